This is an optimization exercise on Yosys and OpenROAD, whose aim is small area, a short achievable clock period and few clock cycles per item, not a production implementation. Where RTL was checked, it was by simulation tests only, not by an equivalence proof against the original. The runs stand in the order in which they began. Some may have run side by side, so a run need not build on the results above it, and the first need not be the original design. Not every run is shown, and edits may drop behaviour that the tests do not exercise. For runs 2 and 3, only the layout was checked, not whether the RTL still works. Power and IR drop assume default switching activity.

**flow/design.v**
```verilog
`default_nettype none
package lucs_pkg;
	localparam int FIELD_W = 12;
	localparam int SIZE_COUNT = 4;
	localparam int SIZE_IDX_W = $clog2(SIZE_COUNT);
	typedef enum logic [2:0] {
		ST_IDLE,
		ST_CLEAR,
		ST_SELECT,
		ST_SWEEP,
		ST_SCAN,
		ST_SCAN_LAST,
		ST_FINISH
	} lucs_state_t;
endpackage
`default_nettype wire
`default_nettype none
module lucs_bitmem #(
	parameter int DEPTH = 4096,
	parameter int AW = $clog2(DEPTH)
) (
	input  wire logic          clk,
	input  wire logic          wr_en,
	input  wire logic [AW-1:0] wr_addr,
	input  wire logic          wr_data,
	input  wire logic [AW-1:0] rd_addr,
	output logic               rd_data
);
	logic mem [DEPTH];
	always_ff @(posedge clk) begin
		if (wr_en) begin
			mem[wr_addr] <= wr_data;
		end
		rd_data <= mem[rd_addr];
	end
endmodule
`default_nettype wire
`default_nettype none
module largest_unreachable_coin_sum_core #(
	parameter int MAX_TOTAL = 4096
) (
	input  wire logic               clk,
	input  wire logic               arst_n,
	input  wire logic               in_valid,
	output logic                    in_stall,
	input  wire logic [lucs_pkg::FIELD_W-1:0] size_first,
	input  wire logic [lucs_pkg::FIELD_W-1:0] size_second,
	input  wire logic [lucs_pkg::FIELD_W-1:0] size_third,
	input  wire logic [lucs_pkg::FIELD_W-1:0] size_fourth,
	input  wire logic [lucs_pkg::FIELD_W-1:0] upper_limit,
	output logic                    out_valid,
	input  wire logic               out_stall,
	output logic [lucs_pkg::FIELD_W-1:0]      largest_gap,
	output logic                    all_reachable
);
	localparam int AW = $clog2(MAX_TOTAL);
	localparam int CW = (AW > lucs_pkg::FIELD_W) ? AW : lucs_pkg::FIELD_W;
	localparam logic [lucs_pkg::SIZE_IDX_W-1:0] LAST_SIZE = lucs_pkg::SIZE_IDX_W'(lucs_pkg::SIZE_COUNT - 1);
	typedef struct packed {
		logic          valid;
		logic          is_scan;
		logic [AW-1:0] tgt;
		logic          fwd;
	} pipe_t;
	lucs_pkg::lucs_state_t state_q, state_d;
	logic [lucs_pkg::FIELD_W-1:0]    size_q [lucs_pkg::SIZE_COUNT];
	logic [AW-1:0]         lim_q;
	logic [AW-1:0]         t_q;
	logic [AW-1:0]         s_q;
	logic [lucs_pkg::SIZE_IDX_W-1:0] k_q;
	pipe_t                 pipe_s1;
	logic [AW-1:0]         gap_q;
	logic                  all_q;
	logic                  out_valid_q;
	logic [lucs_pkg::FIELD_W-1:0]    out_gap_q;
	logic                  out_all_q;
	logic          issue;
	logic          issue_scan;
	logic          load_out;
	logic [AW-1:0] rd_addr;
	logic          rd_data_s1;
	logic          wr_en;
	logic [AW-1:0] wr_addr;
	logic          wr_data;
	logic [CW-1:0] lim_ext;
	logic [CW-1:0] lim_sat;
	assign lim_ext = CW'(upper_limit);
	assign lim_sat = (lim_ext > CW'(MAX_TOTAL - 1)) ? CW'(MAX_TOTAL - 1) : lim_ext;
	logic [CW-1:0] size_ext;
	logic          size_skip;
	assign size_ext  = CW'(size_q[k_q]);
	assign size_skip = (size_ext == '0) || (size_ext > CW'(lim_q));
	logic eff_rd;
	logic sweep_wr;
	logic resolve;
	assign eff_rd   = rd_data_s1 | pipe_s1.fwd;
	assign sweep_wr = pipe_s1.valid && !pipe_s1.is_scan && eff_rd;
	assign resolve  = pipe_s1.valid && pipe_s1.is_scan && (!eff_rd || (pipe_s1.tgt == '0));
	lucs_bitmem #(
		.DEPTH(MAX_TOTAL),
		.AW   (AW)
	) u_bitmem (
		.clk    (clk),
		.wr_en  (wr_en),
		.wr_addr(wr_addr),
		.wr_data(wr_data),
		.rd_addr(rd_addr),
		.rd_data(rd_data_s1)
	);
	always_comb begin
		state_d    = state_q;
		issue      = 1'b0;
		issue_scan = 1'b0;
		load_out   = 1'b0;
		rd_addr    = t_q;
		wr_en      = sweep_wr;
		wr_addr    = pipe_s1.tgt;
		wr_data    = 1'b1;
		in_stall   = (state_q != lucs_pkg::ST_IDLE);
		case (state_q)
			lucs_pkg::ST_IDLE: begin
				if (in_valid) begin
					state_d = lucs_pkg::ST_CLEAR;
				end
			end
			lucs_pkg::ST_CLEAR: begin
				wr_en   = 1'b1;
				wr_addr = t_q;
				wr_data = (t_q == '0);
				if (t_q == lim_q) begin
					state_d = lucs_pkg::ST_SELECT;
				end
			end
			lucs_pkg::ST_SELECT: begin
				if (!size_skip) begin
					state_d = lucs_pkg::ST_SWEEP;
				end else if (k_q == LAST_SIZE) begin
					state_d = lucs_pkg::ST_SCAN;
				end
			end
			lucs_pkg::ST_SWEEP: begin
				issue   = 1'b1;
				rd_addr = t_q - s_q;
				if (t_q == lim_q) begin
					state_d = (k_q == LAST_SIZE) ? lucs_pkg::ST_SCAN : lucs_pkg::ST_SELECT;
				end
			end
			lucs_pkg::ST_SCAN: begin
				issue      = 1'b1;
				issue_scan = 1'b1;
				if (resolve) begin
					state_d = lucs_pkg::ST_FINISH;
				end else if (t_q == '0) begin
					state_d = lucs_pkg::ST_SCAN_LAST;
				end
			end
			lucs_pkg::ST_SCAN_LAST: begin
				if (resolve) begin
					state_d = lucs_pkg::ST_FINISH;
				end
			end
			lucs_pkg::ST_FINISH: begin
				if (!out_valid_q || !out_stall) begin
					load_out = 1'b1;
					state_d  = lucs_pkg::ST_IDLE;
				end
			end
			default: begin
				state_d = lucs_pkg::ST_IDLE;
			end
		endcase
	end
	always_ff @(posedge clk or negedge arst_n) begin
		if (!arst_n) begin
			state_q     <= lucs_pkg::ST_IDLE;
			pipe_s1     <= '0;
			out_valid_q <= 1'b0;
		end else begin
			state_q         <= state_d;
			pipe_s1.valid   <= issue && !resolve;
			pipe_s1.is_scan <= issue_scan;
			pipe_s1.tgt     <= t_q;
			pipe_s1.fwd     <= wr_en && wr_data && (wr_addr == rd_addr);
			if (load_out) begin
				out_valid_q <= 1'b1;
			end else if (!out_stall) begin
				out_valid_q <= 1'b0;
			end
		end
	end
	always_ff @(posedge clk) begin
		case (state_q)
			lucs_pkg::ST_IDLE: begin
				if (in_valid) begin
					size_q[0] <= size_first;
					size_q[1] <= size_second;
					size_q[2] <= size_third;
					size_q[3] <= size_fourth;
					lim_q     <= lim_sat[AW-1:0];
					t_q       <= '0;
					k_q       <= '0;
				end
			end
			lucs_pkg::ST_CLEAR: begin
				t_q <= t_q + 1'b1;
			end
			lucs_pkg::ST_SELECT: begin
				if (!size_skip) begin
					s_q <= size_ext[AW-1:0];
					t_q <= size_ext[AW-1:0];
				end else begin
					k_q <= k_q + 1'b1;
					if (k_q == LAST_SIZE) begin
						t_q <= lim_q;
					end
				end
			end
			lucs_pkg::ST_SWEEP: begin
				t_q <= t_q + 1'b1;
				if (t_q == lim_q) begin
					k_q <= k_q + 1'b1;
					if (k_q == LAST_SIZE) begin
						t_q <= lim_q;
					end
				end
			end
			lucs_pkg::ST_SCAN: begin
				t_q <= t_q - 1'b1;
			end
			default: begin
			end
		endcase
		if (resolve) begin
			all_q <= eff_rd;
			gap_q <= eff_rd ? '0 : pipe_s1.tgt;
		end
		if (load_out) begin
			out_gap_q <= lucs_pkg::FIELD_W'(gap_q);
			out_all_q <= all_q;
		end
	end
	assign out_valid     = out_valid_q;
	assign largest_gap   = out_gap_q;
	assign all_reachable = out_all_q;
endmodule
`default_nettype wire
```
**flow/run.sh**
```bash
#!/bin/bash
# synth_recipe.tcl (not shown) runs the flow's synth.tcl, then flattens the netlist and writes it again
# the make line also repeats each setting of config.mk as NAME=value (left out here)
make -C /OpenROAD-flow-scripts/flow DESIGN_CONFIG=/design/flow/config.mk WORK_HOME=/design/flow/orfs CLKGATE_MAP_FILE= SYNTH_SCRIPT=/design/flow/synth_recipe.tcl finish
```
**flow/config.mk**
```make
export PLATFORM = sky130hd
export DESIGN_NAME = largest_unreachable_coin_sum_core
export DESIGN_NICKNAME = largest_unreachable_coin_sum_core
export VERILOG_FILES = /design/flow/design.v
export SDC_FILE = /design/flow/constraint.sdc
export NUM_CORES = 8
export LEC_CHECK = 0
export CAP_MARGIN = 20
export CORE_MARGIN = 2
export CORE_UTILIZATION = 45
export PLACE_DENSITY = 0.6
export SLEW_MARGIN = 20
```
**flow/constraint.sdc**
```tcl
create_clock -name core_clock -period 10.0 [get_ports {clk}]
set_input_delay 2.0000 -clock core_clock [delete_from_list [all_inputs] [get_ports {clk}]]
set_output_delay 2.0000 -clock core_clock [all_outputs]
set_load 0.01 [all_outputs]
```
==> flow_summary.json, run 1 <==
{
  "reg2reg_depth": 19,
  "syn_inst": 17350,
  "worstPathMaxFanout": 117,
  "die_y_um": 648.2,
  "yosys_warnings": 3,
  "worst-endpoint-required_ns": 10.92,
  "synth.net_count": 17440,
  "antenna_found_initial": 57,
  "timing.setup.tns_ns": 0,
  "hold_class": "flop to flop",
  "setup_viol": 0,
  "netlist_top_cells_area": "edfxtp_1 (68%), nor2_1 (8.4%), nand2_1 (7.1%)",
  "run_status": "no timing/DRC/antenna violations",
  "startpoint": "t_q[0]$_DFFE_PP_",
  "fin_util_pct": 49.99,
  "drtAntennaViolNets": 0,
  "die-area_mm2": 0.4201,
  "hold_viol": 0,
  "r2r-start": "t_q[0]$_DFFE_PP_",
  "root_buffer": "clkbuf_16",
  "rsz0062_at_grt": "false",
  "area_delta_synth_final_pct": 10.59,
  "pwr_density_cell_mw_per_mm2": 363.7,
  "finalCriticalPeriod_ns": 7.509,
  "post_drt_via_cell_ratio": 6.272,
  "synth_edf_count": 4208,
  "synthFlopType": "edfxtp_1",
  "worstHoldEndpoint": "out_gap_q[5]$_DFFE_PP_",
  "peakVddDrop_v": 0.0003599,
  "cp-end-kind": "flop",
  "arrival_ns": 8.42,
  "drive_gt1_share_pct": 7.225,
  "worst_pin_slew_ns": 1.353,
  "ys_async_sr_fraction_pct": 0.4494,
  "crit_chain": "inv_1 -> ha_1 -> inv_1 -> fa_1 -> and4b_1 -> buf_4 -> a21oi_4 -> buf_4 -> buf_12 -> nand2_1 -> nand3_1 -> a32oi_1 -> nand4_1 -> nand4_1 -> nand3_1 -> a41oi_1 -> a311oi_1 -> a22oi_1 -> o31ai_1",
  "yosysTopAreaCell": "edfxtp_1",
  "dp_hpwl_um": 358000,
  "track_usage_pct": 32.34,
  "critical-path-max-stage-delay_ns": 0.90,
  "setup_ws_ns": 2.491,
  "dr.pass1.iters": 7,
  "num_rows": 236,
  "clock_path_buffers": 4,
  "hold_start": "gap_q[5]$_SDFFCE_PP0P_",
  "ys_types": 80,
  "max_freq_mhz": 133.2,
  "p_leak_nw": 65.58,
  "period_share_pct": 75.09,
  "dpl_cell_area_mm2": 0.1923,
  "numCtsBuffers": 449,
  "fin_area_mm2": 0.2065,
  "crit_slowest_cell": "a21oi_4",
  "clkTransAtPathRegs_ns": 0.06,
  "ys_seq_area_share_pct": 67.94,
  "worstSetupStartpointType": "flop",
  "r2r-end": "u_bitmem.rd_data$_DFF_P_",
  "crit_buf_inv": 5,
  "ys_seq_elements": 4228,
  "timing.max_cap.violations": 0,
  "cts_resized": 0,
  "fin_nets": 16790,
  "cts_tree": "built",
  "min_path_cells": 0,
  "route.vias.total": 141600,
  "path_class": "flop to flop",
  "slew_headroom_pct": 8.862,
  "grt_pass1_vias": 128100,
  "wl_per_cell_um": 30.87,
  "worst-r2r-setup-slack_ns": 2.49,
  "overflow": 0,
  "initial_core_util_pct": 45.20,
  "grt_pass1_wl_um": 968300,
  "cts_setup_buffers": 0,
  "yosysTopAreaCellShare_pct": 67.67,
  "place_ws_ns": 2.833,
  "cts_sinks": 4228,
  "ios": 79,
  "htreeDepth": 5,
  "drt_iter0_markers": 25450,
  "cts_hold_buf": 0,
  "routed_wl_um": 697000,
  "avgSynthCellArea_um2": 10.76,
  "portBuffers": 78,
  "fin_worst_skew_ns": 0.04505,
  "crit_family": "simple AND/OR/NAND/NOR gates",
  "slew_violations": 0,
  "drcViolationCount": 0,
  "die_x_um": 648.2,
  "gp_congestion": 0.8856,
  "clock_latency_ns": 1.00,
  "grt_max_degree": 275,
  "syn-cell-area_mm2": 0.1867,
  "core-area_mm2": 0.4131,
  "whs_ns": 0.4218
}
per-layer routing:
metal	wire length, um	GRT usage (%)	vias to the layer above
met2	306500	48.62	9863
met3	93340	7.319	1852
met4	41570	16.92	22
li1	-	-	59000
met5	138	0	-
met1	255400	43.91	70860
metrics by stage:
stage / power (mW) / instances
5_1_grt: 76.86 / 22540
3_3_place_gp: 57.64 / 21710
2_1_floorplan: 43.62 / 17350
6_report: 75.11 / 22580
3_5_place_dp: 57.80 / 21710
4_1_cts: 73.77 / 22540
synthesized netlist by cell type, drive strengths merged, types with 31 or more instances:
library cell	count
a32oi	144
mux2i	376
nand4	184
a31oi	147
nor4	31
and3	93
nand2	3556
a21oi	272
nor2	4191
a22oi	110
inv	68
nor3	68
a221oi	34
edfxtp	4208
a211oi	61
o22ai	36
o2111ai	47
nand3	1743
buf	673
a311oi	31
clkbuf	912
o21ai	80
cell type report:
| type | count | area (um^2) |
|---|---|---|
| repair buffers | 480 | 4556 |
| clock buffers | 555 | 11820 |
| flip-flops and latches | 4228 | 126900 |
| fillers | 37120 | 206600 |
| clock inverters | 268 | 2137 |
| multi-input cells | 11470 | 53930 |
| diodes | 37 | 92.59 |
| well taps | 5474 | 6849 |
| inverters | 68 | 255.2 |
how the worst max path moves through the flow:
stage          depth (start not counted)                         to
6_report                              19   u_bitmem.rd_data$_DFF_P_
3_5_place_dp                          19   u_bitmem.rd_data$_DFF_P_
4_1_cts                               19   u_bitmem.rd_data$_DFF_P_
5_1_grt                               19   u_bitmem.rd_data$_DFF_P_
3_3_place_gp                          19   u_bitmem.rd_data$_DFF_P_
2_1_floorplan                          7  u_bitmem.mem[0]$_DFFE_PP_
cell usage in the layout, fill, tap and decap left out, types with 13 or more instances in the layout:
cell type        instances
a211oi_1                61
a21oi_1                267
a221oi_1                34
a22oi_1                110
a311oi_1                30
a31oi_1                147
a32o_1                  14
a32oi_1                144
and2_1                  13
and3_1                  91
buf_12                  57
buf_4                  342
bufinv_16               29
clkbuf_1                96
clkbuf_16              457
clkdlybuf4s50_1         78
clkinv_1               121
clkinv_2                90
dfrtp_1                 19
diode_2                 37
edfxtp_1              4208
ha_1                    30
inv_1                   67
mux2i_1                373
nand2_1               3425
nand2_2                 64
nand2_4                 60
nand3_1               1739
nand4_1                184
nor2_1                4161
nor2_4                  21
nor3_1                  56
nor4_1                  26
o2111ai_1               47
o211ai_1                14
o21ai_0                 69
o22ai_1                 33
xnor2_1                 27
state kept, by name (all words and copies together), names as in the netlist:
name	flops
state_q	3
pipe_s1	15
lim_q	12
out_all_q	1
out_valid_q	1
t_q	12
s_q	12
u_bitmem.rd_data	1
gap_q	12
u_bitmem.mem	4096
k_q	2
size_q	48
all_q	1
out_gap_q	12
where the power goes:
group	internal (mW)	switching, mW	total [mW]	leakage [nW]
logic	8.41	28.5	36.9	21.3
clock network	9.09	7.10	16.2	6.85
registers	21.9	0.157	22.0	37.4
total	39.4	35.7	75.1	65.6
kinds of logic (layout without fill, tap and decap cells):
| group | Yosys count | count (layout) | synth area share (%) |
|---|---|---|---|
| and+or+nand+nor | 9918 | 9918 | 21.69 |
| DFF | 4228 | 4228 | 67.94 |
| buffers and inverters | 1653 | 1371 | 3.816 |
| AOI/OAI and AO/OA | 1098 | 1098 | 4.099 |
| muxes | 386 | 386 | 2.084 |
| xor gates and xnor gates | 34 | 34 | 0.1595 |
| adders and majority gates | 31 | 31 | 0.2118 |
| other | 0 | 37 | 0 |
worst reg2reg max path, delay by kind of cell (launching register included):
family | cells | cell delay (ns)
buffers and inverters | 5 | 1.61
and+or+nand+nor | 6 | 2.26
DFF | 1 | 0.73
adders and majority gates | 2 | 0.70
AOI/OAI and AO/OA | 6 | 2.15
Testbench counts, summed over its fixed seeds: cycles 1,301,881, items 192.
==> run 2, diff against run 1 <==
==> flow/design.v (replaced) <==
`default_nettype none
package lucs_pkg;
	localparam int FIELD_W = 12;
	localparam int SIZE_COUNT = 4;
	localparam int WORD_W = 64;
	localparam int WORD_LW = $clog2(WORD_W);
	localparam int N_WORDS = 4096 / WORD_W;
	localparam int QW = FIELD_W - WORD_LW;
endpackage
`default_nettype wire
`default_nettype none
module lucs_bitmem #(
	parameter int W = 64,
	parameter int DEPTH = 62
) (
	input  wire logic                 clk,
	input  wire logic [W-1:0]         wr_word,
	output logic [DEPTH-1:0][W-1:0]   hist
);
	always_ff @(posedge clk) begin
		hist <= {hist[DEPTH-2:0], wr_word};
	end
endmodule
`default_nettype wire
`default_nettype none
module largest_unreachable_coin_sum_core (
	input  wire logic               clk,
	input  wire logic               arst_n,
	input  wire logic               in_valid,
	output logic                    in_stall,
	input  wire logic [lucs_pkg::FIELD_W-1:0] size_first,
	input  wire logic [lucs_pkg::FIELD_W-1:0] size_second,
	input  wire logic [lucs_pkg::FIELD_W-1:0] size_third,
	input  wire logic [lucs_pkg::FIELD_W-1:0] size_fourth,
	input  wire logic [lucs_pkg::FIELD_W-1:0] upper_limit,
	output logic                    out_valid,
	input  wire logic               out_stall,
	output logic [lucs_pkg::FIELD_W-1:0]      largest_gap,
	output logic                    all_reachable
);
	localparam int FW = lucs_pkg::FIELD_W;
	localparam int NS = lucs_pkg::SIZE_COUNT;
	localparam int W  = lucs_pkg::WORD_W;
	localparam int LW = lucs_pkg::WORD_LW;
	localparam int QW = lucs_pkg::QW;
	localparam int NW = lucs_pkg::N_WORDS;
	localparam int HD = NW - 2;
	localparam int NF = 3;
	logic          a_valid;
	logic [FW-1:0] a_size [NS];
	logic [FW-1:0] a_lim;
	logic          b_valid;
	logic [FW-1:0] b_size [NS];
	logic [FW-1:0] b_lim;
	logic [FW-1:0] b_lorig;
	logic          b_red;
	logic          a_move;
	logic          take;
	assign in_stall = a_valid;
	assign a_move   = a_valid && (!b_valid || take);
	always_ff @(posedge clk or negedge arst_n) begin
		if (!arst_n) begin
			a_valid <= 1'b0;
		end else if (a_valid) begin
			a_valid <= !a_move;
		end else begin
			a_valid <= in_valid;
		end
	end
	always_ff @(posedge clk) begin
		if (!a_valid) begin
			a_size[0] <= size_first;
			a_size[1] <= size_second;
			a_size[2] <= size_third;
			a_size[3] <= size_fourth;
			a_lim     <= upper_limit;
		end
	end
	logic [NS-1:0] b_use;
	logic          b_any;
	logic          b_even;
	logic          b_half;
	logic          b_ready;
	always_comb begin
		b_even = 1'b1;
		for (int k = 0; k < NS; k++) begin
			b_use[k] = (b_size[k] != '0) && (b_size[k] <= b_lim);
			if (b_use[k] && b_size[k][0]) b_even = 1'b0;
		end
		b_any   = |b_use;
		b_half  = b_any && b_even && !b_lim[0];
		b_ready = b_valid && !b_half;
	end
	always_ff @(posedge clk or negedge arst_n) begin
		if (!arst_n) begin
			b_valid <= 1'b0;
		end else if (a_move) begin
			b_valid <= 1'b1;
		end else if (take) begin
			b_valid <= 1'b0;
		end
	end
	always_ff @(posedge clk) begin
		if (a_move) begin
			for (int k = 0; k < NS; k++) b_size[k] <= a_size[k];
			b_lim   <= a_lim;
			b_lorig <= a_lim;
			b_red   <= 1'b0;
		end else if (b_valid && b_half) begin
			for (int k = 0; k < NS; k++) b_size[k] <= b_use[k] ? (b_size[k] >> 1) : '0;
			b_lim <= b_lim >> 1;
			b_red <= 1'b1;
		end
	end
	logic          b_direct;
	logic [FW-1:0] b_dgap;
	logic          b_dall;
	logic [6:0]    b_amin;      
	logic          b_asmall;
	logic [2:0]    b_nsq;
	logic [W-1:0]  b_r0;
	logic [NS-1:0] b_small;
	always_comb begin
		b_amin   = 7'd127;
		b_r0     = '0;
		b_r0[0]  = 1'b1;
		for (int k = 0; k < NS; k++) begin
			b_small[k] = b_use[k] && (b_size[k] <= FW'(W));
			if (b_small[k] && (b_size[k][6:0] < b_amin)) b_amin = b_size[k][6:0];
			if (b_use[k] && (b_size[k] < FW'(W))) b_r0[b_size[k][LW-1:0]] = 1'b1;
		end
		b_asmall = |b_small;
		if (b_amin >= 7'd32)      b_nsq = 3'd0;
		else if (b_amin >= 7'd22) b_nsq = 3'd1;
		else if (b_amin >= 7'd13) b_nsq = 3'd2;
		else if (b_amin >= 7'd8)  b_nsq = 3'd3;
		else if (b_amin >= 7'd4)  b_nsq = 3'd4;
		else if (b_amin >= 7'd2)  b_nsq = 3'd5;
		else                      b_nsq = 3'd6;
		b_direct = 1'b0;
		b_dgap   = b_lorig;
		b_dall   = 1'b0;
		if (!b_any) begin
			b_direct = 1'b1;
			b_dall   = (b_lorig == '0);
		end else if (b_even) begin
			b_direct = 1'b1;
		end else if (b_amin == 7'd1) begin
			b_direct = 1'b1;
			if (b_red) begin
				b_dgap = b_lorig - 1'b1;
			end else begin
				b_dgap = '0;
				b_dall = 1'b1;
			end
		end
	end
	typedef enum logic [1:0] {
		DP_IDLE,
		DP_SQ,
		DP_RUN,
		DP_DIRECT
	} dp_state_t;
	dp_state_t     st;
	logic [QW-1:0] c;
	logic [2:0]    sqn;
	logic [NS-1:0] cu;
	logic [QW-1:0] cq [NS];
	logic [LW-1:0] cr [NS];
	logic [W-1:0]  r0;
	logic [QW-1:0] clast;
	logic [LW-1:0] cllo;
	logic [6:0]    ca;
	logic          casmall;
	logic          cred;
	logic [FW-1:0] clorig;
	logic [FW-1:0] cdgap;
	logic          cdall;
	logic          abort;
	logic          dp_free;
	logic [2:0]    npend;
	logic          room;
	logic          pop;
	assign room    = (npend < 3'(NF));
	assign dp_free = (st == DP_IDLE) || (st == DP_DIRECT) || ((st == DP_RUN) && ((c == clast) || abort));
	assign take    = dp_free && b_ready && room;
	logic [HD-1:0][W-1:0] hist;
	logic [W-1:0] y;
	lucs_bitmem #(
		.W    (W),
		.DEPTH(HD)
	) u_hist (
		.clk    (clk),
		.wr_word(y),
		.hist   (hist)
	);
	logic [NS-1:0][W-1:0] far_q;
	logic [NS-1:0][W-1:0] wb_q;
	logic [NS-1:0][W-1:0] wa_raw;
	logic [NS-1:0][W-1:0] win;
	logic [NS-1:0][W-1:0] far_d;
	logic [W-1:0]   wa;
	logic [W-1:0]   wb;
	logic [2*W-1:0] pair;
	always_comb begin
		for (int k = 0; k < NS; k++) begin
			wa_raw[k] = (cq[k] == QW'(1)) ? hist[0] : far_q[k];
			wa = (cu[k] && (cq[k] != '0) && (c >= cq[k])) ? wa_raw[k] : '0;
			wb = (cu[k] && (c > cq[k])) ? ((cq[k] == '0) ? hist[0] : wb_q[k]) : '0;
			pair   = {wa, wb} << cr[k];
			win[k] = pair[2*W-1:W];
			far_d[k] = '0;
			for (int j = 0; j < HD; j++) begin
				if (cq[k] == QW'(j + 2)) far_d[k] = far_d[k] | hist[j];
			end
		end
	end
	always_ff @(posedge clk) begin
		for (int k = 0; k < NS; k++) begin
			far_q[k] <= far_d[k];
			wb_q[k]  <= wa_raw[k];
		end
	end
	logic [W-1:0] x;
	always_comb begin
		x = '0;
		for (int k = 0; k < NS; k++) x = x | win[k];
		if (c == '0) x[0] = 1'b1;
		if (st == DP_SQ) x = x | r0;
		for (int i = 0; i < W; i++) begin
			y[i] = x[i];
			for (int d = 1; d <= i; d++) begin
				y[i] = y[i] | (r0[d] & x[i-d]);
			end
		end
	end
	always_ff @(posedge clk or negedge arst_n) begin
		if (!arst_n) begin
			st <= DP_IDLE;
		end else if (take) begin
			if (b_direct)            st <= DP_DIRECT;
			else if (b_nsq != '0)    st <= DP_SQ;
			else                     st <= DP_RUN;
		end else if (dp_free) begin
			st <= DP_IDLE;
		end else if ((st == DP_SQ) && (sqn == 3'd1)) begin
			st <= DP_RUN;
		end
	end
	always_ff @(posedge clk) begin
		if (take) begin
			c      <= '0;
			sqn    <= b_nsq;
			r0     <= b_r0;
			for (int k = 0; k < NS; k++) begin
				cu[k] <= b_use[k];
				cq[k] <= b_size[k][FW-1:LW];
				cr[k] <= b_size[k][LW-1:0];
			end
			clast   <= b_lim[FW-1:LW];
			cllo    <= b_lim[LW-1:0];
			ca      <= b_amin;
			casmall <= b_asmall;
			cred    <= b_red;
			clorig  <= b_lorig;
			cdgap   <= b_dgap;
			cdall   <= b_dall;
		end else begin
			if (st == DP_SQ) begin
				r0  <= y;
				sqn <= sqn - 1'b1;
			end
			if (st == DP_RUN) c <= c + 1'b1;
		end
	end
	logic          e_valid;
	logic          e_direct;
	logic          e_first;
	logic          e_last;
	logic [QW-1:0] e_c;
	logic [LW-1:0] e_llo;
	logic [6:0]    e_a;
	logic          e_asmall;
	logic          e_red;
	logic [FW-1:0] e_lorig;
	logic [FW-1:0] e_dgap;
	logic          e_dall;
	always_ff @(posedge clk or negedge arst_n) begin
		if (!arst_n) begin
			e_valid <= 1'b0;
		end else begin
			e_valid <= ((st == DP_RUN) && !abort) || (st == DP_DIRECT);
		end
	end
	always_ff @(posedge clk) begin
		e_direct <= (st == DP_DIRECT);
		e_first  <= (c == '0);
		e_last   <= (c == clast);
		e_c      <= c;
		e_llo    <= cllo;
		e_a      <= ca;
		e_asmall <= casmall;
		e_red    <= cred;
		e_lorig  <= clorig;
		e_dgap   <= cdgap;
		e_dall   <= cdall;
	end
	logic [W-1:0]  zm;
	logic          zfound;
	logic [LW-1:0] zidx;
	logic          run_ok;
	logic          lz_found;
	logic [FW-1:0] lz;
	logic          push;
	logic [FW-1:0] push_gap;
	logic          push_all;
	logic [W-1:0]  d0;
	logic          found;
	logic [FW-1:0] val;
	always_comb begin
		d0 = hist[0];
		for (int i = 0; i < W; i++) begin
			zm[i] = !d0[i] && (!e_last || (LW'(i) <= e_llo));
		end
		zfound = |zm;
		zidx   = '0;
		for (int i = 0; i < W; i++) begin
			if (zm[i]) zidx = LW'(i);
		end
		run_ok = e_asmall;
		for (int i = 0; i < W; i++) begin
			if ((i + 32'(e_a) >= W) && !d0[i]) run_ok = 1'b0;
		end
		abort = e_valid && !e_direct && !e_last && run_ok;
		found = zfound || (lz_found && !e_first);
		val   = zfound ? {e_c, zidx} : lz;
		push  = e_valid && (e_direct || e_last || run_ok);
		if (e_direct) begin
			push_gap = e_dgap;
			push_all = e_dall;
		end else if (e_red) begin
			push_gap = (e_last && !d0[e_llo]) ? e_lorig : (e_lorig - 1'b1);
			push_all = 1'b0;
		end else begin
			push_gap = found ? val : '0;
			push_all = !found;
		end
	end
	always_ff @(posedge clk) begin
		if (e_valid && !e_direct) begin
			if (zfound) begin
				lz       <= {e_c, zidx};
				lz_found <= 1'b1;
			end else if (e_first) begin
				lz_found <= 1'b0;
			end
		end
	end
	logic [NF-1:0]         rv;
	logic [NF-1:0][FW-1:0] rg;
	logic [NF-1:0]         ra;
	logic [NF-1:0]         qv;
	logic [NF-1:0][FW-1:0] qg;
	logic [NF-1:0]         qa;
	logic [NF-1:0]         nv;
	logic [NF-1:0][FW-1:0] ng;
	logic [NF-1:0]         na;
	assign pop = rv[0] && !out_stall;
	always_comb begin
		qv = pop ? (rv >> 1) : rv;
		qg = pop ? (rg >> FW) : rg;
		qa = pop ? (ra >> 1) : ra;
		nv = qv;
		ng = qg;
		na = qa;
		if (push) begin
			nv = {qv[NF-2:0], 1'b1};
			for (int i = 0; i < NF; i++) begin
				if (!qv[i] && ((i == 0) || qv[(i == 0) ? 0 : i-1])) begin
					ng[i] = push_gap;
					na[i] = push_all;
				end
			end
		end
	end
	always_ff @(posedge clk or negedge arst_n) begin
		if (!arst_n) begin
			rv    <= '0;
			npend <= '0;
		end else begin
			rv    <= nv;
			npend <= npend + 3'(take) - 3'(pop);
		end
	end
	always_ff @(posedge clk) begin
		rg <= ng;
		ra <= na;
	end
	assign out_valid     = rv[0];
	assign largest_gap   = rg[0];
	assign all_reachable = ra[0];
endmodule
`default_nettype wire
==> run 2 against run 1 <==
The flow now stops in global routing. Synthesized cell count increased by 49%. Synthesized area increased by 35%.
==> flow_summary.json, run 2 <==
{
  "clock_path_buffers": 4,
  "cts_sinks": 4892,
  "synth-simple-area-share_pct": 10.12,
  "synth.most_common_cell": "dfxtp_1",
  "ios": 79,
  "stop_stage": "global routing",
  "initial_core_util_pct": 45.14,
  "die_y_um": 753.6,
  "yosys_warnings": 6,
  "cts_hold_buf": 0,
  "ys_async_sr_fraction_pct": 0.2249,
  "track_usage_pct": 96.25,
  "gp_congestion": 1.280,
  "cts_setup_buffers": 0,
  "firstError": "[ERROR GRT-0116] Global routing finished with congestion. Check the congestion regions in the DRC Viewer.",
  "syn_inst": 25830,
  "ys_types": 112,
  "synth_compound_area_share_pct": 37.37,
  "ys_seq_elements": 4892,
  "die_x_um": 753.6,
  "synth_edf_count": 310,
  "yosysTopAreaCell": "dfxtp_1",
  "synth_comb_area_leader": "compound AO/OA/AOI/OAI gates",
  "dpl.cell_count": 32180,
  "htreeDepth": 6,
  "numCtsBuffers": 539,
  "synth.mux.area_fraction_pct": 7.282,
  "ys_seq_area_share_pct": 39.98,
  "num_rows": 275,
  "place_ws_ns": 0.7810,
  "dp_hpwl_um": 1649000,
  "avgSynthCellArea_um2": 9.791,
  "netlist_top_cells_area": "dfxtp_1 (36%), a221oi_1 (12%), a22o_1 (12%)",
  "yosysTopAreaCellShare_pct": 36.19,
  "grt_max_degree": 136,
  "synthTopCellsByCount": "dfxtp_1 (4571), a221oi_1 (3509), a22o_1 (3478)",
  "grt_pass1_vias": 372100,
  "cts_resized": 0,
  "run_status": "aborted with a tool error",
  "syn-cell-area_mm2": 0.2529,
  "overflow": 10990,
  "synthFlopType": "dfxtp_1",
  "grt_pass1_wl_um": 3908000,
  "root_buffer": "clkbuf_16",
  "synthAdderAreaFrac_pct": 0.5958,
  "synth.net_count": 26010,
  "portBuffers": 78,
  "synth_xor_area_share_pct": 0.1593
}
## run 2: power by group through the flow
stage	Sequential, mW	Combinational [mW]	Clock [mW]
after floorplan	24.6	31.8	0
after detailed placement	27.8	65.4	0
after global placement	27.8	65.5	0
after CTS	27.4	65.6	21.5
## run 2: per-layer routing
metal	GRT overflow	global-route usage, %
met1	1470	95.21
met2	4424	101.5
met3	1674	92.26
met4	3145	98.01
met5	281	79.03
## run 2: how the worst min path moves through the flow
stage                        startpoint            endpoint  cells past startpoint
CTS                  cdgap[5]$_DFFE_PP_   e_dgap[5]$_DFF_P_                      0
detailed placement   cdgap[3]$_DFFE_PP_   e_dgap[3]$_DFF_P_                      0
global placement    clorig[6]$_DFFE_PP_  e_lorig[6]$_DFF_P_                      0
floorplan               ca[0]$_DFFE_PP_      e_a[0]$_DFF_P_                      0
## run 2: cells by family after synthesis
kind of cell,after synthesis
compound gates,11690
simple gates,4987
fa+ha+maj,120
buf+inv,2938
mux,1150
xor+xnor,46
flops,4892
## run 2: stage by stage
step / area [um^2] / utilization [%]
CTS: 288000 / 51.42
floorplan: 252900 / -
global placement: 268700 / 47.97
detailed placement: 269000 / 48.02
==> run 3, diff against run 2 <==
--- a/flow/design.v
+++ b/flow/design.v
@@ -4,3 +4,3 @@
 	localparam int SIZE_COUNT = 4;
-	localparam int WORD_W = 64;
+	localparam int WORD_W = 128;
 	localparam int WORD_LW = $clog2(WORD_W);
@@ -12,4 +12,4 @@
 module lucs_bitmem #(
-	parameter int W = 64,
-	parameter int DEPTH = 62
+	parameter int W = 128,
+	parameter int DEPTH = 30
 ) (
@@ -48,14 +48,8 @@
 	localparam int NF = 3;
-	logic          a_valid;
-	logic [FW-1:0] a_size [NS];
-	logic [FW-1:0] a_lim;
-	logic          b_valid;
-	logic [FW-1:0] b_size [NS];
-	logic [FW-1:0] b_lim;
-	logic [FW-1:0] b_lorig;
-	logic          b_red;
-	logic          a_move;
-	logic          take;
-	assign in_stall = a_valid;
-	assign a_move   = a_valid && (!b_valid || take);
+	logic                  a_valid;
+	logic [NS-1:0][FW-1:0] a_size;
+	logic [FW-1:0]         a_lim;
+	logic                  a_move;
+	logic                  take;
+	assign in_stall = a_valid && b_valid;
 	always_ff @(posedge clk or negedge arst_n) begin
@@ -63,6 +57,4 @@
 			a_valid <= 1'b0;
-		end else if (a_valid) begin
-			a_valid <= !a_move;
 		end else begin
-			a_valid <= in_valid;
+			a_valid <= (a_valid && !a_move) || (in_valid && !in_stall);
 		end
@@ -70,3 +62,3 @@
 	always_ff @(posedge clk) begin
-		if (!a_valid) begin
+		if (!in_stall) begin
 			a_size[0] <= size_first;
@@ -78,16 +70,89 @@
 	end
-	logic [NS-1:0] b_use;
-	logic          b_any;
-	logic          b_even;
-	logic          b_half;
-	logic          b_ready;
+	typedef enum logic [1:0] {
+		B_HALVE,
+		B_SQUARE,
+		B_READY
+	} b_phase_t;
+	logic                  b_valid;
+	b_phase_t              b_phase;
+	logic [NS-1:0][FW-1:0] b_size;
+	logic [FW-1:0]         b_lim;
+	logic [FW-1:0]         b_lorig;
+	logic                  b_red;
+	logic                  b_any;
+	logic                  d_direct;
+	logic [FW-1:0]         d_dgap;
+	logic                  d_dall;
+	logic [LW:0]           d_amin;
+	logic                  d_asmall;
+	logic [3:0]            d_sqn;
+	logic [W-1:0]          d_r0;
+	logic [NS-1:0]         a_use;
+	always_comb begin
+		for (int k = 0; k < NS; k++) begin
+			a_use[k] = (a_size[k] != '0) && (a_size[k] <= a_lim);
+		end
+	end
+	logic b_move;
+	assign a_move = a_valid && (!b_valid || b_move);
+	logic          h_even;
+	logic          h_half;
+	logic [LW:0]   h_amin;
+	logic          h_asmall;
+	logic [3:0]    h_nsq;
+	logic [W-1:0]  h_r0;
+	logic          h_direct;
+	logic [FW-1:0] h_dgap;
+	logic          h_dall;
+	logic [LW:0]   h_m01;
+	logic [LW:0]   h_m23;
+	logic [NS-1:0][LW:0] h_sm;
 	always_comb begin
-		b_even = 1'b1;
+		h_even = 1'b1;
+		for (int k = 0; k < NS; k++) begin
+			if (b_size[k][0]) h_even = 1'b0;
+		end
+		h_half = b_any && h_even && !b_lim[0];
+		for (int k = 0; k < NS; k++) begin
+			h_sm[k] = ((b_size[k] != '0) && (b_size[k] <= FW'(W))) ? b_size[k][LW:0] : '1;
+		end
+		h_m01    = (h_sm[0] < h_sm[1]) ? h_sm[0] : h_sm[1];
+		h_m23    = (h_sm[2] < h_sm[3]) ? h_sm[2] : h_sm[3];
+		h_amin   = (h_m01 < h_m23) ? h_m01 : h_m23;
+		h_asmall = (h_amin != '1);
+		h_nsq = '0;
+		for (int n = 0; n <= LW; n++) begin
+			if (32'(h_amin) <= (W - 1) / ((1 << n) + 1)) h_nsq = 4'(n + 1);
+		end
+		h_r0    = '0;
+		h_r0[0] = 1'b1;
 		for (int k = 0; k < NS; k++) begin
-			b_use[k] = (b_size[k] != '0) && (b_size[k] <= b_lim);
-			if (b_use[k] && b_size[k][0]) b_even = 1'b0;
+			if ((b_size[k] != '0) && (b_size[k] < FW'(W))) h_r0[b_size[k][LW-1:0]] = 1'b1;
+		end
+		h_direct = 1'b0;
+		h_dgap   = b_lorig;
+		h_dall   = 1'b0;
+		if (!b_any) begin
+			h_direct = 1'b1;
+			h_dall   = (b_lorig == '0);
+		end else if (h_even) begin
+			h_direct = 1'b1;
+		end else if (h_amin == (LW+1)'(1)) begin
+			h_direct = 1'b1;
+			if (b_red) begin
+				h_dgap = b_lorig - 1'b1;
+			end else begin
+				h_dgap = '0;
+				h_dall = 1'b1;
+			end
+		end
+	end
+	logic [W-1:0] sq;
+	always_comb begin
+		for (int i = 0; i < W; i++) begin
+			sq[i] = 1'b0;
+			for (int d = 0; d <= i / 2; d++) begin
+				sq[i] = sq[i] | (d_r0[d] & d_r0[i-d]);
+			end
 		end
-		b_any   = |b_use;
-		b_half  = b_any && b_even && !b_lim[0];
-		b_ready = b_valid && !b_half;
 	end
@@ -98,3 +163,3 @@
 			b_valid <= 1'b1;
-		end else if (take) begin
+		end else if (b_move) begin
 			b_valid <= 1'b0;
@@ -104,3 +169,3 @@
 		if (a_move) begin
-			for (int k = 0; k < NS; k++) b_size[k] <= a_size[k];
+			for (int k = 0; k < NS; k++) b_size[k] <= a_use[k] ? a_size[k] : '0;
 			b_lim   <= a_lim;
@@ -108,49 +173,30 @@
 			b_red   <= 1'b0;
-		end else if (b_valid && b_half) begin
-			for (int k = 0; k < NS; k++) b_size[k] <= b_use[k] ? (b_size[k] >> 1) : '0;
-			b_lim <= b_lim >> 1;
-			b_red <= 1'b1;
-		end
-	end
-	logic          b_direct;
-	logic [FW-1:0] b_dgap;
-	logic          b_dall;
-	logic [6:0]    b_amin;      
-	logic          b_asmall;
-	logic [2:0]    b_nsq;
-	logic [W-1:0]  b_r0;
-	logic [NS-1:0] b_small;
-	always_comb begin
-		b_amin   = 7'd127;
-		b_r0     = '0;
-		b_r0[0]  = 1'b1;
-		for (int k = 0; k < NS; k++) begin
-			b_small[k] = b_use[k] && (b_size[k] <= FW'(W));
-			if (b_small[k] && (b_size[k][6:0] < b_amin)) b_amin = b_size[k][6:0];
-			if (b_use[k] && (b_size[k] < FW'(W))) b_r0[b_size[k][LW-1:0]] = 1'b1;
-		end
-		b_asmall = |b_small;
-		if (b_amin >= 7'd32)      b_nsq = 3'd0;
-		else if (b_amin >= 7'd22) b_nsq = 3'd1;
-		else if (b_amin >= 7'd13) b_nsq = 3'd2;
-		else if (b_amin >= 7'd8)  b_nsq = 3'd3;
-		else if (b_amin >= 7'd4)  b_nsq = 3'd4;
-		else if (b_amin >= 7'd2)  b_nsq = 3'd5;
-		else                      b_nsq = 3'd6;
-		b_direct = 1'b0;
-		b_dgap   = b_lorig;
-		b_dall   = 1'b0;
-		if (!b_any) begin
-			b_direct = 1'b1;
-			b_dall   = (b_lorig == '0);
-		end else if (b_even) begin
-			b_direct = 1'b1;
-		end else if (b_amin == 7'd1) begin
-			b_direct = 1'b1;
-			if (b_red) begin
-				b_dgap = b_lorig - 1'b1;
-			end else begin
-				b_dgap = '0;
-				b_dall = 1'b1;
-			end
+			b_any   <= |a_use;
+			b_phase <= B_HALVE;
+		end else begin
+			case (b_phase)
+				B_HALVE: begin
+					if (h_half) begin
+						for (int k = 0; k < NS; k++) b_size[k] <= b_size[k] >> 1;
+						b_lim <= b_lim >> 1;
+						b_red <= 1'b1;
+					end else begin
+						b_phase <= (h_direct || (h_nsq == '0)) ? B_READY : B_SQUARE;
+					end
+					d_direct <= h_direct;
+					d_dgap   <= h_dgap;
+					d_dall   <= h_dall;
+					d_amin   <= h_amin;
+					d_asmall <= h_asmall;
+					d_sqn    <= h_nsq;
+					d_r0     <= h_r0;
+				end
+				B_SQUARE: begin
+					d_r0  <= sq;
+					d_sqn <= d_sqn - 1'b1;
+					if (d_sqn == 4'd1) b_phase <= B_READY;
+				end
+				default: begin
+				end
+			endcase
 		end
@@ -159,3 +205,2 @@
 		DP_IDLE,
-		DP_SQ,
 		DP_RUN,
@@ -165,6 +210,5 @@
 	logic [QW-1:0] c;
-	logic [2:0]    sqn;
 	logic [NS-1:0] cu;
-	logic [QW-1:0] cq [NS];
-	logic [LW-1:0] cr [NS];
+	logic [NS-1:0][QW-1:0] cq;
+	logic [NS-1:0][LW-1:0] cr;
 	logic [W-1:0]  r0;
@@ -172,3 +216,3 @@
 	logic [LW-1:0] cllo;
-	logic [6:0]    ca;
+	logic [LW:0]   ca;
 	logic          casmall;
@@ -183,7 +227,48 @@
 	logic          pop;
+	logic          b_ready;
+	logic                  k_valid;
+	logic [NS-1:0]         k_use;
+	logic [NS-1:0][FW-1:0] k_size;
+	logic [FW-1:0]         k_lim;
+	logic [FW-1:0]         k_lorig;
+	logic                  k_red;
+	logic                  k_direct;
+	logic [FW-1:0]         k_dgap;
+	logic                  k_dall;
+	logic [LW:0]           k_amin;
+	logic                  k_asmall;
+	logic [W-1:0]          k_r0;
+	logic b_fast;
+	assign b_fast  = (b_phase == B_HALVE) && !h_half && (h_direct || (h_nsq == '0));
+	assign b_ready = b_valid && ((b_phase == B_READY) || b_fast);
+	assign b_move  = b_ready && (!k_valid || take);
 	assign room    = (npend < 3'(NF));
 	assign dp_free = (st == DP_IDLE) || (st == DP_DIRECT) || ((st == DP_RUN) && ((c == clast) || abort));
-	assign take    = dp_free && b_ready && room;
+	assign take    = dp_free && k_valid && room;
+	always_ff @(posedge clk or negedge arst_n) begin
+		if (!arst_n) begin
+			k_valid <= 1'b0;
+		end else if (b_move) begin
+			k_valid <= 1'b1;
+		end else if (take) begin
+			k_valid <= 1'b0;
+		end
+	end
+	always_ff @(posedge clk) begin
+		if (b_move) begin
+			for (int k = 0; k < NS; k++) k_use[k] <= (b_size[k] != '0);
+			k_size   <= b_size;
+			k_lim    <= b_lim;
+			k_lorig  <= b_lorig;
+			k_red    <= b_red;
+			k_direct <= b_fast ? h_direct : d_direct;
+			k_dgap   <= b_fast ? h_dgap   : d_dgap;
+			k_dall   <= b_fast ? h_dall   : d_dall;
+			k_amin   <= b_fast ? h_amin   : d_amin;
+			k_asmall <= b_fast ? h_asmall : d_asmall;
+			k_r0     <= b_fast ? h_r0     : d_r0;
+		end
+	end
 	logic [HD-1:0][W-1:0] hist;
-	logic [W-1:0] y;
+	logic [W-1:0]         y;
 	lucs_bitmem #(
@@ -201,5 +286,5 @@
 	logic [NS-1:0][W-1:0] far_d;
-	logic [W-1:0]   wa;
-	logic [W-1:0]   wb;
-	logic [2*W-1:0] pair;
+	logic [W-1:0]         wa;
+	logic [W-1:0]         wb;
+	logic [2*W-1:0]       pair;
 	always_comb begin
@@ -218,6 +303,4 @@
 	always_ff @(posedge clk) begin
-		for (int k = 0; k < NS; k++) begin
-			far_q[k] <= far_d[k];
-			wb_q[k]  <= wa_raw[k];
-		end
+		far_q  <= far_d;
+		wb_q   <= wa_raw;
 	end
@@ -228,3 +311,2 @@
 		if (c == '0) x[0] = 1'b1;
-		if (st == DP_SQ) x = x | r0;
 		for (int i = 0; i < W; i++) begin
@@ -240,9 +322,5 @@
 		end else if (take) begin
-			if (b_direct)            st <= DP_DIRECT;
-			else if (b_nsq != '0)    st <= DP_SQ;
-			else                     st <= DP_RUN;
+			st <= k_direct ? DP_DIRECT : DP_RUN;
 		end else if (dp_free) begin
 			st <= DP_IDLE;
-		end else if ((st == DP_SQ) && (sqn == 3'd1)) begin
-			st <= DP_RUN;
 		end
@@ -252,23 +330,18 @@
 			c      <= '0;
-			sqn    <= b_nsq;
-			r0     <= b_r0;
+			r0     <= k_r0;
 			for (int k = 0; k < NS; k++) begin
-				cu[k] <= b_use[k];
-				cq[k] <= b_size[k][FW-1:LW];
-				cr[k] <= b_size[k][LW-1:0];
-			end
-			clast   <= b_lim[FW-1:LW];
-			cllo    <= b_lim[LW-1:0];
-			ca      <= b_amin;
-			casmall <= b_asmall;
-			cred    <= b_red;
-			clorig  <= b_lorig;
-			cdgap   <= b_dgap;
-			cdall   <= b_dall;
-		end else begin
-			if (st == DP_SQ) begin
-				r0  <= y;
-				sqn <= sqn - 1'b1;
+				cu[k] <= k_use[k];
+				cq[k] <= k_size[k][FW-1:LW];
+				cr[k] <= k_size[k][LW-1:0];
 			end
-			if (st == DP_RUN) c <= c + 1'b1;
+			clast   <= k_lim[FW-1:LW];
+			cllo    <= k_lim[LW-1:0];
+			ca      <= k_amin;
+			casmall <= k_asmall;
+			cred    <= k_red;
+			clorig  <= k_lorig;
+			cdgap   <= k_dgap;
+			cdall   <= k_dall;
+		end else if (st == DP_RUN) begin
+			c <= c + 1'b1;
 		end
@@ -281,3 +354,3 @@
 	logic [LW-1:0] e_llo;
-	logic [6:0]    e_a;
+	logic [LW:0]   e_a;
 	logic          e_asmall;
--- a/flow/config.mk
+++ b/flow/config.mk
@@ -9,4 +9,4 @@
 export CORE_MARGIN = 2
-export CORE_UTILIZATION = 45
-export PLACE_DENSITY = 0.6
+export CORE_UTILIZATION = 25
+export PLACE_DENSITY = 0.35
 export SLEW_MARGIN = 20
==> run 3 against run 2 <==
The run again fails in global routing. Synthesized cell count grew 79%. Synthesized area up 57%.
==> flow_summary.json, run 3 <==
{
  "synth_edf_count": 753,
  "synth_compound_area_share_pct": 39.84,
  "die_x_um": 1266,
  "synth.mux.area_fraction_pct": 9.112,
  "die_y_um": 1266,
  "ys_seq_area_share_pct": 30.69,
  "track_usage_pct": 75.00,
  "syn-cell-area_mm2": 0.3980,
  "synth_xor_area_share_pct": 0.08582,
  "gp_congestion": 1.336,
  "ys_async_sr_fraction_pct": 0.2097,
  "overflow": 435,
  "cts_sinks": 5722,
  "num_rows": 463,
  "ys_types": 111,
  "stop_stage": "global routing",
  "root_buffer": "clkbuf_16",
  "portBuffers": 78,
  "dp_hpwl_um": 4397000,
  "ios": 79,
  "synthAdderAreaFrac_pct": 0.3508,
  "ys_seq_elements": 5722,
  "place_ws_ns": -0.1618,
  "netlist_top_cells_area": "dfxtp_1 (25%), a22oi_1 (18%), mux4_2 (6.3%)",
  "syn_inst": 46100,
  "run_status": "aborted with a tool error",
  "cts_hold_buf": 0,
  "initial_core_util_pct": 25.06,
  "synthFlopType": "dfxtp_1",
  "clock_path_buffers": 5,
  "yosys_warnings": 2,
  "dpl_cell_area_mm2": 0.4587,
  "synth.net_count": 46280,
  "htreeDepth": 6,
  "dpl.cell_count": 66410,
  "synthTopCellsByCount": "a22oi_1 (9545), clkbuf_1 (5213), dfxtp_1 (4957)",
  "grt_pass1_vias": 609300,
  "yosysTopAreaCell": "dfxtp_1",
  "synth.most_common_cell": "a22oi_1",
  "grt_max_degree": 137,
  "firstError": "[ERROR GRT-0116] Global routing finished with congestion. Check the congestion regions in the DRC Viewer.",
  "numCtsBuffers": 695,
  "synth-simple-area-share_pct": 13.50,
  "yosysTopAreaCellShare_pct": 24.93,
  "avgSynthCellArea_um2": 8.633,
  "synth_comb_area_leader": "compound AO/OA/AOI/OAI gates",
  "grt_pass1_wl_um": 7800000
}
run 3: cell count changes after synthesis, moves of 762 or more:
cell	change
clkbuf_1	+2919
a22o_1	-1281
nand3_1	+2110
a21oi_1	+972
nor2_1	+762
nand2_1	+964
a22oi_1	+7450
a221oi_1	-1194
run 3: routing by layer:
| layer | track usage [%] | overflow |
|---|---|---|
| met3 | 65.83 | 21 |
| met1 | 78.66 | 6 |
| met5 | 39.80 | 4 |
| met2 | 85.18 | 220 |
| met4 | 66.21 | 184 |
run 3: logic make-up after synthesis:
kind of cell | after synthesis
buf+inv | 6674
fa+ha+maj | 111
compound gates | 20820
mux | 2161
xor+xnor | 39
flops | 5722
simple gates | 10570
run 3: timing repair:
| action | 4_1_cts |
|---|---|
| cloned | 0 |
| resized for setup | 4 |
| endpoints found under the setup margin | 11 |
| setup buffers | 0 |
run 3: how the worst max path moves through the flow:
stage                                      to  slack, ns  depth (start not counted)
after CTS                 k_dgap[7]$_DFFE_PP_       0.06                         28
after floorplan           d_r0[100]$_DFFE_PP_       0.43                         17
after global placement    k_dgap[7]$_DFFE_PP_      -1.54                         27
after detailed placement  k_dgap[7]$_DFFE_PP_      -0.16                         27
run 3: power by group through the flow:
stage	Combinational [mW]	Sequential [mW]	Clock, mW
after CTS	3.93	23.6	28.1
after floorplan	2.42	24.0	0
after detailed placement	3.92	24.1	0
after global placement	4.00	24.1	0
run 3: per-stage QoR:
stage,utilization [%],hold slack (ns)
floorplan,-,0.3233
global placement,28.79,0.3277
CTS,30.42,0.2940
detailed placement,28.88,0.3269
==> run 4, diff against run 3 <==
--- a/flow/design.v
+++ b/flow/design.v
@@ -48,2 +48,18 @@
 	localparam int NF = 3;
+	function automatic logic div3(input logic [FW-1:0] v);
+		logic [4:0] s1;
+		logic [2:0] s2;
+		s1 = '0;
+		for (int i = 0; i < FW / 2; i++) s1 = s1 + 5'(v[2*i +: 2]);
+		s2 = 3'(s1[1:0]) + 3'(s1[3:2]) + 3'(s1[4]);
+		div3 = (s2 == 3'd0) | (s2 == 3'd3) | (s2 == 3'd6);
+	endfunction
+	function automatic logic [FW-1:0] third(input logic [FW-1:0] v);
+		logic [FW-1:0] p;
+		p = v;
+		for (int i = 1; i < FW; i += 2) p = p + (v << i);
+		third = p;
+	endfunction
+	logic take;        
+	logic take_nb;     
 	logic                  a_valid;
@@ -52,4 +68,6 @@
 	logic                  a_move;
-	logic                  take;
+	logic                  b_valid;
+	logic                  b_move;
 	assign in_stall = a_valid && b_valid;
+	assign a_move   = a_valid && (!b_valid || b_move);
 	always_ff @(posedge clk or negedge arst_n) begin
@@ -70,9 +88,8 @@
 	end
-	typedef enum logic [1:0] {
-		B_HALVE,
-		B_SQUARE,
-		B_READY
-	} b_phase_t;
-	logic                  b_valid;
-	b_phase_t              b_phase;
+	logic [NS-1:0] a_use;
+	always_comb begin
+		for (int k = 0; k < NS; k++) begin
+			a_use[k] = (a_size[k] != '0) && (a_size[k] <= a_lim);
+		end
+	end
 	logic [NS-1:0][FW-1:0] b_size;
@@ -82,23 +99,107 @@
 	logic                  b_any;
-	logic                  d_direct;
-	logic [FW-1:0]         d_dgap;
-	logic                  d_dall;
-	logic [LW:0]           d_amin;
-	logic                  d_asmall;
-	logic [3:0]            d_sqn;
-	logic [W-1:0]          d_r0;
-	logic [NS-1:0]         a_use;
+	logic          h_even;
+	logic          h_half;
+	logic          h_all3;
+	logic          h_lim3;
+	logic          h_third;
+	logic          b_stable;
+	logic          b_settled;
+	logic g_even;
+	logic g_all3;
 	always_comb begin
+		g_even = 1'b1;
+		g_all3 = 1'b1;
 		for (int k = 0; k < NS; k++) begin
-			a_use[k] = (a_size[k] != '0) && (a_size[k] <= a_lim);
+			if (b_size[k][0]) g_even = 1'b0;
+			if (!div3(b_size[k])) g_all3 = 1'b0;
 		end
 	end
-	logic b_move;
-	assign a_move = a_valid && (!b_valid || b_move);
-	logic          h_even;
-	logic          h_half;
-	logic [LW:0]   h_amin;
+	always_ff @(posedge clk) begin
+		h_even <= g_even;
+		h_all3 <= g_all3;
+		h_lim3 <= div3(b_lim);
+	end
+	always_comb begin
+		h_half   = b_valid && b_settled && b_any && h_even && !b_lim[0];
+		h_third  = b_valid && b_settled && b_any && h_all3 && h_lim3 && !h_even;
+		b_stable = b_valid && b_settled && !h_half && !h_third;
+	end
+	always_ff @(posedge clk or negedge arst_n) begin
+		if (!arst_n) begin
+			b_valid <= 1'b0;
+		end else if (a_move) begin
+			b_valid <= 1'b1;
+		end else if (b_move) begin
+			b_valid <= 1'b0;
+		end
+	end
+	always_ff @(posedge clk) begin
+		if (a_move) begin
+			for (int k = 0; k < NS; k++) b_size[k] <= a_use[k] ? a_size[k] : '0;
+			b_lim   <= a_lim;
+			b_lorig <= a_lim;
+			b_red   <= 1'b0;
+			b_any   <= |a_use;
+		end else if (h_half) begin
+			for (int k = 0; k < NS; k++) b_size[k] <= b_size[k] >> 1;
+			b_lim <= b_lim >> 1;
+			b_red <= 1'b1;
+		end else if (h_third) begin
+			for (int k = 0; k < NS; k++) b_size[k] <= third(b_size[k]);
+			b_lim <= third(b_lim);
+			b_red <= 1'b1;
+		end
+	end
+	logic [LW:0]   g_amin;
+	logic [W-1:0]  g_r0;
+	logic [1:0]    g_ic1;
+	logic [NS-1:0] g_gt3;
+	logic [NS-1:0][LW:0] g_sm;
+	logic [NS-1:0][FW-1:0] g_n;
+	logic [NS-1:0] g_ismin;
+	logic [NS-1:0] g_isc1;
+	always_comb begin
+		for (int k = 0; k < NS; k++) begin
+			g_sm[k] = ((b_size[k] != '0) && (b_size[k] <= FW'(W))) ? b_size[k][LW:0] : '1;
+			g_n[k]  = (b_size[k] == '0) ? '1 : b_size[k];
+			g_gt3[k] = (b_size[k] == '0) ||
+				(({2'b00, b_size[k]} + {1'b0, b_size[k], 1'b0}) > {2'b00, b_lim});
+		end
+		g_amin = '1;
+		for (int k = 0; k < NS; k++) begin
+			g_ismin[k] = 1'b1;
+			for (int m = 0; m < NS; m++) begin
+				if (m < k && g_sm[m] <= g_sm[k]) g_ismin[k] = 1'b0;
+				if (m > k && g_sm[m] <  g_sm[k]) g_ismin[k] = 1'b0;
+			end
+		end
+		for (int k = 0; k < NS; k++) if (g_ismin[k]) g_amin = g_sm[k];
+		g_r0    = '0;
+		g_r0[0] = 1'b1;
+		for (int k = 0; k < NS; k++) begin
+			if ((b_size[k] != '0) && (b_size[k] < FW'(W))) g_r0[b_size[k][LW-1:0]] = 1'b1;
+		end
+		g_ic1 = 2'd0;
+		for (int k = 0; k < NS; k++) begin
+			g_isc1[k] = 1'b1;
+			for (int m = 0; m < NS; m++) begin
+				if (m < k && g_n[m] <= g_n[k]) g_isc1[k] = 1'b0;
+				if (m > k && g_n[m] <  g_n[k]) g_isc1[k] = 1'b0;
+			end
+		end
+		for (int k = 0; k < NS; k++) if (g_isc1[k]) g_ic1 = 2'(k);
+	end
+	logic [LW:0]           bq_amin;
+	logic [W-1:0]          bq_r0;
+	logic [NS-1:0]         bq_gt3;
+	logic [1:0]            bq_ic1;
+	always_ff @(posedge clk) begin
+		b_settled <= !(a_move || h_half || h_third);
+		bq_amin   <= g_amin;
+		bq_r0     <= g_r0;
+		bq_gt3    <= g_gt3;
+		bq_ic1    <= g_ic1;
+	end
 	logic          h_asmall;
 	logic [3:0]    h_nsq;
-	logic [W-1:0]  h_r0;
 	logic          h_direct;
@@ -106,27 +207,14 @@
 	logic          h_dall;
-	logic [LW:0]   h_m01;
-	logic [LW:0]   h_m23;
-	logic [NS-1:0][LW:0] h_sm;
+	logic          h_few;
+	logic [NS-1:0][FW-1:0] h_sorted;
 	always_comb begin
-		h_even = 1'b1;
-		for (int k = 0; k < NS; k++) begin
-			if (b_size[k][0]) h_even = 1'b0;
-		end
-		h_half = b_any && h_even && !b_lim[0];
-		for (int k = 0; k < NS; k++) begin
-			h_sm[k] = ((b_size[k] != '0) && (b_size[k] <= FW'(W))) ? b_size[k][LW:0] : '1;
-		end
-		h_m01    = (h_sm[0] < h_sm[1]) ? h_sm[0] : h_sm[1];
-		h_m23    = (h_sm[2] < h_sm[3]) ? h_sm[2] : h_sm[3];
-		h_amin   = (h_m01 < h_m23) ? h_m01 : h_m23;
-		h_asmall = (h_amin != '1);
+		h_asmall = (bq_amin != '1);
 		h_nsq = '0;
 		for (int n = 0; n <= LW; n++) begin
-			if (32'(h_amin) <= (W - 1) / ((1 << n) + 1)) h_nsq = 4'(n + 1);
-		end
-		h_r0    = '0;
-		h_r0[0] = 1'b1;
-		for (int k = 0; k < NS; k++) begin
-			if ((b_size[k] != '0) && (b_size[k] < FW'(W))) h_r0[b_size[k][LW-1:0]] = 1'b1;
+			if (32'(bq_amin) <= (W - 1) / ((1 << n) + 1)) h_nsq = 4'(n + 1);
 		end
+		h_sorted = b_size;
+		h_sorted[0] = b_size[bq_ic1];
+		h_sorted[bq_ic1] = b_size[0];
+		h_few = &bq_gt3;
 		h_direct = 1'b0;
@@ -137,5 +225,5 @@
 			h_dall   = (b_lorig == '0);
-		end else if (h_even) begin
+		end else if (h_even || (h_all3 && !h_lim3)) begin
 			h_direct = 1'b1;
-		end else if (h_amin == (LW+1)'(1)) begin
+		end else if (bq_amin == (LW+1)'(1)) begin
 			h_direct = 1'b1;
@@ -149,2 +237,27 @@
 	end
+	typedef enum logic [1:0] {
+		D_SQUARE,
+		D_SCAN,
+		D_READY
+	} d_phase_t;
+	logic                  d_valid;
+	d_phase_t              d_phase;
+	logic [NS-1:0][FW-1:0] d_size;
+	logic [FW-1:0]         d_lim;
+	logic [FW-1:0]         d_lorig;
+	logic                  d_red;
+	logic [FW-1:0]         d_cand;
+	logic                  d_direct;
+	logic [FW-1:0]         d_dgap;
+	logic                  d_dall;
+	logic [LW:0]           d_amin;
+	logic                  d_asmall;
+	logic [3:0]            d_sqn;
+	logic [W-1:0]          d_r0;
+	logic                  d_move;
+	logic                  d_ready;
+	logic                  k_valid;
+	assign b_move  = b_stable && (!d_valid || d_move);
+	assign d_ready = d_valid && (d_phase == D_READY);
+	assign d_move  = d_ready && (!k_valid || take_nb);
 	logic [W-1:0] sq;
@@ -158,9 +271,19 @@
 	end
+	logic d_in;
+	always_comb begin
+		d_in = 1'b0;
+		for (int i = 0; i < NS; i++) begin
+			if (d_size[i] == d_cand) d_in = 1'b1;
+			for (int j = i; j < NS; j++) begin
+				if ({1'b0, d_size[i]} + {1'b0, d_size[j]} == {1'b0, d_cand}) d_in = 1'b1;
+			end
+		end
+	end
 	always_ff @(posedge clk or negedge arst_n) begin
 		if (!arst_n) begin
-			b_valid <= 1'b0;
-		end else if (a_move) begin
-			b_valid <= 1'b1;
+			d_valid <= 1'b0;
 		end else if (b_move) begin
-			b_valid <= 1'b0;
+			d_valid <= 1'b1;
+		end else if (d_move) begin
+			d_valid <= 1'b0;
 		end
@@ -168,31 +291,34 @@
 	always_ff @(posedge clk) begin
-		if (a_move) begin
-			for (int k = 0; k < NS; k++) b_size[k] <= a_use[k] ? a_size[k] : '0;
-			b_lim   <= a_lim;
-			b_lorig <= a_lim;
-			b_red   <= 1'b0;
-			b_any   <= |a_use;
-			b_phase <= B_HALVE;
+		if (b_move) begin
+			d_size   <= h_sorted;
+			d_lim    <= b_lim;
+			d_lorig  <= b_lorig;
+			d_red    <= b_red;
+			d_cand   <= b_lim;
+			d_direct <= h_direct;
+			d_dgap   <= h_dgap;
+			d_dall   <= h_dall;
+			d_amin   <= bq_amin;
+			d_asmall <= h_asmall;
+			d_sqn    <= h_nsq;
+			d_r0     <= bq_r0;
+			if (h_direct)          d_phase <= D_READY;
+			else if (h_few)        d_phase <= D_SCAN;
+			else if (h_nsq != '0)  d_phase <= D_SQUARE;
+			else                   d_phase <= D_READY;
 		end else begin
-			case (b_phase)
-				B_HALVE: begin
-					if (h_half) begin
-						for (int k = 0; k < NS; k++) b_size[k] <= b_size[k] >> 1;
-						b_lim <= b_lim >> 1;
-						b_red <= 1'b1;
-					end else begin
-						b_phase <= (h_direct || (h_nsq == '0)) ? B_READY : B_SQUARE;
-					end
-					d_direct <= h_direct;
-					d_dgap   <= h_dgap;
-					d_dall   <= h_dall;
-					d_amin   <= h_amin;
-					d_asmall <= h_asmall;
-					d_sqn    <= h_nsq;
-					d_r0     <= h_r0;
-				end
-				B_SQUARE: begin
+			case (d_phase)
+				D_SQUARE: begin
 					d_r0  <= sq;
 					d_sqn <= d_sqn - 1'b1;
-					if (d_sqn == 4'd1) b_phase <= B_READY;
+					if (d_sqn == 4'd1) d_phase <= D_READY;
+				end
+				D_SCAN: begin
+					d_cand <= d_cand - 1'b1;
+					if (d_red || !d_in) begin
+						d_direct <= 1'b1;
+						d_dgap   <= d_red ? (d_in ? d_lorig - 1'b1 : d_lorig) : d_cand;
+						d_dall   <= 1'b0;
+						d_phase  <= D_READY;
+					end
 				end
@@ -203,2 +329,44 @@
 	end
+	logic [NS-1:0]         k_use;
+	logic [NS-1:0][FW-1:0] k_size;
+	logic [FW-1:0]         k_lim;
+	logic [FW-1:0]         k_lorig;
+	logic                  k_red;
+	logic                  k_direct;
+	logic [FW-1:0]         k_dgap;
+	logic                  k_dall;
+	logic [LW:0]           k_amin;
+	logic                  k_asmall;
+	logic [W-1:0]          k_r0;
+	always_ff @(posedge clk or negedge arst_n) begin
+		if (!arst_n) begin
+			k_valid <= 1'b0;
+		end else if (d_move) begin
+			k_valid <= 1'b1;
+		end else if (take) begin
+			k_valid <= 1'b0;
+		end
+	end
+	always_ff @(posedge clk) begin
+		if (d_move) begin
+			for (int k = 0; k < NS; k++) k_use[k] <= (d_size[k] != '0);
+			k_size   <= d_size;
+			k_lim    <= d_lim;
+			k_lorig  <= d_lorig;
+			k_red    <= d_red;
+			k_direct <= d_direct;
+			k_dgap   <= d_dgap;
+			k_dall   <= d_dall;
+			k_amin   <= d_amin;
+			k_asmall <= d_asmall;
+			k_r0     <= d_r0;
+		end
+	end
+	logic k_run0;
+	always_comb begin
+		k_run0 = k_asmall;
+		for (int i = 0; i < W; i++) begin
+			if ((i + 32'(k_amin) >= W) && !k_r0[i]) k_run0 = 1'b0;
+		end
+	end
 	typedef enum logic [1:0] {
@@ -222,4 +390,9 @@
 	logic          cdall;
+	logic [NS-1:0] cq1;         
+	logic [NS-1:0] cq0;         
+	logic [NS-1:0] va_q;        
+	logic [NS-1:0] va_d;
+	logic          h0v;
 	logic          abort;
-	logic          dp_free;
+	logic          dp_free_nb;
 	logic [2:0]    npend;
@@ -227,46 +400,6 @@
 	logic          pop;
-	logic          b_ready;
-	logic                  k_valid;
-	logic [NS-1:0]         k_use;
-	logic [NS-1:0][FW-1:0] k_size;
-	logic [FW-1:0]         k_lim;
-	logic [FW-1:0]         k_lorig;
-	logic                  k_red;
-	logic                  k_direct;
-	logic [FW-1:0]         k_dgap;
-	logic                  k_dall;
-	logic [LW:0]           k_amin;
-	logic                  k_asmall;
-	logic [W-1:0]          k_r0;
-	logic b_fast;
-	assign b_fast  = (b_phase == B_HALVE) && !h_half && (h_direct || (h_nsq == '0));
-	assign b_ready = b_valid && ((b_phase == B_READY) || b_fast);
-	assign b_move  = b_ready && (!k_valid || take);
-	assign room    = (npend < 3'(NF));
-	assign dp_free = (st == DP_IDLE) || (st == DP_DIRECT) || ((st == DP_RUN) && ((c == clast) || abort));
-	assign take    = dp_free && k_valid && room;
-	always_ff @(posedge clk or negedge arst_n) begin
-		if (!arst_n) begin
-			k_valid <= 1'b0;
-		end else if (b_move) begin
-			k_valid <= 1'b1;
-		end else if (take) begin
-			k_valid <= 1'b0;
-		end
-	end
-	always_ff @(posedge clk) begin
-		if (b_move) begin
-			for (int k = 0; k < NS; k++) k_use[k] <= (b_size[k] != '0);
-			k_size   <= b_size;
-			k_lim    <= b_lim;
-			k_lorig  <= b_lorig;
-			k_red    <= b_red;
-			k_direct <= b_fast ? h_direct : d_direct;
-			k_dgap   <= b_fast ? h_dgap   : d_dgap;
-			k_dall   <= b_fast ? h_dall   : d_dall;
-			k_amin   <= b_fast ? h_amin   : d_amin;
-			k_asmall <= b_fast ? h_asmall : d_asmall;
-			k_r0     <= b_fast ? h_r0     : d_r0;
-		end
-	end
+	assign room       = (npend < 3'(NF));
+	assign dp_free_nb = (st == DP_IDLE) || (st == DP_DIRECT) || ((st == DP_RUN) && (c == clast));
+	assign take_nb    = dp_free_nb && k_valid && room;
+	assign take       = (dp_free_nb || ((st == DP_RUN) && abort)) && k_valid && room;
 	logic [HD-1:0][W-1:0] hist;
@@ -288,12 +421,16 @@
 	logic [W-1:0]         wb;
-	logic [2*W-1:0]       pair;
+	logic [LW:0][2*W-1:0] pair;
+	localparam int HD0 = ((4095 / 3) / W) - 1;
 	always_comb begin
 		for (int k = 0; k < NS; k++) begin
-			wa_raw[k] = (cq[k] == QW'(1)) ? hist[0] : far_q[k];
-			wa = (cu[k] && (cq[k] != '0) && (c >= cq[k])) ? wa_raw[k] : '0;
-			wb = (cu[k] && (c > cq[k])) ? ((cq[k] == '0) ? hist[0] : wb_q[k]) : '0;
-			pair   = {wa, wb} << cr[k];
-			win[k] = pair[2*W-1:W];
+			wa_raw[k] = cq1[k] ? hist[0] : far_q[k];
+			wa = wa_raw[k];
+			wb = cq0[k] ? hist[0] : wb_q[k];
+			pair[LW] = {wa, wb};
+			for (int j = LW - 1; j >= 0; j--) begin
+				pair[j] = cr[k][j] ? (pair[j+1] << (1 << j)) : pair[j+1];
+			end
+			win[k] = pair[0][2*W-1:W];
 			far_d[k] = '0;
-			for (int j = 0; j < HD; j++) begin
+			for (int j = 0; j < ((k == 0) ? HD0 : HD); j++) begin
 				if (cq[k] == QW'(j + 2)) far_d[k] = far_d[k] | hist[j];
@@ -303,4 +440,6 @@
 	always_ff @(posedge clk) begin
-		far_q  <= far_d;
-		wb_q   <= wa_raw;
+		for (int k = 0; k < NS; k++) begin
+			far_q[k] <= va_d[k] ? far_d[k] : '0;
+			wb_q[k]  <= (h0v && !take) ? wa_raw[k] : '0;
+		end
 	end
@@ -310,3 +449,2 @@
 		for (int k = 0; k < NS; k++) x = x | win[k];
-		if (c == '0) x[0] = 1'b1;
 		for (int i = 0; i < W; i++) begin
@@ -317,2 +455,3 @@
 		end
+		if (!h0v) y = r0;
 	end
@@ -323,3 +462,3 @@
 			st <= k_direct ? DP_DIRECT : DP_RUN;
-		end else if (dp_free) begin
+		end else if (dp_free_nb || abort) begin
 			st <= DP_IDLE;
@@ -334,6 +473,13 @@
 				cq[k] <= k_size[k][FW-1:LW];
+				cq1[k] <= (k_size[k][FW-1:LW] == QW'(1));
+				cq0[k] <= (k_size[k][FW-1:LW] == '0);
 				cr[k] <= k_size[k][LW-1:0];
 			end
-			clast   <= k_lim[FW-1:LW];
-			cllo    <= k_lim[LW-1:0];
+			if (k_run0) begin
+				clast <= '0;
+				cllo  <= (k_lim[FW-1:LW] != '0) ? '1 : k_lim[LW-1:0];
+			end else begin
+				clast <= k_lim[FW-1:LW];
+				cllo  <= k_lim[LW-1:0];
+			end
 			ca      <= k_amin;
@@ -347,2 +493,20 @@
 		end
+	end
+	always_comb begin
+		for (int k = 0; k < NS; k++) begin
+			va_d[k] = va_q[k];
+			if (take) begin
+				va_d[k] = 1'b0;
+			end else if ((st == DP_RUN) && cu[k] && (cq[k] != '0) && (c + 1'b1 == cq[k])) begin
+				va_d[k] = 1'b1;
+			end
+		end
+	end
+	always_ff @(posedge clk) begin
+		va_q <= va_d;
+		if (take) begin
+			h0v <= 1'b0;
+		end else if (st == DP_RUN) begin
+			h0v <= 1'b1;
+		end
 	end
--- a/flow/config.mk
+++ b/flow/config.mk
@@ -9,4 +9,5 @@
 export CORE_MARGIN = 2
-export CORE_UTILIZATION = 25
-export PLACE_DENSITY = 0.35
+export CORE_UTILIZATION = 18
+export PLACE_DENSITY = 0.3
+export SETUP_SLACK_MARGIN = 4
 export SLEW_MARGIN = 20
==> run 4 against run 3 <==
The run again fails in global routing. Synthesized area is 2.0% lower. Synthesized cell count decreased by 8.8%.
==> flow_summary.json, run 4 <==
{
  "synthFlopType": "dfxtp_1",
  "track_usage_pct": 38.46,
  "die_y_um": 1476,
  "dpl_cell_area_mm2": 0.4358,
  "die_x_um": 1476,
  "dp_hpwl_um": 2830000,
  "yosysTopAreaCellShare_pct": 26.20,
  "syn_inst": 42030,
  "netlist_top_cells_area": "dfxtp_1 (26%), a22oi_1 (12%), edfxtp_1 (6.5%)",
  "gp_congestion": 1.030,
  "ys_async_sr_fraction_pct": 0.2179,
  "synth.most_common_cell": "a22oi_1",
  "yosysTopAreaCell": "dfxtp_1",
  "synth.net_count": 42760,
  "run_status": "aborted with a tool error",
  "ys_seq_elements": 5966,
  "ys_types": 102,
  "grt_max_degree": 137,
  "stop_stage": "global routing",
  "yosys_warnings": 2,
  "cts_sinks": 5966,
  "portBuffers": 78,
  "numCtsBuffers": 793,
  "overflow": 4,
  "avgSynthCellArea_um2": 9.281,
  "ys_seq_area_share_pct": 32.81,
  "ios": 79,
  "clock_path_buffers": 6,
  "root_buffer": "clkbuf_16",
  "initial_core_util_pct": 18.05,
  "htreeDepth": 6,
  "firstError": "[ERROR GRT-0232] Routing congestion too high. Check the congestion heatmap in the GUI.",
  "synthTopCellsByCount": "a22oi_1 (6127), dfxtp_1 (5105), clkbuf_1 (4545)",
  "synth_edf_count": 848,
  "num_rows": 540,
  "syn-cell-area_mm2": 0.3901
}
[run 4: cell count changes after synthesis, moves of 226 or more]
cell      previous run  this run
ha_1               110       545
o21ai_0            972       582
a221oi_1          2315      2847
xnor2_1             25       268
nand3_1           2607      1419
nand2_1           2302      1220
mux2i_1            501      1801
a22oi_1           9545      6127
mux2_2             546       772
or4_1              593        44
clkbuf_1          5213      4545
a21oi_1           1461       791
nor2_1            1571      2176
a22o_1            2197      2904
[run 4: logic make-up after synthesis]
group                      count (synthesis)  synth area share (%)
adders and majority gates                671                 2.395
DFF                                     5966                 32.81
buffers and inverters                   6224                 6.366
xor gates and xnor gates                 419                0.9408
AOI/OAI and AO/OA                      16690                 33.69
and+or+nand+nor                         8400                 10.74
muxes                                   3655                 13.06
[run 4: power by group through the flow]
stage	clock, mW	sequential (mW)	combinational (mW)
3_5_place_dp	0	49.0	119
4_1_cts	32.3	48.2	127
3_3_place_gp	0	49.7	120
2_1_floorplan	0	39.1	59.7
[run 4: worst max-delay path by stage]
stage                                     endpoint  slack [ns]  cells past startpoint
after floorplan              far_q[108]$_SDFF_PN0_        4.42                     17
after global placement     u_hist.hist[79]$_DFF_P_        0.70                     16
after CTS                 u_hist.hist[123]$_DFF_P_        3.63                     20
after detailed placement  u_hist.hist[107]$_DFF_P_        1.41                     16
[run 4: what timing repair did]
| action | 4_1_cts |
|---|---|
| gates cloned | 116 |
| setup endpoints to repair | 1388 |
| pin swaps | 309 |
| hold buffers | 0 |
| setup buffers | 818 |
| resized for setup | 1851 |
[run 4: metrics by stage]
step	util, %	setup WS (ns)	cells
2_1_floorplan	-	4.422	42030
3_3_place_gp	20.12	0.6998	67990
3_5_place_dp	20.16	1.414	68020
4_1_cts	22.41	3.630	70400
[run 4: routing by layer]
layer / global-route usage, % / GRT overflow
met5: 5.476 / 0
met1: 44.39 / 3
met2: 50.55 / 0
met3: 20.69 / 0
met4: 33.10 / 1
Testbench counts for the RTL of run 4, summed over its fixed seeds: cycles 1,980, items 192.
==> run 5, diff against run 4 <==
--- a/flow/config.mk
+++ b/flow/config.mk
@@ -8,5 +8,7 @@
 export CAP_MARGIN = 20
+export CELL_PAD_IN_SITES_DETAIL_PLACEMENT = 1
+export CELL_PAD_IN_SITES_GLOBAL_PLACEMENT = 2
 export CORE_MARGIN = 2
-export CORE_UTILIZATION = 18
-export PLACE_DENSITY = 0.3
+export CORE_UTILIZATION = 24
+export PLACE_DENSITY = 0.5
 export SETUP_SLACK_MARGIN = 4
==> run 5 against run 4 <==
The flow again stops in global routing. Synthesized area stayed put. Synthesized cell count stayed put.
==> flow_summary.json, run 5 <==
{
  "synthTopCellsByCount": "a22oi_1 (6127), dfxtp_1 (5105), clkbuf_1 (4545)",
  "portBuffers": 78,
  "clock_path_buffers": 5,
  "firstError": "[ERROR GRT-0232] Routing congestion too high. Check the congestion heatmap in the GUI.",
  "overflow": 6,
  "yosys_warnings": 2,
  "ys_async_sr_fraction_pct": 0.2179,
  "synth.net_count": 42760,
  "die_y_um": 1279,
  "ys_types": 102,
  "syn_inst": 42030,
  "die_x_um": 1279,
  "initial_core_util_pct": 24.05,
  "stop_stage": "global routing",
  "htreeDepth": 6,
  "ys_seq_area_share_pct": 32.81,
  "numCtsBuffers": 764,
  "ios": 79,
  "syn-cell-area_mm2": 0.3901,
  "synthFlopType": "dfxtp_1",
  "run_status": "aborted with a tool error",
  "avgSynthCellArea_um2": 9.281,
  "synth_edf_count": 848,
  "track_usage_pct": 49.79,
  "netlist_top_cells_area": "dfxtp_1 (26%), a22oi_1 (12%), edfxtp_1 (6.5%)",
  "ys_seq_elements": 5966,
  "yosysTopAreaCell": "dfxtp_1",
  "cts_sinks": 5966,
  "yosysTopAreaCellShare_pct": 26.20,
  "root_buffer": "clkbuf_16",
  "cts_hold_buf": 0,
  "grt_max_degree": 137,
  "synth.most_common_cell": "a22oi_1",
  "gp_congestion": 1.079,
  "dp_hpwl_um": 2688000,
  "num_rows": 468
}
run 5: cell counts after synthesis:
Identical to the previous run, type by type.
run 5: power groups by stage:
| stage | Combinational, mW | Sequential (mW) | Clock [mW] |
|---|---|---|---|
| floorplan | 59.7 | 39.1 | 0 |
| global placement | 117 | 49.1 | 0 |
| detailed placement | 117 | 48.9 | 0 |
| CTS | 125 | 48.0 | 30.8 |
run 5: stage by stage:
| step | area, um^2 | instances | hold slack (ns) | setup slack (ns) | power [mW] |
|---|---|---|---|---|---|
| floorplan | 390100 | 42030 | 0.3233 | 4.422 | 98.78 |
| global placement | 424200 | 60700 | 0.3245 | 0.4056 | 165.9 |
| detailed placement | 425000 | 60720 | 0.3276 | 1.061 | 165.8 |
| CTS | 472200 | 63110 | 0.2877 | 3.677 | 204.1 |
run 5: how the worst max path moves through the flow:
stage / to / slack, ns / depth (start not counted)
floorplan: far_q[108]$_SDFF_PN0_ / 4.42 / 17
global placement: u_hist.hist[119]$_DFF_P_ / 0.41 / 17
detailed placement: u_hist.hist[110]$_DFF_P_ / 1.06 / 16
CTS: u_hist.hist[110]$_DFF_P_ / 3.68 / 17
run 5: cells by family after synthesis:
family | after synthesis | synth area share [%]
flip-flops | 5966 | 32.81
buffers and inverters | 6224 | 6.366
AO/OA/AOI/OAI | 16690 | 33.69
XOR/XNOR | 419 | 0.9408
adder cells (fa/ha/maj) | 671 | 2.395
multiplexers | 3655 | 13.06
AND/OR/NAND/NOR | 8400 | 10.74
run 5: metal layers:
metal / track usage [%] / GRT overflow
met2: 63.23 / 0
met3: 28.62 / 0
met5: 9.785 / 6
met1: 58.89 / 0
met4: 40.32 / 0
run 5: timing repair:
| action | in CTS |
|---|---|
| gates cloned | 145 |
| pin swaps | 278 |
| gates resized for setup | 1767 |
| endpoints found under the setup margin | 1427 |
| setup buffers | 829 |
==> run 6, diff against run 5 <==
--- a/flow/design.v
+++ b/flow/design.v
@@ -4,3 +4,3 @@
 	localparam int SIZE_COUNT = 4;
-	localparam int WORD_W = 128;
+	localparam int WORD_W = 32;
 	localparam int WORD_LW = $clog2(WORD_W);
@@ -12,4 +12,4 @@
 module lucs_bitmem #(
-	parameter int W = 128,
-	parameter int DEPTH = 30
+	parameter int W = 32,
+	parameter int DEPTH = 126
 ) (
--- a/flow/config.mk
+++ b/flow/config.mk
@@ -8,8 +8,5 @@
 export CAP_MARGIN = 20
-export CELL_PAD_IN_SITES_DETAIL_PLACEMENT = 1
-export CELL_PAD_IN_SITES_GLOBAL_PLACEMENT = 2
 export CORE_MARGIN = 2
-export CORE_UTILIZATION = 24
-export PLACE_DENSITY = 0.5
-export SETUP_SLACK_MARGIN = 4
+export CORE_UTILIZATION = 30
+export PLACE_DENSITY = 0.45
 export SLEW_MARGIN = 20
==> run 6 against run 5 <==
The run again fails in global routing. Synthesized area down 41%. Synthesized cell count down 48%.
==> flow_summary.json, run 6 <==
{
  "run_status": "aborted with a tool error",
  "stop_stage": "global routing",
  "firstError": "[ERROR GRT-0116] Global routing finished with congestion. Check the congestion regions in the DRC Viewer.",
  "htreeDepth": 6,
  "yosys_warnings": 2,
  "initial_core_util_pct": 30.10,
  "cts_hold_buf": 0,
  "netlist_top_cells_area": "dfxtp_1 (39%), a22oi_1 (9.9%), a22o_1 (7.5%)",
  "die_x_um": 877.0,
  "ys_async_sr_fraction_pct": 0.2601,
  "overflow": 693,
  "synth.most_common_cell": "dfxtp_1",
  "avgSynthCellArea_um2": 10.37,
  "gp_congestion": 1.270,
  "die_y_um": 877.0,
  "ys_seq_elements": 4998,
  "synth.net_count": 22770,
  "portBuffers": 78,
  "numCtsBuffers": 599,
  "ys_types": 98,
  "syn_inst": 22040,
  "cts_sinks": 4998,
  "place_ws_ns": 4.280,
  "clock_path_buffers": 4,
  "yosysTopAreaCell": "dfxtp_1",
  "grt_pass1_wl_um": 4150000,
  "synthFlopType": "dfxtp_1",
  "ys_seq_area_share_pct": 46.21,
  "num_rows": 320,
  "grt_max_degree": 119,
  "track_usage_pct": 83.45,
  "syn-cell-area_mm2": 0.2286,
  "grt_pass1_vias": 302800,
  "root_buffer": "clkbuf_16",
  "cts_resized": 0,
  "synthTopCellsByCount": "dfxtp_1 (4431), a22oi_1 (3026), a22o_1 (1954)",
  "ios": 79,
  "yosysTopAreaCellShare_pct": 38.80,
  "synth_edf_count": 554,
  "cts_setup_buffers": 0,
  "dp_hpwl_um": 2088000
}
-- run 6: cell count changes after synthesis, moves of 950 or more --
cell      before   now
a22oi_1     6127  3026
nand3_1     1419   319
nor2_1      2176  1024
a22o_1      2904  1954
clkbuf_1    4545  1532
mux2i_1     1801   451
-- run 6: layer usage --
metal / overflow / global-route usage (%)
met1: 84 / 84.47
met4: 211 / 77.71
met2: 262 / 91.52
met5: 25 / 64.13
met3: 111 / 77.37
-- run 6: logic make-up after synthesis --
| logic type | count (synthesis) | synth area share (%) |
|---|---|---|
| compound gates | 8775 | 30.32 |
| buf+inv | 2266 | 3.872 |
| fa+ha+maj | 666 | 4.052 |
| flops | 4998 | 46.21 |
| simple gates | 4161 | 9.485 |
| xor+xnor | 421 | 1.613 |
| mux | 756 | 4.440 |
-- run 6: worst min path at each step --
stage,start,end,cells after the start
CTS,clorig[7]$_DFFE_PP_,e_lorig[7]$_DFF_P_,0
detailed placement,clorig[0]$_DFFE_PP_,e_lorig[0]$_DFF_P_,0
global placement,cllo[3]$_DFFE_PP_,e_llo[3]$_DFF_P_,0
floorplan,ca[0]$_DFFE_PP_,e_a[0]$_DFF_P_,0
-- run 6: through the flow --
stage	cells	hold slack [ns]	instance area, um^2
CTS	33060	0.3413	273400
detailed placement	31970	0.3269	252600
global placement	31930	0.3249	251700
floorplan	22040	0.3233	228700
-- run 6: power by group through the flow --
stage | Clock (mW) | Combinational, mW | Sequential (mW)
CTS | 23.6 | 39.9 | 30.1
detailed placement | 0 | 39.6 | 30.5
floorplan | 0 | 25.1 | 26.6
global placement | 0 | 39.4 | 30.7
Testbench counts for the RTL of run 6, summed over its fixed seeds: cycles 7,043, items 192.

separate check: timing with driven ports:
Ports are ideal in the flow. The routed layout listed here was re-timed in OpenROAD. Step 1 (the two cells are an assumption about what drives the block):
set clk [get_ports {clk}]
set_driving_cell -lib_cell sky130_fd_sc_hd__clkbuf_16 $clk
set_driving_cell -lib_cell sky130_fd_sc_hd__buf_2 [delete_from_list [all_inputs] $clk]
Step 2 times the ports against the registers' clock, not the clock port: input delays grow and output delays shrink by t, the midpoint of the rising clock arrivals with the driver on. a / b / c = ideal ports / drivers / drivers and shift; a / b = the first two.
run: run 1
t (ns): 1.110
setup WS [ns]: 2.491 / 2.491 / 2.491
worst setup path at the end: register to register
After both steps setup and hold are still met in run 1. For run 1, drivers alone change the setup slack by 0.000 ns; drivers and shift together by 0.000 ns.
